From an optimization exercise on the open Yosys and OpenROAD flow, aimed at a short achievable clock period and few clock cycles per item; shortcuts taken in it are not production practice.
In this exercise RTL edits were held to simulation tests only and were not proved equivalent to the original.
Order is by start time. A run may have started before the one above it ended, and the first run may already hold edits.
The series may have gaps, and a smaller design here may also do less where the tests do not look.
The clock cells of runs 6 to 9 come from the design's own scripts or RTL, not from TritonCTS.
No driver is modelled on the clock port, so clock power and skew are understated where the tree is cut down; a real chip needs a root buffer or a tree.
Power figures rest on the tool's default switching activity, not on a simulated workload.

==> flow/design.v <==
package fpMulPkg;
    localparam int OP_W       = 256;
    localparam int LANES      = 16;    
    localparam int FP32_LANES = 4;     
    localparam int EXP16_W = 5;
    localparam int MAN16_W = 10;
    localparam int HALF_W  = 1 + EXP16_W + MAN16_W;
    localparam int EXP32_W  = 8;
    localparam int MAN32_W  = 23;
    localparam int SINGLE_W = 1 + EXP32_W + MAN32_W;
    localparam int SLICE_W  = 13;      
    localparam int EXPSUM_W = 10;      
    localparam int SUB_PER_LANE = LANES / FP32_LANES;
    localparam int HALF_SLOTS   = OP_W / HALF_W;
    localparam int SINGLE_SLOTS = OP_W / SINGLE_W;
    localparam logic [EXPSUM_W-1:0] OFS_HH = 10'd26;   
    localparam logic [EXPSUM_W-1:0] OFS_HL = 10'd13;   
    localparam logic [EXPSUM_W-1:0] OFS_LL = 10'd0;    
    localparam logic [1:0] MODE_FP16 = 2'b00;
    localparam logic [1:0] MODE_FP32 = 2'b01;
    localparam logic [1:0] MODE_RSVD = 2'b10;    
    localparam logic [1:0] MODE_ZERO = 2'b11;
    typedef union packed {
        logic [HALF_SLOTS-1:0][HALF_W-1:0]     half;
        logic [SINGLE_SLOTS-1:0][SINGLE_W-1:0] single;
    } operandWord_t;
endpackage
`timescale 1ns/1ps
import fpMulPkg::*;
module signExpPath
(
    input  fpMulPkg::operandWord_t                   i_opA,
    input  fpMulPkg::operandWord_t                   i_opB,
    input  logic [1:0]                     i_mode,
    output logic [LANES-1:0]               o_sign,
    output logic [LANES-1:0][EXPSUM_W-1:0] o_exp,
    output logic [LANES-1:0]               o_zero
);
    logic [LANES-1:0]                     zeroA16;
    logic [LANES-1:0]                     zeroB16;
    logic [LANES-1:0]                     sign16;
    logic [LANES-1:0][EXPSUM_W-1:0]       exp16;
    logic [FP32_LANES-1:0]                zeroA32;
    logic [FP32_LANES-1:0]                zeroB32;
    logic [FP32_LANES-1:0]                sign32;
    logic [FP32_LANES-1:0][EXPSUM_W-1:0]  exp32;
    function automatic logic [EXPSUM_W-1:0] subOffset(input int k);
        case (k)
            0:       subOffset = OFS_HH;
            1, 2:    subOffset = OFS_HL;
            default: subOffset = OFS_LL;
        endcase
    endfunction
    for (genvar i = 0; i < LANES; i++) begin : gHalf
        assign zeroA16[i] = (i_opA.half[i][MAN16_W +: EXP16_W] == '0) &&
                            (i_opA.half[i][MAN16_W-1:0] == '0);
        assign zeroB16[i] = (i_opB.half[i][MAN16_W +: EXP16_W] == '0) &&
                            (i_opB.half[i][MAN16_W-1:0] == '0);
        assign sign16[i]  = i_opA.half[i][HALF_W-1] ^ i_opB.half[i][HALF_W-1];
        assign exp16[i]   = EXPSUM_W'(i_opA.half[i][MAN16_W +: EXP16_W]) +
                            EXPSUM_W'(i_opB.half[i][MAN16_W +: EXP16_W]);
    end
    for (genvar j = 0; j < FP32_LANES; j++) begin : gSingle
        assign zeroA32[j] = (i_opA.single[j][MAN32_W +: EXP32_W] == '0) &&
                            (i_opA.single[j][MAN32_W-1:0] == '0);
        assign zeroB32[j] = (i_opB.single[j][MAN32_W +: EXP32_W] == '0) &&
                            (i_opB.single[j][MAN32_W-1:0] == '0);
        assign sign32[j]  = i_opA.single[j][SINGLE_W-1] ^ i_opB.single[j][SINGLE_W-1];
        assign exp32[j]   = EXPSUM_W'(i_opA.single[j][MAN32_W +: EXP32_W]) +
                            EXPSUM_W'(i_opB.single[j][MAN32_W +: EXP32_W]);  
    end
    always_comb begin
        o_sign = '0;
        o_exp  = '0;
        o_zero = '0;
        case (i_mode)
            MODE_FP16: begin
                o_sign = sign16;
                o_exp  = exp16;
                o_zero = zeroA16 | zeroB16;
            end
            MODE_FP32: begin
                for (int s = 0; s < LANES; s++) begin
                    o_sign[s] = sign32[s / SUB_PER_LANE];
                    o_exp[s]  = exp32[s / SUB_PER_LANE] + subOffset(s % SUB_PER_LANE);
                    o_zero[s] = zeroA32[s / SUB_PER_LANE] | zeroB32[s / SUB_PER_LANE];
                end
            end
            default: begin
            end
        endcase
    end
endmodule
`timescale 1ns/1ps
import fpMulPkg::*;
module mantissaPath
(
    input  fpMulPkg::operandWord_t                  i_opA,
    input  fpMulPkg::operandWord_t                  i_opB,
    input  logic [1:0]                    i_mode,
    output logic [LANES-1:0][SLICE_W-1:0] o_manA,
    output logic [LANES-1:0][SLICE_W-1:0] o_manB
);
    logic [LANES-1:0]                    hidA16;
    logic [LANES-1:0]                    hidB16;
    logic [FP32_LANES-1:0]               hidA32;
    logic [FP32_LANES-1:0]               hidB32;
    logic [LANES-1:0][SLICE_W-1:0]       halfA;
    logic [LANES-1:0][SLICE_W-1:0]       halfB;
    logic [FP32_LANES-1:0][SLICE_W-1:0]  hiA;
    logic [FP32_LANES-1:0][SLICE_W-1:0]  loA;
    logic [FP32_LANES-1:0][SLICE_W-1:0]  hiB;
    logic [FP32_LANES-1:0][SLICE_W-1:0]  loB;
    for (genvar i = 0; i < LANES; i++) begin : gHalf
        assign hidA16[i] = |i_opA.half[i][MAN16_W +: EXP16_W];    
        assign hidB16[i] = |i_opB.half[i][MAN16_W +: EXP16_W];
        assign halfA[i]  = SLICE_W'({hidA16[i], i_opA.half[i][MAN16_W-1:0]});
        assign halfB[i]  = SLICE_W'({hidB16[i], i_opB.half[i][MAN16_W-1:0]});
    end
    for (genvar j = 0; j < FP32_LANES; j++) begin : gSingle
        assign hidA32[j] = |i_opA.single[j][MAN32_W +: EXP32_W];
        assign hidB32[j] = |i_opB.single[j][MAN32_W +: EXP32_W];
        assign hiA[j]    = SLICE_W'({hidA32[j], i_opA.single[j][MAN32_W-1:SLICE_W]});
        assign hiB[j]    = SLICE_W'({hidB32[j], i_opB.single[j][MAN32_W-1:SLICE_W]});
        assign loA[j]    = i_opA.single[j][SLICE_W-1:0];
        assign loB[j]    = i_opB.single[j][SLICE_W-1:0];
    end
    always_comb begin
        o_manA = '0;
        o_manB = '0;
        case (i_mode)
            MODE_FP16: begin
                o_manA = halfA;
                o_manB = halfB;
            end
            MODE_FP32: begin
                for (int s = 0; s < LANES; s++) begin
                    o_manA[s] = (s % SUB_PER_LANE < 2) ? hiA[s / SUB_PER_LANE]
                                                       : loA[s / SUB_PER_LANE];
                    o_manB[s] = (s % 2 == 0) ? hiB[s / SUB_PER_LANE]
                                             : loB[s / SUB_PER_LANE];
                end
            end
            default: begin
            end
        endcase
    end
endmodule
`timescale 1ns/1ps
import fpMulPkg::*;
module laneOutputStage
(
    input  logic                          clk,
    input  logic                          rstn,
    input  logic                          i_valid,
    output logic                          o_inReady,
    input  logic                          i_outReady,
    output logic                          o_valid,
    input  logic [1:0]                    i_mode,
    input  logic [LANES-1:0]              i_sign,
    input  logic [LANES-1:0][EXPSUM_W-1:0] i_exp,
    input  logic [LANES-1:0]              i_zero,
    input  logic [LANES-1:0][SLICE_W-1:0] i_manA,
    input  logic [LANES-1:0][SLICE_W-1:0] i_manB,
    output logic [LANES-1:0]              o_sign,
    output logic [LANES-1:0][EXPSUM_W-1:0] o_exp,
    output logic [LANES-1:0][SLICE_W-1:0] o_manA,
    output logic [LANES-1:0][SLICE_W-1:0] o_manB,
    output logic [1:0]                    o_mode
);
    logic                           clearAll;
    logic                           load;
    logic [LANES-1:0]               nextSign;
    logic [LANES-1:0][EXPSUM_W-1:0] nextExp;
    logic [LANES-1:0][SLICE_W-1:0]  nextManA;
    logic [LANES-1:0][SLICE_W-1:0]  nextManB;
    assign clearAll  = (i_mode == MODE_ZERO) || (i_mode == MODE_RSVD);
    assign o_inReady = !o_valid || i_outReady;      
    assign load      = i_valid && o_inReady;
    always_comb begin
        nextManA = clearAll ? '0 : i_manA;
        nextManB = clearAll ? '0 : i_manB;
        for (int l = 0; l < LANES; l++) begin
            nextSign[l] = (clearAll || i_zero[l]) ? 1'b0 : i_sign[l];
            nextExp[l]  = (clearAll || i_zero[l]) ? '0 : i_exp[l];
        end
    end
    always_ff @(posedge clk or negedge rstn) begin
        if (!rstn) begin
            o_valid <= 1'b0;
            o_mode  <= MODE_ZERO;
        end else if (o_inReady) begin
            o_valid <= i_valid;
            if (i_valid) begin
                o_mode <= i_mode;
            end
        end
    end
    always_ff @(posedge clk) begin
        if (load) begin
            o_sign <= nextSign;
            o_exp  <= nextExp;
            o_manA <= nextManA;
            o_manB <= nextManB;
        end
    end
endmodule
`timescale 1ns/1ps
import fpMulPkg::*;
module fpMulInputStage
(
    input  logic                           clk,
    input  logic                           rstn,
    input  logic                           i_valid,
    output logic                           o_inReady,
    input  logic [OP_W-1:0]                i_opA,
    input  logic [OP_W-1:0]                i_opB,
    input  logic [1:0]                     i_mode,
    output logic                           o_valid,
    input  logic                           i_outReady,
    output logic [LANES-1:0]               o_sign,
    output logic [LANES-1:0][EXPSUM_W-1:0] o_exp,
    output logic [LANES-1:0][SLICE_W-1:0]  o_manA,
    output logic [LANES-1:0][SLICE_W-1:0]  o_manB,
    output logic [1:0]                     o_mode
);
    logic [LANES-1:0]               laneSign;
    logic [LANES-1:0][EXPSUM_W-1:0] laneExp;
    logic [LANES-1:0]               laneZero;
    logic [LANES-1:0][SLICE_W-1:0]  laneManA;
    logic [LANES-1:0][SLICE_W-1:0]  laneManB;
    signExpPath uSignExp (
        .i_opA  (i_opA),
        .i_opB  (i_opB),
        .i_mode (i_mode),
        .o_sign (laneSign),
        .o_exp  (laneExp),
        .o_zero (laneZero)
    );
    mantissaPath uMantissa (
        .i_opA  (i_opA),
        .i_opB  (i_opB),
        .i_mode (i_mode),
        .o_manA (laneManA),
        .o_manB (laneManB)
    );
    laneOutputStage uOutStage (
        .clk        (clk),
        .rstn       (rstn),
        .i_valid    (i_valid),
        .o_inReady  (o_inReady),
        .i_outReady (i_outReady),
        .o_valid    (o_valid),
        .i_mode     (i_mode),
        .i_sign     (laneSign),
        .i_exp      (laneExp),
        .i_zero     (laneZero),
        .i_manA     (laneManA),
        .i_manB     (laneManB),
        .o_sign     (o_sign),
        .o_exp      (o_exp),
        .o_manA     (o_manA),
        .o_manB     (o_manB),
        .o_mode     (o_mode)
    );
endmodule
==> flow/run.sh <==
#!/bin/bash
# synth_recipe.tcl (not shown) runs the flow's synth.tcl, then flattens the netlist and writes it again
# the make line also repeats each setting of config.mk as NAME=value (left out here)
make -C /OpenROAD-flow-scripts/flow DESIGN_CONFIG=/design/flow/config.mk WORK_HOME=/design/flow/orfs CLKGATE_MAP_FILE= SYNTH_SCRIPT=/design/flow/synth_recipe.tcl finish
==> flow/config.mk <==
export PLATFORM = sky130hd
export DESIGN_NAME = fpMulInputStage
export DESIGN_NICKNAME = fpMulInputStage
export VERILOG_FILES = /design/flow/design.v
export SDC_FILE = /design/flow/constraint.sdc
export NUM_CORES = 4
export LEC_CHECK = 0
export CAP_MARGIN = 20
export CORE_AREA = 10 10 410 410
export DIE_AREA = 0 0 420 420
export SLEW_MARGIN = 20
==> flow/constraint.sdc <==
create_clock -name core_clock -period 3.2 [get_ports {clk}]
set_input_delay 0.6400 -clock core_clock [delete_from_list [all_inputs] [get_ports {clk}]]
set_output_delay 0.6400 -clock core_clock [all_outputs]
set_load 0.01 [all_outputs]
==> results of run 1 <==
==> routing by layer <==
layer | track usage [%] | share of wire, %
met1 | 28.19 | 38
met2 | 42.07 | 51
met3 | 5.140 | 6.8
met4 | 9.059 | 3.8
met5 | 0 | 0.015
==> logic make-up after synthesis <==
logic type / Yosys count / synth area share [%]
multiplexers: 29 / 1.007
XOR/XNOR: 104 / 3.160
flip-flops: 543 / 56.52
buffers and inverters: 226 / 3.694
AND/OR/NAND/NOR: 1046 / 16.08
other: 1 / 0.01301
AO/OA/AOI/OAI: 679 / 13.62
adder cells (fa/ha/maj): 124 / 5.903
==> worst min-delay path by stage <==
stage | endpoint | slack, ns | cells after the start
4_1_cts | uOutStage.o_valid$_DFFE_PN0N_ | 0.08 | 1
5_1_grt | uOutStage.o_valid$_DFFE_PN0N_ | 0.12 | 1
6_report | uOutStage.o_valid$_DFFE_PN0N_ | 0.14 | 1
3_5_place_dp | uOutStage.o_mode[1]$_DFFE_PN1P_ | 0.49 | 2
3_3_place_gp | uOutStage.o_mode[0]$_DFFE_PN1P_ | 0.47 | 2
2_1_floorplan | uOutStage.o_valid$_DFFE_PN0N_ | 0.34 | 0
==> sequential cells by signal (all words and copies together) (netlist names) <==
| register | count |
|---|---|
| uOutStage.o_manA | 184 |
| uOutStage.o_manB | 184 |
| uOutStage.o_valid | 1 |
| uOutStage.o_exp | 156 |
| uOutStage.o_sign | 16 |
| uOutStage.o_mode | 2 |
==> repair_timing <==
action                                  4_1_cts  5_1_grt
resized for setup                             0        1
setup buffers                                 1        0
endpoints found under the setup margin       50        1
pin swaps                                     1        0
hold endpoints to repair                      0        0
==> worst register-to-register path, cell delays in order (launching register included) <==
cell	delay [ns]
dfrtp_1	0.41
nand2b_4	0.09
nand2_2	0.09
clkinvlp_4	0.13
buf_12	0.17
buf_12	0.39
==> stage by stage <==
stage                     hold WS, ns  cells  power, mW  utilization [%]  TNS (ns)
after floorplan                0.3444   2787      10.97                -  -3343.28
after global placement         0.4696   6258      14.74            28.79   -103.19
after detailed placement       0.4890   6258      14.74            28.79   -104.43
after CTS                     0.08404   6393      23.61            30.36         0
after global routing           0.1192   6409      24.20            30.39         0
final                          0.1420   6412      23.42            30.40         0
==> power by group <==
part	internal, mW	total (mW)	switching (mW)
clock network	5.08	8.79	3.71
logic	2.72	6.00	3.28
registers	8.43	8.63	0.201
total	16.2	23.4	7.19
==> placed cells by master, fill, tap and decap left out, types with 12 or more instances in the layout <==
cell	synthesis	layout
nor4_1	52	45
inv_1	38	36
buf_4	54	480
buf_12	0	30
fa_1	20	20
o21ai_0	43	43
o21a_1	33	33
nand4_1	17	17
nand3_1	24	24
a211oi_1	17	17
mux2i_1	29	29
or4_1	41	41
a21oi_1	461	461
diode_2	0	19
a21o_1	37	37
nor2_1	156	154
clkbuf_16	0	74
nand2_1	607	606
o22ai_1	12	12
nor3_1	47	47
clkdlybuf4s50_1	0	1075
conb_1	1	36
nor2b_1	21	21
and3_1	30	30
ha_1	104	104
edfxtp_1	540	540
xnor2_1	59	59
xor2_1	45	45
clkbuf_1	117	25
==> area by class of cell <==
type / count / area [µm²]
flip-flops and latches: 543 / 16290
inverters: 39 / 157.7
well taps: 2072 / 2592
diodes: 19 / 47.55
clock inverters: 35 / 541.8
fillers: 16521 / 110500
clock buffers: 99 / 1946
multi-input cells: 2018 / 11680
repair buffers: 1587 / 14990
==> out/qor.csv, run 1 <==
metric,value,unit
crit_buf_inv,5,
netlist_area,0.02883,mm²
powerDensity,485.3,mW/mm²
synth_flop_cell,edfxtp_1,
place_ws,-1.148,ns
synth_top_area_share,56.25,%
cts_buffer_depth,3,
place_area,0.04571,mm²
cts_buffers,74,
cp_cell_sequence,clkdlybuf4s50_1 > buf_4 > or4_1 > nor2_1 > nand4_1 > buf_4 > buf_4 > o221ai_1 > buf_4 > or2_2 > mux2i_1,
synth_edf_count,540,
seq_area_frac_synth,56.52,%
worstSetupPathType,in -> reg,
cts_sinks,543,
cp_top_family,simple AND/OR/NAND/NOR gates,
fin_nets,4905,
ys_ff_latch,543,
place.gp.congestion,1.011,
fmax,0.3210,GHz
outcome,finished clean,
grt_pass1_wl,284.0,mm
die_h,420,µm
critPathArrivalTime,3.54,ns
worstPathRequired,3.62,ns
yosysMostFrequentCell,nand2_1,
crit_fanout,4,
postRouteWirelength,221.8,mm
p_leak,18.36,nW
ios,1114,
synth_cell_types,77,
layout-drive-gt1-share,15.18,%
grt_pass1_vias,29919,
drv_cap,0,
relSlewSlack,40.12,%
avgRoutedWirePerCell,34.59,µm
crit_slowest_cell,nor2_1,
crit_end,uOutStage.o_exp[67]$_SDFFCE_PP0P_,
die-area,0.1764,mm²
start_util,18.16,%
gr-total-overflow,0,
fin_skew,0.02475,ns
cts_max_level,3,
avgViaCountPerCell,4.650,
vias,29817,
clk_latency,0.68,ns
drc_errors,0,
slew_viol_final,0,
crit_path_frequent_cell,buf_4,
dp_hpwl,188.6,mm
grt_use_total,23.87,%
antenna_found_initial,39,
worstSetupPathDepth,11,
synthToLayoutAreaGrowth,67.39,%
critPathLaunch,i_opB[42],
drt_first_pass_iters,6,
synthTopCellsByArea,"edfxtp_1, a21oi_1, nand2_1",
synth_top_area_cell,edfxtp_1,
worst_pin_slew,0.8900,ns
grt_max_degree,108,
syn_area_per_cell,10.47,µm²
cts_hold_buf,0,
ir_worst_vdd,0.0003652,V
finalHoldViolCount,0,
reg2reg_depth,5,
r2r_end,uOutStage.o_manA[28]$_SDFFCE_PP0P_,
r2r_slack,1.37,ns
placement.io_buffers,1077,
netlist_top_cells_count,"nand2_1, edfxtp_1, a21oi_1, nor2_1, clkbuf_1",
cts_tree,built,
min_period_over_period,97.36,%
cp-start-kind,primary input,
fin_crit,3.116,ns
setup_viol,0,
r2r-start,uOutStage.o_valid$_DFFE_PN0N_,
die_width,420,µm
clkTransAtPathRegs,0.06,ns
row_count,146,
endpoint_kind,flop,
rsz0062_at_grt,false,
core_area,0.1587,mm²
postSynthCellCount,2752,
stdcell_area,0.04825,mm²
ant_nets,0,
yosysWarnings,3,
hold_path_class,in -> async,
detail_route.iter0.violations,2953,
cts_root_buf,clkbuf_16,
async_flop_share,0.5525,%
worst_slack,0.08432,ns
max_stage_delay,0.56,ns
Testbench counts, summed over its fixed seeds: cycles 16,008, items 16,000.
==> run 2: changes to the inputs <==
==> flow/design.v (replaced) <==
package fpMulPkg;
    localparam int OP_W       = 256;
    localparam int LANES      = 16;    
    localparam int FP32_LANES = 4;     
    localparam int EXP16_W = 5;
    localparam int MAN16_W = 10;
    localparam int HALF_W  = 1 + EXP16_W + MAN16_W;
    localparam int EXP32_W  = 8;
    localparam int MAN32_W  = 23;
    localparam int SINGLE_W = 1 + EXP32_W + MAN32_W;
    localparam int SLICE_W  = 13;      
    localparam int EXPSUM_W = 10;      
    localparam int SUB_PER_LANE = LANES / FP32_LANES;
    localparam int HALF_SLOTS   = OP_W / HALF_W;
    localparam int SINGLE_SLOTS = OP_W / SINGLE_W;
    localparam logic [EXPSUM_W-1:0] OFS_HH = 10'd26;   
    localparam logic [EXPSUM_W-1:0] OFS_HL = 10'd13;   
    localparam logic [EXPSUM_W-1:0] OFS_LL = 10'd0;    
    localparam logic [1:0] MODE_FP16 = 2'b00;
    localparam logic [1:0] MODE_FP32 = 2'b01;
    localparam logic [1:0] MODE_RSVD = 2'b10;    
    localparam logic [1:0] MODE_ZERO = 2'b11;
    typedef union packed {
        logic [HALF_SLOTS-1:0][HALF_W-1:0]     half;
        logic [SINGLE_SLOTS-1:0][SINGLE_W-1:0] single;
    } operandWord_t;
endpackage
`timescale 1ns/1ps
import fpMulPkg::*;
module ksAdd #(parameter int W = 5, parameter int LV = 3)
(
    input  logic [W-1:0] i_x,
    input  logic [W-1:0] i_y,
    input  logic         i_cin,
    output logic [W-1:0] o_sum,
    output logic         o_cout
);
    logic [LV:0][W-1:0] g;
    logic [LV:0][W-1:0] p;
    logic [W-1:0]       h;
    assign h    = i_x ^ i_y;
    assign g[0] = (i_x & i_y) | {{(W-1){1'b0}}, h[0] & i_cin};
    assign p[0] = {h[W-1:1], 1'b0};
    for (genvar l = 0; l < LV; l++) begin : gLevel
        for (genvar i = 0; i < W; i++) begin : gBit
            if (i >= (1 << l)) begin : gCombine
                assign g[l+1][i] = g[l][i] | (p[l][i] & g[l][i - (1 << l)]);
                assign p[l+1][i] = p[l][i] & p[l][i - (1 << l)];
            end else begin : gPass
                assign g[l+1][i] = g[l][i];
                assign p[l+1][i] = p[l][i];
            end
        end
    end
    assign o_sum  = h ^ {g[LV][W-2:0], i_cin};
    assign o_cout = g[LV][W-1];
endmodule
module signExpPath
(
    input  logic [OP_W-1:0]                 i_opA,
    input  logic [OP_W-1:0]                 i_opB,
    input  logic [1:0]                      i_mode,
    output logic [LANES-1:0]                o_live16,
    output logic [LANES-1:0]                o_sign16,
    output logic [LANES-1:0][3:0]           o_lo16,     
    output logic [LANES-1:0][1:0][2:0]      o_hi16,     
    output logic [FP32_LANES-1:0]           o_live32,
    output logic [FP32_LANES-1:0]           o_sign32,
    output logic [FP32_LANES-1:0][2:0][5:0] o_lo32,     
    output logic [FP32_LANES-1:0][2:0][1:0][4:0] o_hi32  
);
    logic m16;
    logic m32;
    assign m16 = (i_mode == MODE_FP16);
    assign m32 = (i_mode == MODE_FP32);
    for (genvar s = 0; s < LANES; s++) begin : gHalf
        logic [4:0] ea;
        logic [4:0] eb;
        assign ea = i_opA[16*s+10 +: 5];
        assign eb = i_opB[16*s+10 +: 5];
        assign o_live16[s] = m16 && (|i_opA[16*s +: 15]) && (|i_opB[16*s +: 15]);
        assign o_sign16[s] = i_opA[16*s+15] ^ i_opB[16*s+15];
        ksAdd #(.W(3), .LV(2)) uLo (
            .i_x (ea[2:0]), .i_y (eb[2:0]), .i_cin (1'b0),
            .o_sum (o_lo16[s][2:0]), .o_cout (o_lo16[s][3])
        );
        for (genvar c = 0; c < 2; c++) begin : gHi
            logic unused;
            ksAdd #(.W(3), .LV(2)) uHi (
                .i_x ({1'b0, ea[4:3]}), .i_y ({1'b0, eb[4:3]}), .i_cin (c == 1),
                .o_sum (o_hi16[s][c]), .o_cout (unused)
            );
        end
    end
    for (genvar j = 0; j < FP32_LANES; j++) begin : gSingle
        assign o_live32[j] = m32 && (|i_opA[32*j +: 31]) && (|i_opB[32*j +: 31]);
        assign o_sign32[j] = i_opA[32*j+31] ^ i_opB[32*j+31];
        logic [EXPSUM_W-1:0] ea;
        logic [EXPSUM_W-1:0] eb;
        assign ea = EXPSUM_W'(i_opA[32*j+23 +: 8]);
        assign eb = EXPSUM_W'(i_opB[32*j+23 +: 8]);
        for (genvar o = 0; o < 3; o++) begin : gOfs
            localparam logic [EXPSUM_W-1:0] OFS = (o == 0) ? OFS_LL : (o == 1) ? OFS_HL : OFS_HH;
            logic [EXPSUM_W-1:0] csS;
            logic [EXPSUM_W-1:0] csC;
            assign csS = ea ^ eb ^ OFS;
            assign csC = {(ea[EXPSUM_W-2:0] & eb[EXPSUM_W-2:0]) |
                          (ea[EXPSUM_W-2:0] & OFS[EXPSUM_W-2:0]) |
                          (eb[EXPSUM_W-2:0] & OFS[EXPSUM_W-2:0]), 1'b0};
            ksAdd #(.W(5), .LV(3)) uLo (
                .i_x (csS[4:0]), .i_y (csC[4:0]), .i_cin (1'b0),
                .o_sum (o_lo32[j][o][4:0]), .o_cout (o_lo32[j][o][5])
            );
            for (genvar c = 0; c < 2; c++) begin : gHi
                logic unused;
                ksAdd #(.W(5), .LV(3)) uHi (
                    .i_x (csS[9:5]), .i_y (csC[9:5]), .i_cin (c == 1),
                    .o_sum (o_hi32[j][o][c]), .o_cout (unused)
                );
            end
        end
    end
endmodule
`timescale 1ns/1ps
import fpMulPkg::*;
module mantissaPath
(
    input  logic [OP_W-1:0]               i_opA,
    input  logic [OP_W-1:0]               i_opB,
    input  logic [1:0]                    i_mode,
    output logic [LANES-1:0][SLICE_W-1:0] o_manA,
    output logic [LANES-1:0][SLICE_W-1:0] o_manB
);
    logic m16;
    logic m32;
    assign m16 = (i_mode == MODE_FP16);
    assign m32 = (i_mode == MODE_FP32);
    for (genvar s = 0; s < LANES; s++) begin : gLane
        localparam int J = s / SUB_PER_LANE;
        localparam int K = s % SUB_PER_LANE;
        logic [SLICE_W-1:0] halfA;
        logic [SLICE_W-1:0] halfB;
        logic [SLICE_W-1:0] sglA;
        logic [SLICE_W-1:0] sglB;
        assign halfA = {2'b00, |i_opA[16*s+10 +: 5], i_opA[16*s +: 10]};
        assign halfB = {2'b00, |i_opB[16*s+10 +: 5], i_opB[16*s +: 10]};
        assign sglA  = (K < 2) ? {2'b00, |i_opA[32*J+23 +: 8], i_opA[32*J+13 +: 10]}
                               : i_opA[32*J +: 13];
        assign sglB  = (K % 2 == 0) ? {2'b00, |i_opB[32*J+23 +: 8], i_opB[32*J+13 +: 10]}
                                    : i_opB[32*J +: 13];
        assign o_manA[s] = ({SLICE_W{m16}} & halfA) | ({SLICE_W{m32}} & sglA);
        assign o_manB[s] = ({SLICE_W{m16}} & halfB) | ({SLICE_W{m32}} & sglB);
    end
endmodule
`timescale 1ns/1ps
import fpMulPkg::*;
module laneOutputStage
(
    input  logic                                 clk,
    input  logic                                 rstn,
    input  logic                                 i_valid,
    output logic                                 o_inReady,
    input  logic                                 i_outReady,
    output logic                                 o_valid,
    input  logic [1:0]                           i_mode,
    input  logic [LANES-1:0]                     i_live16,
    input  logic [LANES-1:0]                     i_sign16,
    input  logic [LANES-1:0][3:0]                i_lo16,
    input  logic [LANES-1:0][1:0][2:0]           i_hi16,
    input  logic [FP32_LANES-1:0]                i_live32,
    input  logic [FP32_LANES-1:0]                i_sign32,
    input  logic [FP32_LANES-1:0][2:0][5:0]      i_lo32,
    input  logic [FP32_LANES-1:0][2:0][1:0][4:0] i_hi32,
    input  logic [LANES-1:0][SLICE_W-1:0]        i_manA,
    input  logic [LANES-1:0][SLICE_W-1:0]        i_manB,
    output logic [LANES-1:0]                     o_sign,
    output logic [LANES-1:0][EXPSUM_W-1:0]       o_exp,
    output logic [LANES-1:0][SLICE_W-1:0]        o_manA,
    output logic [LANES-1:0][SLICE_W-1:0]        o_manB,
    output logic [1:0]                           o_mode
);
    logic                                 pValid;
    logic [1:0]                           pMode;
    logic [LANES-1:0]                     pLive16;
    logic [LANES-1:0]                     pSign16;
    logic [LANES-1:0][3:0]                pLo16;
    logic [LANES-1:0][1:0][2:0]           pHi16;
    logic [FP32_LANES-1:0]                pLive32;
    logic [FP32_LANES-1:0]                pSign32;
    logic [FP32_LANES-1:0][2:0][5:0]      pLo32;
    logic [FP32_LANES-1:0][2:0][1:0][4:0] pHi32;
    logic [LANES-1:0][SLICE_W-1:0]        pManA;
    logic [LANES-1:0][SLICE_W-1:0]        pManB;
    logic outAdv;
    logic pAdv;
    assign outAdv    = !o_valid || i_outReady;    
    assign pAdv      = !pValid || outAdv;
    assign o_inReady = pAdv;
    always_ff @(posedge clk or negedge rstn) begin
        if (!rstn) begin
            pValid  <= 1'b0;
            o_valid <= 1'b0;
        end else begin
            if (pAdv) begin
                pValid <= i_valid;
            end
            if (outAdv) begin
                o_valid <= pValid;
            end
        end
    end
    always_ff @(posedge clk) begin
        if (pAdv) begin
            pMode   <= i_mode;
            pLive16 <= i_live16;
            pSign16 <= i_sign16;
            pLo16   <= i_lo16;
            pHi16   <= i_hi16;
            pLive32 <= i_live32;
            pSign32 <= i_sign32;
            pLo32   <= i_lo32;
            pHi32   <= i_hi32;
            pManA   <= i_manA;
            pManB   <= i_manB;
        end
    end
    logic [LANES-1:0]               nextSign;
    logic [LANES-1:0][EXPSUM_W-1:0] nextExp;
    for (genvar s = 0; s < LANES; s++) begin : gLane
        localparam int J = s / SUB_PER_LANE;
        localparam int K = s % SUB_PER_LANE;
        localparam int O = (K == 0) ? 2 : (K == 3) ? 0 : 1;
        logic [5:0]          sum16;
        logic [EXPSUM_W-1:0] sum32;
        assign sum16 = {pHi16[s][pLo16[s][3]], pLo16[s][2:0]};
        assign sum32 = {pHi32[J][O][pLo32[J][O][5]], pLo32[J][O][4:0]};
        assign nextSign[s] = (pLive16[s] && pSign16[s]) || (pLive32[J] && pSign32[J]);
        assign nextExp[s]  = ({EXPSUM_W{pLive16[s]}} & EXPSUM_W'(sum16)) |
                             ({EXPSUM_W{pLive32[J]}} & sum32);
    end
    always_ff @(posedge clk or negedge rstn) begin
        if (!rstn) begin
            o_sign <= '0;
            o_exp  <= '0;
            o_manA <= '0;
            o_manB <= '0;
            o_mode <= '0;
        end else if (outAdv) begin
            o_sign <= nextSign;
            o_exp  <= nextExp;
            o_manA <= pManA;
            o_manB <= pManB;
            o_mode <= pMode;
        end
    end
endmodule
`timescale 1ns/1ps
import fpMulPkg::*;
module fpMulInputStage
(
    input  logic                           clk,
    input  logic                           rstn,
    input  logic                           i_valid,
    output logic                           o_inReady,
    input  logic [OP_W-1:0]                i_opA,
    input  logic [OP_W-1:0]                i_opB,
    input  logic [1:0]                     i_mode,
    output logic                           o_valid,
    input  logic                           i_outReady,
    output logic [LANES-1:0]               o_sign,
    output logic [LANES-1:0][EXPSUM_W-1:0] o_exp,
    output logic [LANES-1:0][SLICE_W-1:0]  o_manA,
    output logic [LANES-1:0][SLICE_W-1:0]  o_manB,
    output logic [1:0]                     o_mode
);
    logic [LANES-1:0]                         live16;
    logic [LANES-1:0]                         sign16;
    logic [LANES-1:0][3:0]                    lo16;
    logic [LANES-1:0][1:0][2:0]               hi16;
    logic [FP32_LANES-1:0]                    live32;
    logic [FP32_LANES-1:0]                    sign32;
    logic [FP32_LANES-1:0][2:0][5:0]          lo32;
    logic [FP32_LANES-1:0][2:0][1:0][4:0]     hi32;
    logic [LANES-1:0][SLICE_W-1:0]            laneManA;
    logic [LANES-1:0][SLICE_W-1:0]            laneManB;
    signExpPath uSignExp (
        .i_opA    (i_opA),
        .i_opB    (i_opB),
        .i_mode   (i_mode),
        .o_live16 (live16),
        .o_sign16 (sign16),
        .o_lo16   (lo16),
        .o_hi16   (hi16),
        .o_live32 (live32),
        .o_sign32 (sign32),
        .o_lo32   (lo32),
        .o_hi32   (hi32)
    );
    mantissaPath uMantissa (
        .i_opA  (i_opA),
        .i_opB  (i_opB),
        .i_mode (i_mode),
        .o_manA (laneManA),
        .o_manB (laneManB)
    );
    laneOutputStage uOutStage (
        .clk        (clk),
        .rstn       (rstn),
        .i_valid    (i_valid),
        .o_inReady  (o_inReady),
        .i_outReady (i_outReady),
        .o_valid    (o_valid),
        .i_mode     (i_mode),
        .i_live16   (live16),
        .i_sign16   (sign16),
        .i_lo16     (lo16),
        .i_hi16     (hi16),
        .i_live32   (live32),
        .i_sign32   (sign32),
        .i_lo32     (lo32),
        .i_hi32     (hi32),
        .i_manA     (laneManA),
        .i_manB     (laneManB),
        .o_sign     (o_sign),
        .o_exp      (o_exp),
        .o_manA     (o_manA),
        .o_manB     (o_manB),
        .o_mode     (o_mode)
    );
endmodule
--- a/flow/config.mk
+++ b/flow/config.mk
@@ -8,4 +8,5 @@
 export CAP_MARGIN = 20
 export CORE_AREA = 10 10 410 410
 export DIE_AREA = 0 0 420 420
+export SETUP_SLACK_MARGIN = 1.6
 export SLEW_MARGIN = 20
==> run 2 against run 1 <==
Net effect:
- critical path type is now reg -> out
- die area did not move
- clock skew rose by 0.0066 ns
- still clean
- setup slack improved by 0.93 ns
- largest cell class unchanged
- critical endpoint is now o_inReady
==> out/qor.csv, run 2 <==
metric,value,unit,change
outcome,finished clean,,unchanged
final_cell_mix,"nand2_1, edfxtp_1, buf_6, dfrtp_1, buf_4",,"was clkdlybuf4s50_1, nand2_1, edfxtp_1, buf_4, a21oi_1"
die_width,420,µm,unchanged
grt_max_degree,111,,was 108
place_ws,0.03456,ns,was -1.148 ns
switching_share,29.82,%,was 30.73%
postSynthCellCount,5143,,was 2752
cp_top_family,flip-flops,,was simple AND/OR/NAND/NOR gates
yosysMostFrequentCell,nand2_1,,unchanged
cp_cell_sequence,nor2b_4 > nand2_8 > buf_6,,was clkdlybuf4s50_1 > buf_4 > or4_1 > nor2_1 > nand4_1 > buf_4 > buf_4 > o221ai_1 > buf_4 > or2_2 > mux2i_1
synth_top_area_cell,edfxtp_1,,unchanged
dr_wl_met2,140.3,mm,was 113.1 mm
core_area,0.1587,mm²,unchanged
cp-start-kind,flop,,was primary input
p_clk_share,34.1,%,was 37.5%
crit_buf_inv,1,,was 5
r2r-start,uOutStage.o_valid$_DFFE_PN0P_,,was uOutStage.o_valid$_DFFE_PN0N_
start_util,35.71,%,was 18.16%
synth_edf_count,714,,was 540
die-area,0.1764,mm²,unchanged
highest_layer,met5,,unchanged
reg2reg_depth,4,,was 5
power_frac_seq,42.2,%,was 36.8%
combPwrFrac,23.7,%,was 25.6%
detail_route.iter0.violations,5392,,was 2953
mostFrequentLayoutCell,nand2_1,,was clkdlybuf4s50_1
max_stage_delay,0.35,ns,was 0.56 ns
async_flop_share,42.70,%,was 0.5525%
layout-drive-gt1-share,32.22,%,was 15.18%
place_area,0.07102,mm²,was 0.04571 mm²
ios,1114,,unchanged
avgRoutedWirePerCell,31.97,µm,was 34.59 µm
place.gp.congestion,0.9615,,was 1.011
endpoint_kind,output port,,was flop
fmax,0.4577,GHz,was 0.3210 GHz
netlist_area,0.05669,mm²,was 0.02883 mm²
holdPathEnd,uOutStage.pManA[101]$_DFFE_PP_,,
powerDensity,586.9,mW/mm²,was 485.3 mW/mm²
worst_slack,1.015,ns,was 0.08432 ns
grt_pass1_vias,47021,,was 29919
r2r_slack,1.04,ns,was 1.37 ns
clkTransAtPathRegs,0.06,ns,about the same
stdcell_area,0.08541,mm²,was 0.04825 mm²
synthTopCellsByArea,"edfxtp_1, dfrtp_1, nand2_1",,"was edfxtp_1, a21oi_1, nand2_1"
wl_met1,106.9,mm,was 85.11 mm
ant_nets,0,,unchanged
p_sw,14.95,mW,was 7.195 mW
vias,47816,,was 29817
min_from,i_opA[124],,
drt_first_pass_iters,6,,unchanged
antenna_found_initial,75,,was 39
netlist_top_cells_count,"nand2_1, edfxtp_1, dfrtp_1, a21oi_1, nand2b_1",,"was nand2_1, edfxtp_1, a21oi_1, nor2_1, clkbuf_1"
crit_slowest_cell,dfrtp_1,,was nor2_1
rsz0062_at_grt,true,,was false
p_leak,38.33,nW,was 18.36 nW
fin_nets,7568,,was 4905
fin_crit,2.185,ns,was 3.116 ns
synth_top_area_share,37.82,%,was 56.25%
drv_cap,0,,unchanged
r2r_end,uOutStage.pManA[131]$_DFFE_PP_,,was uOutStage.o_manA[28]$_SDFFCE_PP0P_
cts_buffers,145,,was 74
fin_skew,0.03138,ns,was 0.02475 ns
syn_area_per_cell,11.02,µm²,was 10.47 µm²
drc_errors,0,,unchanged
crit_fanout,2,,was 4
grt_pass1_wl,378.6,mm,was 284.0 mm
cts_tree,built,,unchanged
hold_depth,2,,
critPathArrivalTime,1.55,ns,was 3.54 ns
hold_path_class,in -> reg,,was in -> async
avgViaCountPerCell,5.296,,was 4.650
grt_use_total,30.64,%,was 23.87%
dp_hpwl,201.9,mm,was 188.6 mm
power.internal,35.18,mW,was 16.22 mW
gr-total-overflow,0,,unchanged
postRouteWirelength,288.6,mm,was 221.8 mm
yosysWarnings,1,,was 3
ys_ff_latch,1246,,was 543
synth_flop_cell,edfxtp_1,,unchanged
worstPathRequired,2.56,ns,was 3.62 ns
seq_area_frac_synth,61.31,%,was 56.52%
ir_worst_vdd,0.0005055,V,was 0.0003652 V
setup_viol,0,,unchanged
min_period_over_period,68.28,%,was 97.36%
synthToLayoutAreaGrowth,50.67,%,was 67.39%
cts_max_level,4,,was 3
clk_latency,0.78,ns,was 0.68 ns
hold_ws,0.3114,ns,was 0.1420 ns
die_h,420,µm,unchanged
cts_buffer_depth,3,,unchanged
relSlewSlack,45.01,%,was 40.12%
dr_wl_met3,24.18,mm,was 15.02 mm
worst_pin_slew,0.8248,ns,was 0.8900 ns
cts_sinks,1246,,was 543
placement.io_buffers,1081,,was 1077
row_count,146,,unchanged
slew_viol_final,0,,unchanged
finalHoldViolCount,0,,unchanged
synth_cell_types,41,,was 77
worstSetupPathType,reg -> out,,was in -> reg
cts_root_buf,clkbuf_16,,unchanged
## run 2: worst register-to-register path: cells and delay by family (launching register included)
family / cells / cell delay (ns)
AND/OR/NAND/NOR: 2 / 0.23
buffers and inverters: 2 / 0.93
flip-flops: 1 / 0.38
## run 2: area by class of cell
type	instances	area [µm²]
Sequential cell	1246	34790
Clock buffer	197	4008
Clock inverter	73	813.3
Tap cell	2072	2592
Fill cell	13627	73340
Multi-Input combinational cell	3330	22340
Antenna cell	52	130.1
Timing Repair Buffer	1771	19550
Inverter	288	1176
## run 2: metrics by stage
stage	utilization [%]	power, mW	std cells	setup TNS (ns)
finish	53.80	50.13	9029	0
global route	53.78	51.69	9018	0
CTS	51.58	49.14	8794	0
detailed placement	44.74	30.35	8172	0
floorplan	-	24.49	5174	-689.56
global placement	44.74	30.23	8172	-0.07102
## run 2: worst max-delay path by stage
stage                                           endpoint  depth (start not counted)                           from
final                                          o_inReady                          3  uOutStage.o_valid$_DFFE_PN0P_
after detailed placement  uOutStage.pLive16[7]$_DFFE_PP_                          6                     i_opA[119]
after floorplan                                o_inReady                          4                     i_outReady
after global placement    uOutStage.pLive16[7]$_DFFE_PP_                          6                     i_opA[119]
after global routing                           o_inReady                          3  uOutStage.o_valid$_DFFE_PN0P_
after CTS                                      o_inReady                          3  uOutStage.o_valid$_DFFE_PN0P_
## run 2: power groups by stage
stage | Clock [mW] | Sequential, mW | Combinational (mW)
CTS | 17.3 | 21.0 | 10.9
floorplan | 0 | 21.1 | 3.38
detailed placement | 0 | 21.2 | 9.18
global placement | 0 | 21.1 | 9.11
finish | 17.1 | 21.1 | 11.9
global route | 17.9 | 21.3 | 12.5
## run 2: per-layer routing
layer,up-vias,GRT usage (%)
li1,20564,-
met1,24154,36.76
met2,2454,51.35
met3,616,7.126
met4,28,15.53
met5,-,0
## run 2: kinds of logic after synthesis
logic type                 after synthesis  share of synthesized area [%]
AOI/OAI and AO/OA                      656                          6.692
xor gates and xnor gates                88                          1.360
adders and majority gates              268                          6.975
buffers and inverters                  601                          4.856
DFF                                   1246                          61.31
muxes                                  108                          2.040
other                                    1                       0.006615
and+or+nand+nor                       2175                          16.76
## run 2: timing repair
item | 4_1_cts | 5_1_grt
hold buffers | 1 | 0
pin swaps | 101 | 113
endpoints found under the setup margin | 1856 | 1915
gates cloned | 79 | 24
resized for setup | 3665 | 549
endpoints found under the hold margin | 46 | 0
setup buffers | 272 | 159
Testbench counts for the RTL of run 2, summed over its fixed seeds: cycles 16,016, items 16,000.
==> run 3: changes to the inputs <==
--- a/flow/design.v
+++ b/flow/design.v
@@ -193,20 +193,23 @@
     logic [LANES-1:0][SLICE_W-1:0]        pManB;
     logic outAdv;
     logic pAdv;
-    assign outAdv    = !o_valid || i_outReady;    
-    assign pAdv      = !pValid || outAdv;
-    assign o_inReady = pAdv;
+    logic pValidNext;
+    logic oValidNext;
+    logic bothFull;     
+    assign outAdv     = !o_valid || i_outReady;    
+    assign pAdv       = !pValid || outAdv;
+    assign pValidNext = pAdv ? i_valid : pValid;
+    assign oValidNext = outAdv ? pValid : o_valid;
+    assign o_inReady  = !bothFull || i_outReady;
     always_ff @(posedge clk or negedge rstn) begin
         if (!rstn) begin
-            pValid  <= 1'b0;
-            o_valid <= 1'b0;
+            pValid   <= 1'b0;
+            o_valid  <= 1'b0;
+            bothFull <= 1'b0;
         end else begin
-            if (pAdv) begin
-                pValid <= i_valid;
-            end
-            if (outAdv) begin
-                o_valid <= pValid;
-            end
+            pValid   <= pValidNext;
+            o_valid  <= oValidNext;
+            bothFull <= pValidNext && oValidNext;
         end
     end
     always_ff @(posedge clk) begin
==> flow/flow/run.sh (new file) <==
#!/bin/bash
# Standard layout, with one extra step after placement: the port buffers that
# buffer_ports inserts as delay cells (clkdlybuf4s50_1) are swapped for plain
# buffers of the same footprint, which the later timing repair may resize.
set -euo pipefail
bash standard.sh synth floorplan place > flow_place.log 2>&1
openroad -exit -no_splash flow/portbuf.tcl > flow_portbuf.log 2>&1
bash standard.sh finish > flow_finish.log 2>&1
==> flow/flow/portbuf.tcl (new file) <==
# Swap the delay cells that buffer_ports put on the ports for plain buffers.
set results orfs/results/sky130hd/fpMulInputStage/base
read_db $results/3_place.odb
set db [ord::get_db]
set buf [$db findMaster sky130_fd_sc_hd__buf_4]
set n 0
foreach inst [[ord::get_db_block] getInsts] {
  set name [$inst getName]
  if {([string match input* $name] || [string match output* $name]) &&
      [string match sky130_fd_sc_hd__clkdlybuf4s* [[$inst getMaster] getName]]} {
    $inst swapMaster $buf
    incr n
  }
}
puts "swapped $n port buffers to [$buf getName]"
detailed_placement
check_placement -verbose
write_db $results/3_place.odb
==> flow/standard.sh (new file) <==
#!/bin/bash
# synth_recipe.tcl (not shown) runs the flow's synth.tcl, then flattens the netlist and writes it again
# the make line also repeats each setting of config.mk as NAME=value (left out here)
make -C /OpenROAD-flow-scripts/flow DESIGN_CONFIG=/design/flow/config.mk WORK_HOME=/design/flow/orfs CLKGATE_MAP_FILE= SYNTH_SCRIPT=/design/flow/synth_recipe.tcl "${@:-finish}"
removed: flow/run.sh
==> run 3 against run 2 <==
Net effect:
- non-clock buffer count increased by 347
- clock skew decreased by 0.0015 ns
- setup slack improved by 0.10 ns
- cell area increased by 11%
- count of clock-buffer cells in the layout increased by 9
- largest cell class unchanged
- worst hold slack got worse by 0.22 ns
- cell count increased by 3.7%
- die area unchanged
- sequential cell count increased by 1
==> out/qor.csv, run 3 <==
metric,value,unit,change
dp_hpwl,200.2,mm,was 201.9 mm
ys_ff_latch,1247,,was 1246
dp_cells,8218,,was 8172
worstSetupPathType,reg -> out,,unchanged
synth_top_area_cell,edfxtp_1,,unchanged
die_width,420,µm,unchanged
ir_worst_vdd,0.0004867,V,was 0.0005055 V
postRouteWirelength,298.2,mm,was 288.6 mm
final_cell_mix,"buf_4, edfxtp_1, nand2_1, buf_6, dfrtp_1",,"was nand2_1, edfxtp_1, buf_6, dfrtp_1, buf_4"
antenna_found_initial,47,,was 75
synth_top_area_share,37.93,%,was 37.82%
netlist_area,0.05653,mm²,was 0.05669 mm²
synth_edf_count,714,,unchanged
cts_tree,built,,unchanged
avgViaCountPerCell,5.361,,was 5.296
critPathArrivalTime,1.44,ns,was 1.55 ns
grt_pass1_vias,49577,,was 47021
seq_area_frac_synth,61.53,%,was 61.31%
drv_cap,0,,unchanged
cp_cell_sequence,buf_6,,was nor2b_4 > nand2_8 > buf_6
cts_buffer_depth,3,,unchanged
cp-start-kind,flop,,unchanged
fin_skew,0.02985,ns,was 0.03138 ns
cts_sinks,1247,,was 1246
syn_area_per_cell,10.99,µm²,was 11.02 µm²
avgRoutedWirePerCell,31.87,µm,was 31.97 µm
relSlewSlack,40.06,%,was 45.01%
final.setup.tns,0,ns,unchanged
register_area,0.03484,mm²,was 0.03479 mm²
synth_flop_cell,edfxtp_1,,unchanged
core_area,0.1587,mm²,unchanged
crit_fanout,2,,unchanged
layout-drive-gt1-share,48.66,%,was 32.22%
slew_viol_final,0,,unchanged
crit_buf_inv,1,,unchanged
detail_route.iter0.violations,5159,,was 5392
gr-total-overflow,0,,unchanged
max_stage_delay,0.50,ns,was 0.35 ns
min_period_over_period,65.06,%,was 68.28%
cp_top_family,flip-flops,,unchanged
grt_pass1_wl,388.9,mm,was 378.6 mm
mostFrequentLayoutCell,buf_4,,was nand2_1
die_h,420,µm,unchanged
place.gp.congestion,0.9554,,was 0.9615
endpoint_kind,output port,,unchanged
utilization,59.56,%,was 53.80%
multi_input_area,0.02496,mm²,was 0.02234 mm²
drc_errors,0,,unchanged
fmax,0.4803,GHz,was 0.4577 GHz
setup_viol,0,,unchanged
hold_path_class,in -> reg,,unchanged
cts_buffers,145,,unchanged
synthToLayoutAreaGrowth,67.26,%,was 50.67%
finalHoldViolCount,0,,unchanged
fin_nets,7920,,was 7568
rsz0062_at_grt,true,,unchanged
fill_cells,12446,,was 13627
start_util,35.61,%,was 35.71%
synth_cell_types,45,,was 41
worst_pin_slew,0.8992,ns,was 0.8248 ns
cts_max_level,4,,unchanged
grt_use_total,31.28,%,was 30.64%
postSynthCellCount,5143,,unchanged
hold_ws,0.09574,ns,was 0.3114 ns
clk_latency,0.79,ns,was 0.78 ns
fin_crit,2.082,ns,was 2.185 ns
cts_root_buf,clkbuf_16,,unchanged
worstPathRequired,2.56,ns,about the same
row_count,146,,unchanged
yosysMostFrequentCell,nand2_1,,unchanged
final_cells,9359,,was 9029
crit_slowest_cell,dfrtp_1,,unchanged
grt_max_degree,152,,was 111
placement.io_buffers,1081,,unchanged
netlist_top_cells_count,"nand2_1, edfxtp_1, dfrtp_1, a21oi_1, nand2b_1",,unchanged
p_leak,43.96,nW,was 38.33 nW
vias,50174,,was 47816
drt_first_pass_iters,6,,unchanged
stdcell_area,0.09455,mm²,was 0.08541 mm²
outcome,finished clean,,unchanged
clkTransAtPathRegs,0.06,ns,about the same
async_flop_share,42.74,%,was 42.70%
die-area,0.1764,mm²,unchanged
place_area,0.07162,mm²,was 0.07102 mm²
ios,1114,,unchanged
powerDensity,559.6,mW/mm²,was 586.9 mW/mm²
ant_nets,0,,unchanged
synthTopCellsByArea,"edfxtp_1, dfrtp_1, nand2_1",,unchanged
yosysWarnings,1,,unchanged
==> run 3: changes by cell type in the layout (fill, tap and decap cells not counted), sizes merged, moves of 4 or more <==
cell	delta
clkbuf	+8
dlymetal6s2s	-19
dlygate4sd2	-63
or4	+4
nor2	+4
buf	+834
nor3	-5
clkdlybuf4s15	-11
clkdlybuf4s50	-380
nor4	-7
bufbuf	-13
diode	-20
==> run 3: kinds of logic (layout without fill, tap and decap cells) <==
kind of cell	after synthesis	in the layout	synth area share (%)
flops	1247	1247	61.53
mux	108	108	2.045
xor+xnor	88	88	1.363
simple gates	2171	2179	16.78
other cells	1	64	0.006634
buf+inv	601	2674	4.529
fa+ha+maj	269	269	7.012
compound gates	658	658	6.738
==> run 3: area by class of cell <==
type / instances / area share, %
Tap cell: 2072 / 2.742
Antenna cell: 32 / 0.08469
Sequential cell: 1247 / 36.85
Clock buffer: 206 / 4.326
Timing Repair Buffer: 2118 / 27.52
Multi-Input combinational cell: 3334 / 26.40
Clock inverter: 62 / 0.8231
Inverter: 288 / 1.252
==> run 3: final timing paths <==
kind	startpoint	endpoint	slack, ns	cells after the start
max in group asynchronous	rstn	uOutStage.o_manA[161]$_DFFE_PN0P_	1.74	4
min in group asynchronous	rstn	uOutStage.o_exp[77]$_DFFE_PN0P_	0.52	2
max reg2reg	uOutStage.o_valid$_DFF_PN0_	uOutStage.pHi32[76]$_DFFE_PN_	1.15	10
max	uOutStage.o_manA[164]$_DFFE_PN0P_	o_manA[164]	1.12	1
min	i_valid	uOutStage.pValid$_DFF_PN0_	0.1	2
min reg2reg	uOutStage.pManB[22]$_DFFE_PN_	uOutStage.o_manB[22]$_DFFE_PN0P_	0.43	2
==> run 3: power breakdown <==
group          internal [mW]  switching (mW)  leakage [nW]
combinational           7.34            6.93          27.3
clock                   9.89            7.20          2.37
sequential              19.6            2.00          14.3
total                   36.8            16.1          44.0
==> run 3: layer usage <==
metal	wire length [µm]	share of wire, %	global-route usage (%)	vias to the layer above
met5	124	0.042	0	-
met4	23270	7.8	18.86	20
met3	26290	8.8	8.741	798
met2	142600	48	51.50	2693
met1	105900	36	36.21	25290
li1	-	-	-	21373
==> run 3: what timing repair did <==
item | in CTS | in global routing
hold buffers | 1 | 0
endpoints found under the hold margin | 38 | 0
endpoints found under the setup margin | 1756 | 1817
gates resized for setup | 1456 | 1063
cloned | 177 | 60
setup buffers | 371 | 232
pin swaps | 407 | 480
==> run 3: per-stage QoR <==
stage	setup WS, ns	power, mW
global placement	-0.3158	30.32
detailed placement	0.1106	30.44
floorplan	-0.9689	24.47
global route	1.091	54.47
finish	1.118	52.91
CTS	1.100	50.75
==> run 3: worst register-to-register path: cells and delay by family, from the launching register on <==
family        cells  cell delay, ns
buf+inv           8            1.13
flops             1            0.40
simple gates      2            0.28
Testbench counts for the RTL of run 3, summed over its fixed seeds: cycles 16,016, items 16,000.
==> run 4: changes to the inputs <==
--- a/flow/design.v
+++ b/flow/design.v
@@ -196,20 +196,26 @@
     logic pValidNext;
     logic oValidNext;
     logic bothFull;     
-    assign outAdv     = !o_valid || i_outReady;    
-    assign pAdv       = !pValid || outAdv;
-    assign pValidNext = pAdv ? i_valid : pValid;
-    assign oValidNext = outAdv ? pValid : o_valid;
+    logic pFree;        
+    logic oFree;        
     assign o_inReady  = !bothFull || i_outReady;
+    assign pAdv       = pFree || i_outReady;
+    assign outAdv     = oFree || i_outReady;       
+    assign pValidNext = (!pValid || !o_valid || i_outReady) ? i_valid : pValid;
+    assign oValidNext = (!o_valid || i_outReady) ? pValid : o_valid;
     always_ff @(posedge clk or negedge rstn) begin
         if (!rstn) begin
             pValid   <= 1'b0;
             o_valid  <= 1'b0;
             bothFull <= 1'b0;
+            pFree    <= 1'b1;
+            oFree    <= 1'b1;
         end else begin
             pValid   <= pValidNext;
             o_valid  <= oValidNext;
             bothFull <= pValidNext && oValidNext;
+            pFree    <= !(pValidNext && oValidNext);
+            oFree    <= !oValidNext;
         end
     end
     always_ff @(posedge clk) begin
--- a/flow/config.mk
+++ b/flow/config.mk
@@ -10,3 +10,4 @@
 export DIE_AREA = 0 0 420 420
 export SETUP_SLACK_MARGIN = 1.6
 export SLEW_MARGIN = 20
+export TNS_END_PERCENT = 30
==> run 4 against run 3 <==
Net effect:
- still clean on timing, DRC and antenna
- clock power is essentially flat
- cell area down 19%
- sequential power decreased by 2%
- critical endpoint is now o_manB[53]
==> out/qor.csv, run 4 <==
metric,value,unit,change
place_area,0.07056,mm²,was 0.07162 mm²
cts_max_level,4,,unchanged
relSlewSlack,38.72,%,was 40.06%
syn_area_per_cell,11.01,µm²,was 10.99 µm²
stdcell_area,0.07638,mm²,was 0.09455 mm²
start_util,35.67,%,was 35.61%
cts_sinks,1249,,was 1247
fill_cells,14908,,was 12446
fin_skew,0.03845,ns,was 0.02985 ns
avgViaCountPerCell,5.121,,was 5.361
crit_fanout,2,,unchanged
cts_root_buf,clkbuf_16,,unchanged
yosysWarnings,1,,unchanged
fin_nets,7267,,was 7920
cp-start-kind,flop,,unchanged
fmax,0.4868,GHz,was 0.4803 GHz
dp_hpwl,200.5,mm,was 200.2 mm
final_cells,8690,,was 9359
ys_ff_latch,1249,,was 1247
netlist_area,0.05663,mm²,was 0.05653 mm²
drt_first_pass_iters,6,,unchanged
core_area,0.1587,mm²,unchanged
utilization,48.12,%,was 59.56%
die_h,420,µm,unchanged
cts_tree,built,,unchanged
grt_pass1_wl,345.9,mm,was 388.9 mm
cts_buffer_depth,3,,unchanged
powerDensity,621.4,mW/mm²,was 559.6 mW/mm²
ant_nets,0,,unchanged
grt_max_degree,150,,was 152
synth_edf_count,714,,unchanged
final_cell_mix,"nand2_1, buf_4, edfxtp_1, buf_6, dfrtp_1",,"was buf_4, edfxtp_1, nand2_1, buf_6, dfrtp_1"
gr-total-overflow,0,,unchanged
clk_latency,0.78,ns,was 0.79 ns
max_stage_delay,0.50,ns,about the same
antenna_found_initial,33,,was 47
slew_viol_final,0,,unchanged
postRouteWirelength,254.2,mm,was 298.2 mm
ios,1114,,unchanged
avgRoutedWirePerCell,29.25,µm,was 31.87 µm
worst_pin_slew,0.9173,ns,was 0.8992 ns
cp_cell_sequence,buf_6,,unchanged
synth_cell_types,48,,was 45
drc_errors,0,,unchanged
crit_buf_inv,1,,unchanged
crit_slowest_cell,dfrtp_2,,was dfrtp_1
synth_top_area_cell,edfxtp_1,,unchanged
synthTopCellsByArea,"edfxtp_1, dfrtp_1, nand2_1",,unchanged
grt_use_total,27.68,%,was 31.28%
die_width,420,µm,unchanged
yosysMostFrequentCell,nand2_1,,unchanged
place.gp.congestion,0.9546,,was 0.9554
drv_cap,0,,unchanged
hold_path_class,in -> reg,,unchanged
reg2reg_depth,5,,was 10
ir_worst_vdd,0.0004845,V,was 0.0004867 V
cts_buffers,144,,was 145
final.setup.tns,0,ns,unchanged
endpoint_kind,output port,,unchanged
critPathArrivalTime,1.41,ns,was 1.44 ns
r2r_slack,1.39,ns,was 1.15 ns
min_from,i_valid,,unchanged
r2r-start,uOutStage.oFree$_DFF_PN1_,,was uOutStage.o_valid$_DFF_PN0_
rsz0062_at_grt,true,,unchanged
finalHoldViolCount,0,,unchanged
worstSetupPathType,reg -> out,,unchanged
outcome,finished clean,,unchanged
netlist_top_cells_count,"nand2_1, edfxtp_1, dfrtp_1, a21oi_1, nand2b_1",,unchanged
hold_depth,2,,unchanged
clkTransAtPathRegs,0.06,ns,about the same
placement.io_buffers,1081,,unchanged
grt_pass1_vias,44785,,was 49577
synth_flop_cell,edfxtp_1,,unchanged
setup_viol,0,,unchanged
r2r_end,uOutStage.o_manB[166]$_DFFE_PN0P_,,was uOutStage.pHi32[76]$_DFFE_PN_
p_leak,35.44,nW,was 43.96 nW
synth_top_area_share,37.86,%,was 37.93%
async_flop_share,42.83,%,was 42.74%
dp_cells,8200,,was 8218
layout-drive-gt1-share,27.46,%,was 48.66%
holdPathEnd,uOutStage.pValid$_DFF_PN0_,,unchanged
vias,44501,,was 50174
die-area,0.1764,mm²,unchanged
power,47.46,mW,was 52.91 mW
synthToLayoutAreaGrowth,34.89,%,was 67.26%
fin_crit,2.054,ns,was 2.082 ns
row_count,146,,unchanged
worstPathRequired,2.56,ns,about the same
cp_top_family,flip-flops,,unchanged
min_period_over_period,64.20,%,was 65.06%
postSynthCellCount,5143,,unchanged
mostFrequentLayoutCell,nand2_1,,was buf_4
seq_area_frac_synth,61.51,%,was 61.53%
detail_route.iter0.violations,3965,,was 5159
run 4: cell count changes after synthesis, sizes merged, moves of 2 or more:
cell / previous run / this run
clkbuf: 169 / 157
buf: 144 / 155
a211oi: 0 / 3
nand2b: 329 / 326
a21oi: 395 / 393
and2: 26 / 24
and4: 0 / 2
dfstp: 0 / 2
or2: 1 / 3
run 4: where the power goes:
part	leakage (nW)	switching, mW	internal, mW
registers	14.3	1.56	19.6
logic	18.8	5.14	4.41
clock network	2.34	6.94	9.85
total	35.4	13.6	33.8
run 4: area by class of cell:
class	count	area [µm²]	share of cell area (%)
antenna	15	37.54	0.04914
clock buffer	225	4339	5.681
clock inverter	43	464.2	0.6077
inverter	289	1085	1.420
multi-input combinational	3324	19370	25.36
sequential	1249	34890	45.68
tap	2072	2592	3.394
timing repair buffer	1473	13600	17.80
run 4: how the worst max path moves through the flow:
stage                                          start                              to  slack (ns)  depth (start not counted)
floorplan                                 i_outReady    uOutStage.pHi16[0]$_DFFE_PP_       -3.05                          1
global route        uOutStage.o_manB[53]$_DFFE_PN0P_                      o_manB[53]        1.10                          1
global placement                           i_opB[34]  uOutStage.pLive32[1]$_DFFE_PP_       -0.06                          5
finish              uOutStage.o_manB[53]$_DFFE_PN0P_                      o_manB[53]        1.15                          1
CTS                 uOutStage.o_manB[53]$_DFFE_PN0P_                      o_manB[53]        1.10                          1
detailed placement                         i_opB[34]  uOutStage.pLive32[1]$_DFFE_PP_       -0.07                          5
run 4: stage by stage:
step | hold WS, ns | setup slack, ns
global placement | 0.3938 | -0.06326
floorplan | 0.3444 | -3.054
detailed placement | 0.4252 | -0.07174
CTS | 0.04786 | 1.104
global route | 0.07439 | 1.096
finish | 0.1064 | 1.146
run 4: repair_timing:
action                                  in CTS  in global routing
endpoints found under the setup margin    1526               1586
resized for setup                          496                 99
hold endpoints to repair                    36                  0
cloned                                       0                  0
pin swaps                                    0                  1
setup buffers                              102                104
hold buffers                                 1                  0
run 4: routing by layer:
metal,wire (µm),GRT usage (%),part of all wire [%]
met1,96440,33.23,38
met2,128300,48.06,50
met3,16850,5.448,6.6
met4,12570,12.04,4.9
met5,41,0,0.016
run 4: cell families after synthesis:
family          synth area share (%)
fa+ha+maj                      6.982
xor+xnor                       1.361
buf+inv                        4.600
mux                            2.042
simple gates                   16.77
compound gates                 6.726
other cells                 0.006622
flops                          61.51
Testbench counts for the RTL of run 4, summed over its fixed seeds: cycles 16,016, items 16,000.
==> run 5: changes to the inputs <==
--- a/flow/config.mk
+++ b/flow/config.mk
@@ -6,8 +6,8 @@
 export NUM_CORES = 4
 export LEC_CHECK = 0
 export CAP_MARGIN = 20
-export CORE_AREA = 10 10 410 410
-export DIE_AREA = 0 0 420 420
+export CORE_AREA = 10 10 360 360
+export DIE_AREA = 0 0 370 370
 export SETUP_SLACK_MARGIN = 1.6
 export SLEW_MARGIN = 20
 export TNS_END_PERCENT = 30
==> run 5 against run 4 <==
Net effect:
- largest power group unchanged
- critical path depth stayed put
- via count is 0.90% higher
- core utilization grew 14 points
- clock power fell by 3%
- area after synthesis unchanged
- cell area fell by 0.60%
- global-route usage is 6.5 points higher
- power fell by 1.0%
==> out/qor.csv, run 5 <==
metric,value,unit,change
die_h,370,µm,was 420 µm
grt_use_total,34.21,%,was 27.68%
worst_slack,1.111,ns,was 1.146 ns
final.setup.tns,0,ns,unchanged
fmax,0.4787,GHz,was 0.4868 GHz
yosysWarnings,1,,unchanged
die-area,0.1369,mm²,was 0.1764 mm²
max_stage_delay,0.51,ns,was 0.50 ns
drc_errors,0,,unchanged
worstSetupPathType,reg -> out,,unchanged
dp_hpwl,190.7,mm,was 200.5 mm
fin_nets,7275,,was 7267
netlist_top_cells_count,"nand2_1, edfxtp_1, dfrtp_1, a21oi_1, nand2b_1",,unchanged
row_count,128,,was 146
antenna_found_initial,45,,was 33
dp_cells,7726,,was 8200
place_ws,0.09073,ns,was -0.07174 ns
powerDensity,618.8,mW/mm²,was 621.4 mW/mm²
hold_path_class,in -> reg,,unchanged
core_area,0.1217,mm²,was 0.1587 mm²
synth_top_area_share,37.86,%,unchanged
final_cells,8255,,was 8690
finalHoldViolCount,0,,unchanged
clkTransAtPathRegs,0.06,ns,about the same
avgRoutedWirePerCell,29.50,µm,was 29.25 µm
async_flop_share,42.83,%,unchanged
synth_edf_count,714,,unchanged
endpoint_kind,output port,,unchanged
slew_viol_final,0,,unchanged
grt_pass1_vias,44293,,was 44785
clk_latency,0.76,ns,was 0.78 ns
synthToLayoutAreaGrowth,34.08,%,was 34.89%
relSlewSlack,25.19,%,was 38.72%
p_leak,35.53,nW,was 35.44 nW
detail_route.iter0.violations,4397,,was 3965
final_cell_mix,"nand2_1, buf_4, edfxtp_1, buf_6, dfrtp_1",,unchanged
cts_sinks,1249,,unchanged
die_width,370,µm,was 420 µm
start_util,46.52,%,was 35.67%
layout-drive-gt1-share,27.32,%,was 27.46%
r2r_slack,1.33,ns,was 1.39 ns
avgViaCountPerCell,5.439,,was 5.121
synth_top_area_cell,edfxtp_1,,unchanged
grt_max_degree,200,,was 150
stdcell_area,0.07592,mm²,was 0.07638 mm²
fin_crit,2.089,ns,was 2.054 ns
register_area,0.03488,mm²,was 0.03489 mm²
worstSetupPathDepth,1,,unchanged
drv_cap,0,,unchanged
critPathArrivalTime,1.45,ns,was 1.41 ns
multi_input_area,0.01935,mm²,was 0.01937 mm²
r2r-start,uOutStage.pLive32[3]$_DFFE_PP_,,was uOutStage.oFree$_DFF_PN1_
holdPathEnd,uOutStage.pValid$_DFF_PN0_,,unchanged
cp_top_family,flip-flops,,unchanged
outcome,finished clean,,unchanged
ys_ff_latch,1249,,unchanged
syn_area_per_cell,11.01,µm²,unchanged
rsz0062_at_grt,true,,unchanged
worst_pin_slew,1.112,ns,was 0.9173 ns
cts_buffers,139,,was 144
cts_root_buf,clkbuf_16,,unchanged
gr-total-overflow,0,,unchanged
yosysMostFrequentCell,nand2_1,,unchanged
power,46.98,mW,was 47.46 mW
setup_viol,0,,unchanged
fill_cells,10286,,was 14908
netlist_area,0.05663,mm²,unchanged
hold_depth,2,,unchanged
mostFrequentLayoutCell,nand2_1,,unchanged
ir_worst_vdd,0.0006107,V,was 0.0004845 V
drt_first_pass_iters,5,,was 6
postRouteWirelength,243.5,mm,was 254.2 mm
r2r_end,uOutStage.o_exp[128]$_DFFE_PN0P_,,was uOutStage.o_manB[166]$_DFFE_PN0P_
fin_skew,0.02914,ns,was 0.03845 ns
postSynthCellCount,5143,,unchanged
cp_cell_sequence,buf_6,,unchanged
reg2reg_depth,2,,was 5
cp-start-kind,flop,,unchanged
cts_tree,built,,unchanged
grt_pass1_wl,333.4,mm,was 345.9 mm
crit_slowest_cell,dfrtp_2,,unchanged
worstPathRequired,2.56,ns,about the same
hold_ws,0.09716,ns,was 0.1064 ns
synth_cell_types,48,,unchanged
ant_nets,0,,unchanged
synth_flop_cell,edfxtp_1,,unchanged
ios,1114,,unchanged
crit_buf_inv,1,,unchanged
place_area,0.06992,mm²,was 0.07056 mm²
cts_max_level,4,,unchanged
placement.io_buffers,1081,,unchanged
seq_area_frac_synth,61.51,%,unchanged
min_period_over_period,65.27,%,was 64.20%
crit_fanout,3,,was 2
utilization,62.38,%,was 48.12%
vias,44900,,was 44501
synthTopCellsByArea,"edfxtp_1, dfrtp_1, nand2_1",,unchanged
cts_buffer_depth,3,,unchanged
min_from,i_valid,,unchanged
place.gp.congestion,0.9588,,was 0.9546
run 5: cell types whose count changed in the layout (fill, tap and decap cells not counted), sizes merged:
cell      previous run  this run
clkinv              29        20
clkinvlp             4         1
buf               1472      1484
bufbuf               0         1
clkbuf             225       226
diode               15        22
inv                293       296
run 5: power breakdown:
group          internal, mW  switching, mW  leakage (nW)  total, mW
sequential             19.6           1.55          14.3       21.1
combinational          4.49           5.10          19.0       9.60
clock                  9.64           6.63          2.26       16.3
run 5: cell families (layout without fill, tap and decap cells):
logic type | Yosys count | count (layout) | share of synthesized area (%)
buffers and inverters | 601 | 2035 | 4.600
xor gates and xnor gates | 88 | 88 | 1.361
muxes | 108 | 108 | 2.042
DFF | 1249 | 1249 | 61.51
AOI/OAI and AO/OA | 657 | 657 | 6.726
and+or+nand+nor | 2171 | 2171 | 16.77
other | 1 | 54 | 0.006622
adders and majority gates | 268 | 268 | 6.982
run 5: worst reg2reg max path, delay by kind of cell, from the launching register on:
kind	cells	cell delay, ns
compound gates	1	0.33
simple gates	1	0.49
flops	1	0.94
run 5: cell type report:
cell class | instances | share of cell area (%)
Multi-Input combinational cell | 3324 | 25.48
Sequential cell | 1249 | 45.95
Antenna cell | 22 | 0.07251
Clock inverter | 34 | 0.4548
Tap cell | 1625 | 2.678
Clock buffer | 226 | 5.636
Timing Repair Buffer | 1486 | 18.30
Inverter | 289 | 1.429
run 5: worst max-delay path by stage:
stage                                           endpoint  slack [ns]                              start
after floorplan             uOutStage.pHi16[0]$_DFFE_PP_       -3.05                         i_outReady
after global placement    uOutStage.pLive32[3]$_DFFE_PP_        0.07                         i_opB[100]
after global routing                         o_manB[206]        1.10  uOutStage.o_manB[206]$_DFFE_PN0P_
after detailed placement  uOutStage.pLive32[3]$_DFFE_PP_        0.09                         i_opB[100]
after CTS                                    o_manB[206]        1.08  uOutStage.o_manB[206]$_DFFE_PN0P_
final                                        o_manB[206]        1.11  uOutStage.o_manB[206]$_DFFE_PN0P_
run 5: what timing repair did:
item,CTS,global route
hold buffers,1,0
setup buffers,127,118
hold endpoints to repair,25,0
cloned,1,0
endpoints found under the setup margin,1669,1593
resized for setup,525,66
pin swaps,0,0
run 5: routing by layer:
metal	vias up	track usage (%)	part of all wire [%]
li1	19857	-	-
met1	22552	41.50	37
met2	2031	56.74	49
met3	416	9.773	9.2
met4	44	14.78	4.7
met5	-	0	0.12
==> run 6: changes to the inputs <==
--- a/flow/design.v
+++ b/flow/design.v
@@ -57,28 +57,24 @@
 endmodule
 module signExpPath
 (
-    input  logic [OP_W-1:0]                 i_opA,
-    input  logic [OP_W-1:0]                 i_opB,
-    input  logic [1:0]                      i_mode,
-    output logic [LANES-1:0]                o_live16,
-    output logic [LANES-1:0]                o_sign16,
-    output logic [LANES-1:0][3:0]           o_lo16,     
-    output logic [LANES-1:0][1:0][2:0]      o_hi16,     
-    output logic [FP32_LANES-1:0]           o_live32,
-    output logic [FP32_LANES-1:0]           o_sign32,
-    output logic [FP32_LANES-1:0][2:0][5:0] o_lo32,     
-    output logic [FP32_LANES-1:0][2:0][1:0][4:0] o_hi32  
+    input  logic [OP_W-1:0]                      i_opA,
+    input  logic [OP_W-1:0]                      i_opB,
+    output logic [LANES-1:0][1:0]                o_nz16,     
+    output logic [LANES-1:0]                     o_sign16,
+    output logic [LANES-1:0][3:0]                o_lo16,     
+    output logic [LANES-1:0][1:0][2:0]           o_hi16,     
+    output logic [FP32_LANES-1:0][1:0][1:0]      o_nz32,     
+    output logic [FP32_LANES-1:0]                o_sign32,
+    output logic [FP32_LANES-1:0][2:0][4:0]      o_s0_32,    
+    output logic [FP32_LANES-1:0][2:0][1:0][3:0] o_s1_32,    
+    output logic [FP32_LANES-1:0][2:0][1:0][2:0] o_s2_32     
 );
-    logic m16;
-    logic m32;
-    assign m16 = (i_mode == MODE_FP16);
-    assign m32 = (i_mode == MODE_FP32);
     for (genvar s = 0; s < LANES; s++) begin : gHalf
         logic [4:0] ea;
         logic [4:0] eb;
         assign ea = i_opA[16*s+10 +: 5];
         assign eb = i_opB[16*s+10 +: 5];
-        assign o_live16[s] = m16 && (|i_opA[16*s +: 15]) && (|i_opB[16*s +: 15]);
+        assign o_nz16[s]   = {|i_opA[16*s +: 15], |i_opB[16*s +: 15]};
         assign o_sign16[s] = i_opA[16*s+15] ^ i_opB[16*s+15];
         ksAdd #(.W(3), .LV(2)) uLo (
             .i_x (ea[2:0]), .i_y (eb[2:0]), .i_cin (1'b0),
@@ -93,7 +89,8 @@
         end
     end
     for (genvar j = 0; j < FP32_LANES; j++) begin : gSingle
-        assign o_live32[j] = m32 && (|i_opA[32*j +: 31]) && (|i_opB[32*j +: 31]);
+        assign o_nz32[j]   = {|i_opA[32*j+16 +: 15], |i_opA[32*j +: 16],
+                              |i_opB[32*j+16 +: 15], |i_opB[32*j +: 16]};
         assign o_sign32[j] = i_opA[32*j+31] ^ i_opB[32*j+31];
         logic [EXPSUM_W-1:0] ea;
         logic [EXPSUM_W-1:0] eb;
@@ -107,15 +104,19 @@
             assign csC = {(ea[EXPSUM_W-2:0] & eb[EXPSUM_W-2:0]) |
                           (ea[EXPSUM_W-2:0] & OFS[EXPSUM_W-2:0]) |
                           (eb[EXPSUM_W-2:0] & OFS[EXPSUM_W-2:0]), 1'b0};
-            ksAdd #(.W(5), .LV(3)) uLo (
-                .i_x (csS[4:0]), .i_y (csC[4:0]), .i_cin (1'b0),
-                .o_sum (o_lo32[j][o][4:0]), .o_cout (o_lo32[j][o][5])
+            ksAdd #(.W(4), .LV(2)) uS0 (
+                .i_x (csS[3:0]), .i_y (csC[3:0]), .i_cin (1'b0),
+                .o_sum (o_s0_32[j][o][3:0]), .o_cout (o_s0_32[j][o][4])
             );
-            for (genvar c = 0; c < 2; c++) begin : gHi
+            for (genvar c = 0; c < 2; c++) begin : gCin
                 logic unused;
-                ksAdd #(.W(5), .LV(3)) uHi (
-                    .i_x (csS[9:5]), .i_y (csC[9:5]), .i_cin (c == 1),
-                    .o_sum (o_hi32[j][o][c]), .o_cout (unused)
+                ksAdd #(.W(3), .LV(2)) uS1 (
+                    .i_x (csS[6:4]), .i_y (csC[6:4]), .i_cin (c == 1),
+                    .o_sum (o_s1_32[j][o][c][2:0]), .o_cout (o_s1_32[j][o][c][3])
+                );
+                ksAdd #(.W(3), .LV(2)) uS2 (
+                    .i_x (csS[9:7]), .i_y (csC[9:7]), .i_cin (c == 1),
+                    .o_sum (o_s2_32[j][o][c]), .o_cout (unused)
                 );
             end
         end
@@ -163,14 +164,15 @@
     input  logic                                 i_outReady,
     output logic                                 o_valid,
     input  logic [1:0]                           i_mode,
-    input  logic [LANES-1:0]                     i_live16,
+    input  logic [LANES-1:0][1:0]                i_nz16,
     input  logic [LANES-1:0]                     i_sign16,
     input  logic [LANES-1:0][3:0]                i_lo16,
     input  logic [LANES-1:0][1:0][2:0]           i_hi16,
-    input  logic [FP32_LANES-1:0]                i_live32,
+    input  logic [FP32_LANES-1:0][1:0][1:0]      i_nz32,
     input  logic [FP32_LANES-1:0]                i_sign32,
-    input  logic [FP32_LANES-1:0][2:0][5:0]      i_lo32,
-    input  logic [FP32_LANES-1:0][2:0][1:0][4:0] i_hi32,
+    input  logic [FP32_LANES-1:0][2:0][4:0]      i_s0_32,
+    input  logic [FP32_LANES-1:0][2:0][1:0][3:0] i_s1_32,
+    input  logic [FP32_LANES-1:0][2:0][1:0][2:0] i_s2_32,
     input  logic [LANES-1:0][SLICE_W-1:0]        i_manA,
     input  logic [LANES-1:0][SLICE_W-1:0]        i_manB,
     output logic [LANES-1:0]                     o_sign,
@@ -181,14 +183,15 @@
 );
     logic                                 pValid;
     logic [1:0]                           pMode;
-    logic [LANES-1:0]                     pLive16;
+    logic [LANES-1:0][1:0]                pNz16;
     logic [LANES-1:0]                     pSign16;
     logic [LANES-1:0][3:0]                pLo16;
     logic [LANES-1:0][1:0][2:0]           pHi16;
-    logic [FP32_LANES-1:0]                pLive32;
+    logic [FP32_LANES-1:0][1:0][1:0]      pNz32;
     logic [FP32_LANES-1:0]                pSign32;
-    logic [FP32_LANES-1:0][2:0][5:0]      pLo32;
-    logic [FP32_LANES-1:0][2:0][1:0][4:0] pHi32;
+    logic [FP32_LANES-1:0][2:0][4:0]      pS0_32;
+    logic [FP32_LANES-1:0][2:0][1:0][3:0] pS1_32;
+    logic [FP32_LANES-1:0][2:0][1:0][2:0] pS2_32;
     logic [LANES-1:0][SLICE_W-1:0]        pManA;
     logic [LANES-1:0][SLICE_W-1:0]        pManB;
     logic outAdv;
@@ -221,31 +224,49 @@
     always_ff @(posedge clk) begin
         if (pAdv) begin
             pMode   <= i_mode;
-            pLive16 <= i_live16;
+            pNz16   <= i_nz16;
             pSign16 <= i_sign16;
             pLo16   <= i_lo16;
             pHi16   <= i_hi16;
-            pLive32 <= i_live32;
+            pNz32   <= i_nz32;
             pSign32 <= i_sign32;
-            pLo32   <= i_lo32;
-            pHi32   <= i_hi32;
+            pS0_32  <= i_s0_32;
+            pS1_32  <= i_s1_32;
+            pS2_32  <= i_s2_32;
             pManA   <= i_manA;
             pManB   <= i_manB;
         end
     end
+    logic                  m16;
+    logic                  m32;
+    logic [LANES-1:0]      live16;
+    logic [FP32_LANES-1:0] live32;
+    assign m16 = (pMode == MODE_FP16);
+    assign m32 = (pMode == MODE_FP32);
+    for (genvar s = 0; s < LANES; s++) begin : gLive16
+        assign live16[s] = m16 && pNz16[s][1] && pNz16[s][0];
+    end
+    for (genvar j = 0; j < FP32_LANES; j++) begin : gLive32
+        assign live32[j] = m32 && (pNz32[j][1][1] || pNz32[j][1][0]) &&
+                                  (pNz32[j][0][1] || pNz32[j][0][0]);
+    end
     logic [LANES-1:0]               nextSign;
     logic [LANES-1:0][EXPSUM_W-1:0] nextExp;
     for (genvar s = 0; s < LANES; s++) begin : gLane
         localparam int J = s / SUB_PER_LANE;
         localparam int K = s % SUB_PER_LANE;
         localparam int O = (K == 0) ? 2 : (K == 3) ? 0 : 1;
+        logic                c4;
+        logic                c7;
         logic [5:0]          sum16;
         logic [EXPSUM_W-1:0] sum32;
         assign sum16 = {pHi16[s][pLo16[s][3]], pLo16[s][2:0]};
-        assign sum32 = {pHi32[J][O][pLo32[J][O][5]], pLo32[J][O][4:0]};
-        assign nextSign[s] = (pLive16[s] && pSign16[s]) || (pLive32[J] && pSign32[J]);
-        assign nextExp[s]  = ({EXPSUM_W{pLive16[s]}} & EXPSUM_W'(sum16)) |
-                             ({EXPSUM_W{pLive32[J]}} & sum32);
+        assign c4    = pS0_32[J][O][4];
+        assign c7    = pS1_32[J][O][c4][3];
+        assign sum32 = {pS2_32[J][O][c7], pS1_32[J][O][c4][2:0], pS0_32[J][O][3:0]};
+        assign nextSign[s] = (live16[s] && pSign16[s]) || (live32[J] && pSign32[J]);
+        assign nextExp[s]  = ({EXPSUM_W{live16[s]}} & EXPSUM_W'(sum16)) |
+                             ({EXPSUM_W{live32[J]}} & sum32);
     end
     always_ff @(posedge clk or negedge rstn) begin
         if (!rstn) begin
@@ -282,28 +303,29 @@
     output logic [LANES-1:0][SLICE_W-1:0]  o_manB,
     output logic [1:0]                     o_mode
 );
-    logic [LANES-1:0]                         live16;
+    logic [LANES-1:0][1:0]                    nz16;
     logic [LANES-1:0]                         sign16;
     logic [LANES-1:0][3:0]                    lo16;
     logic [LANES-1:0][1:0][2:0]               hi16;
-    logic [FP32_LANES-1:0]                    live32;
+    logic [FP32_LANES-1:0][1:0][1:0]          nz32;
     logic [FP32_LANES-1:0]                    sign32;
-    logic [FP32_LANES-1:0][2:0][5:0]          lo32;
-    logic [FP32_LANES-1:0][2:0][1:0][4:0]     hi32;
+    logic [FP32_LANES-1:0][2:0][4:0]          s0_32;
+    logic [FP32_LANES-1:0][2:0][1:0][3:0]     s1_32;
+    logic [FP32_LANES-1:0][2:0][1:0][2:0]     s2_32;
     logic [LANES-1:0][SLICE_W-1:0]            laneManA;
     logic [LANES-1:0][SLICE_W-1:0]            laneManB;
     signExpPath uSignExp (
         .i_opA    (i_opA),
         .i_opB    (i_opB),
-        .i_mode   (i_mode),
-        .o_live16 (live16),
+        .o_nz16   (nz16),
         .o_sign16 (sign16),
         .o_lo16   (lo16),
         .o_hi16   (hi16),
-        .o_live32 (live32),
+        .o_nz32   (nz32),
         .o_sign32 (sign32),
-        .o_lo32   (lo32),
-        .o_hi32   (hi32)
+        .o_s0_32  (s0_32),
+        .o_s1_32  (s1_32),
+        .o_s2_32  (s2_32)
     );
     mantissaPath uMantissa (
         .i_opA  (i_opA),
@@ -320,14 +342,15 @@
         .i_outReady (i_outReady),
         .o_valid    (o_valid),
         .i_mode     (i_mode),
-        .i_live16   (live16),
+        .i_nz16     (nz16),
         .i_sign16   (sign16),
         .i_lo16     (lo16),
         .i_hi16     (hi16),
-        .i_live32   (live32),
+        .i_nz32     (nz32),
         .i_sign32   (sign32),
-        .i_lo32     (lo32),
-        .i_hi32     (hi32),
+        .i_s0_32    (s0_32),
+        .i_s1_32    (s1_32),
+        .i_s2_32    (s2_32),
         .i_manA     (laneManA),
         .i_manB     (laneManB),
         .o_sign     (o_sign),
==> flow/flow/run.sh (replaced) <==
#!/bin/bash
# Standard synthesis, floorplan and placement; then the standard CTS step with
# a hook (flow/mct.tcl) that swaps the port delay cells for plain buffers and
# builds a two-level clock tree in place of TritonCTS; then the standard
# routing and finish. Each make step writes its own log under orfs/logs.
set -euo pipefail
bash standard.sh synth > flow_synth.log 2>&1
bash standard.sh floorplan place > flow_place.log 2>&1
bash standard.sh PRE_CTS_TCL="$PWD/flow/mct.tcl" cts > flow_cts.log 2>&1
bash standard.sh finish > flow_finish.log 2>&1
==> flow/flow/mct.tcl (new file) <==
# Hook sourced by ORFS cts.tcl before its clock tree synthesis (PRE_CTS_TCL).
#
# 1. The port buffers that buffer_ports inserted as delay cells (clkdlybuf4s*)
#    become plain buffers of the same footprint, which timing repair may resize.
# 2. clock_tree_synthesis is replaced by a two-level tree built here: the clock
#    port feeds four root buffers and each root feeds the leaf buffers of its
#    part of the die; each leaf buffer drives one cluster of at most 20
#    flip-flop clock pins, found by recursive bisection of the sink positions.
#    All flip-flops sit at the same depth (two clkbuf_16) from the clock port.

proc ct_bisect {pts maxn} {
  if {[llength $pts] <= $maxn} { return [list $pts] }
  set xs {}; set ys {}
  foreach p $pts { lappend xs [lindex $p 1]; lappend ys [lindex $p 2] }
  set xs [lsort -integer $xs]; set ys [lsort -integer $ys]
  set dx [expr {[lindex $xs end] - [lindex $xs 0]}]
  set dy [expr {[lindex $ys end] - [lindex $ys 0]}]
  set k [expr {$dx >= $dy ? 1 : 2}]
  set s [lsort -integer -index $k $pts]
  set h [expr {[llength $s] / 2}]
  return [concat [ct_bisect [lrange $s 0 [expr {$h - 1}]] $maxn] [ct_bisect [lrange $s $h end] $maxn]]
}

proc ct_centroid {pts} {
  set sx 0; set sy 0
  foreach p $pts { set sx [expr {$sx + [lindex $p 1]}]; set sy [expr {$sy + [lindex $p 2]}] }
  set n [llength $pts]
  return [list [expr {$sx / $n}] [expr {$sy / $n}]]
}

proc ct_build {clkport maxsink nroot bufname} {
  set block [ord::get_db_block]
  set db [ord::get_db]
  set master [$db findMaster $bufname]
  set clknet [[$block findBTerm $clkport] getNet]
  # sinks: every instance pin on the clock net
  set sinks {}
  foreach it [$clknet getITerms] {
    set inst [$it getInst]
    set bb [$inst getBBox]
    set x [expr {([$bb xMin] + [$bb xMax]) / 2}]
    set y [expr {([$bb yMin] + [$bb yMax]) / 2}]
    lappend sinks [list $it $x $y]
  }
  puts "clock sinks: [llength $sinks]"
  set clusters [ct_bisect $sinks $maxsink]
  puts "leaf clusters: [llength $clusters]"
  # leaves: one buffer per cluster
  set leaves {}
  set i 0
  foreach c $clusters {
    set xy [ct_centroid $c]
    set inst [odb::dbInst_create $block $master "ctleaf_$i"]
    set net [odb::dbNet_create $block "ctleaf_net_$i"]
    $net setSigType CLOCK
    foreach p $c {
      set it [lindex $p 0]
      $it disconnect
      $it connect $net
    }
    [$inst findITerm X] connect $net
    $inst setLocation [expr {[lindex $xy 0] - [$master getWidth] / 2}] [lindex $xy 1]
    $inst setPlacementStatus PLACED
    lappend leaves [list $inst [lindex $xy 0] [lindex $xy 1]]
    incr i
  }
  # roots: bisect the leaves into nroot groups
  set groups [ct_bisect $leaves [expr {int(ceil(double([llength $leaves]) / $nroot))}]]
  set r 0
  foreach g $groups {
    set xy [ct_centroid $g]
    set inst [odb::dbInst_create $block $master "ctroot_$r"]
    set net [odb::dbNet_create $block "ctroot_net_$r"]
    $net setSigType CLOCK
    foreach p $g { [[lindex $p 0] findITerm A] connect $net }
    [$inst findITerm X] connect $net
    [$inst findITerm A] connect $clknet
    $inst setLocation [expr {[lindex $xy 0] - [$master getWidth] / 2}] [lindex $xy 1]
    $inst setPlacementStatus PLACED
    incr r
  }
  puts "root buffers: $r"
}

proc ct_swap_port_buffers {} {
  set buf [[ord::get_db] findMaster sky130_fd_sc_hd__buf_4]
  set n 0
  foreach inst [[ord::get_db_block] getInsts] {
    set name [$inst getName]
    if {([string match input* $name] || [string match output* $name]) &&
        [string match sky130_fd_sc_hd__clkdlybuf4s* [[$inst getMaster] getName]]} {
      $inst swapMaster $buf
      incr n
    }
  }
  puts "swapped $n port buffers to [$buf getName]"
}

ct_swap_port_buffers

rename clock_tree_synthesis ct_orig_clock_tree_synthesis
proc clock_tree_synthesis {args} {
  ct_build clk 20 4 sky130_fd_sc_hd__clkbuf_16
  set_propagated_clock [all_clocks]
}
--- a/flow/config.mk
+++ b/flow/config.mk
@@ -6,8 +6,8 @@
 export NUM_CORES = 4
 export LEC_CHECK = 0
 export CAP_MARGIN = 20
-export CORE_AREA = 10 10 360 360
-export DIE_AREA = 0 0 370 370
+export CORE_AREA = 10 10 410 410
+export DIE_AREA = 0 0 420 420
 export SETUP_SLACK_MARGIN = 1.6
 export SLEW_MARGIN = 20
 export TNS_END_PERCENT = 30
removed: flow/flow/portbuf.tcl
==> run 6 against run 5 <==
Net effect:
- still clean
- sequential cell count rose by 28
- first-iteration DRC count increased by 5.8%
- cell count increased by 4.3%
- sequential power about the same
- global-route usage is 5.2 points lower
- register-to-register slack better by 0.07 ns
- critical endpoint is now o_manB[110]
==> out/qor.csv, run 6 <==
metric,value,unit,change
final_cell_mix,"nand2_1, buf_4, edfxtp_1, dfrtp_1, buf_6",,"was nand2_1, buf_4, edfxtp_1, buf_6, dfrtp_1"
cp_top_family,flip-flops,,unchanged
worst_slack,1.344,ns,was 1.111 ns
hold_ws,0.1284,ns,was 0.09716 ns
die_h,420,µm,was 370 µm
netlist_top_cells_count,"nand2_1, edfxtp_1, dfrtp_1, a21oi_1, nand2b_1",,unchanged
die-area,0.1764,mm²,was 0.1369 mm²
critPathLaunch,uOutStage.o_manB[110]$_DFFE_PN0P_,,was uOutStage.o_manB[206]$_DFFE_PN0P_
r2r_end,uOutStage.o_exp[14]$_DFFE_PN0P_,,was uOutStage.o_exp[128]$_DFFE_PN0P_
synthToLayoutAreaGrowth,35.60,%,was 34.08%
grt_pass1_wl,363.1,mm,was 333.4 mm
dp_hpwl,204.6,mm,was 190.7 mm
final.setup.tns,0,ns,unchanged
finalHoldViolCount,0,,unchanged
grt_pass1_vias,44428,,was 44293
vias,45739,,was 44900
postRouteWirelength,271.4,mm,was 243.5 mm
avgRoutedWirePerCell,31.54,µm,was 29.50 µm
clk_latency,0.52,ns,was 0.76 ns
dp_cells,8199,,was 7726
synthTopCellsByArea,"edfxtp_1, dfrtp_1, nand2_1",,unchanged
worstSetupPathType,reg -> out,,unchanged
final_cells,8606,,was 8255
die_width,420,µm,was 370 µm
seq_area_frac_synth,61.29,%,was 61.51%
r2r_slack,1.40,ns,was 1.33 ns
critPathArrivalTime,1.22,ns,was 1.45 ns
clkTransAtPathRegs,0.09,ns,was 0.06 ns
hold_path_class,in -> async,,was in -> reg
fin_skew,0.02663,ns,was 0.02914 ns
synth-simple-area-share,16.57,%,was 16.77%
setup_viol,0,,unchanged
relSlewSlack,25.62,%,was 25.19%
drc_errors,0,,unchanged
outcome,finished clean,,unchanged
slew_viol_final,0,,unchanged
yosysWarnings,1,,unchanged
ios,1114,,unchanged
fmax,0.5388,GHz,was 0.4787 GHz
cp_cell_sequence,buf_6,,unchanged
cts_hold_buf,0,,was 1
start_util,36.66,%,was 46.52%
synth_comb_area_leader,simple AND/OR/NAND/NOR gates,,unchanged
powerDensity,516.8,mW/mm²,was 618.8 mW/mm²
mostFrequentLayoutCell,nand2_1,,unchanged
r2r-start,uOutStage.pMode[1]$_DFFE_PP_,,was uOutStage.pLive32[3]$_DFFE_PP_
fill_cells,14563,,was 10286
worstPathRequired,2.56,ns,about the same
yosysMostFrequentCell,nand2_1,,unchanged
synth_top_area_share,38.28,%,was 37.86%
async_flop_share,41.90,%,was 42.83%
netlist_area,0.05820,mm²,was 0.05663 mm²
crit_fanout,2,,was 3
core_area,0.1587,mm²,was 0.1217 mm²
crit_slowest_cell,dfrtp_2,,unchanged
synth_top_area_cell,edfxtp_1,,unchanged
syn_area_per_cell,11.30,µm²,was 11.01 µm²
place_ws,0.05489,ns,was 0.09073 ns
grt_use_total,29.01,%,was 34.21%
fin_nets,7311,,was 7275
cp-start-kind,flop,,unchanged
drv_cap,0,,unchanged
crit_buf_inv,1,,unchanged
drt_first_pass_iters,6,,was 5
utilization,49.72,%,was 62.38%
synth_cell_types,54,,was 48
postSynthCellCount,5152,,was 5143
p_leak,36.03,nW,was 35.53 nW
fin_crit,1.856,ns,was 2.089 ns
min_period_over_period,58.00,%,was 65.27%
grt_max_degree,105,,was 200
synth-xor-area-share,1.023,%,was 1.361%
place.gp.congestion,0.9586,,was 0.9588
max_stage_delay,0.52,ns,was 0.51 ns
synth_flop_cell,edfxtp_1,,unchanged
placement.io_buffers,1081,,unchanged
rsz0062_at_grt,true,,unchanged
layout-drive-gt1-share,32.13,%,was 27.32%
gr-total-overflow,0,,unchanged
synth-compound-area-share,6.666,%,was 6.726%
synth_edf_count,742,,was 714
worst_pin_slew,1.105,ns,was 1.112 ns
avgViaCountPerCell,5.315,,was 5.439
reg2reg_depth,6,,was 2
row_count,146,,was 128
antenna_found_initial,39,,was 45
ir_worst_vdd,0.0005216,V,was 0.0006107 V
ant_nets,0,,unchanged
synthAdderAreaFrac,7.412,%,was 6.982%
detail_route.iter0.violations,4650,,was 4397
ys_ff_latch,1277,,was 1249
synthMuxAreaShare,2.378,%,was 2.042%
endpoint_kind,output port,,unchanged
## run 6: worst max-delay path by stage
stage | end | slack, ns | cells after the start
after floorplan | uOutStage.pHi16[0]$_DFFE_PP_ | -3.26 | 1
after global placement | uOutStage.pNz16[30]$_DFFE_PP_ | -0.13 | 3
after detailed placement | uOutStage.pNz32[10]$_DFFE_PP_ | 0.05 | 4
after CTS | o_manB[110] | 1.35 | 1
after global routing | uOutStage.o_sign[2]$_DFFE_PN0P_ | 1.34 | 7
final | o_manB[110] | 1.34 | 1
## run 6: repair_timing
item	4_1_cts	5_1_grt
setup endpoints to repair	1935	1733
gates cloned	45	6
resized for setup	632	392
pin swaps	180	99
setup buffers	128	125
## run 6: kinds of logic after synthesis
| family | Yosys count |
|---|---|
| other | 1 |
| XOR/XNOR | 68 |
| AND/OR/NAND/NOR | 2103 |
| adder cells (fa/ha/maj) | 292 |
| multiplexers | 132 |
| AO/OA/AOI/OAI | 665 |
| buffers and inverters | 614 |
| flip-flops | 1277 |
## run 6: power breakdown
group	internal (mW)	leakage, nW	total [mW]	switching (mW)
registers	19.9	14.5	21.3	1.39
logic	4.76	20.7	10.4	5.66
clock network	3.75	0.838	9.11	5.37
total	28.4	36.0	40.8	12.4
## run 6: layer usage
| metal | share of wire (%) | routed length (µm) | vias to the layer above | track usage (%) |
|---|---|---|---|---|
| met1 | 40 | 108400 | 23408 | 37.67 |
| met3 | 6.9 | 18850 | 366 | 4.597 |
| met2 | 48 | 130800 | 1933 | 48.04 |
| li1 | - | - | 20032 | - |
| met4 | 4.9 | 13370 | 0 | 12.31 |
| met5 | 0 | 0 | - | 0 |
## run 6: cell type report
type	count	area, µm²	share of cell area, %
plain buffers	68	1702	2.156
inverters	301	1145	1.451
repair buffers	1556	15500	19.64
multi-input cells	3297	22160	28.08
diodes	35	87.58	0.1110
well taps	2072	2592	3.285
flip-flops and latches	1277	35730	45.28
## run 6: per-stage QoR
step	power, mW	area, µm²
after floorplan	24.74	58320
after global placement	30.28	72120
after detailed placement	30.39	72150
after CTS	40.10	76120
after global routing	42.23	78910
final	40.79	78920
Testbench counts for the RTL of run 6, summed over its fixed seeds: cycles 16,016, items 16,000.
==> run 7: changes to the inputs <==
--- a/flow/config.mk
+++ b/flow/config.mk
@@ -8,6 +8,6 @@
 export CAP_MARGIN = 20
 export CORE_AREA = 10 10 410 410
 export DIE_AREA = 0 0 420 420
-export SETUP_SLACK_MARGIN = 1.6
+export SETUP_SLACK_MARGIN = 2.0
 export SLEW_MARGIN = 20
 export TNS_END_PERCENT = 30
==> run 7 against run 6 <==
Net effect:
- still clean
- cell area increased by 8.2%
- die area unchanged
- clock skew rose by 0.00086 ns
- clock power increased by 0.7%
- largest power group unchanged
==> out/qor.csv, run 7 <==
metric,value,unit,change
r2r-start,uOutStage.pMode[1]$_DFFE_PP_,,unchanged
reg2reg_depth,7,,was 6
relSlewSlack,24.44,%,was 25.62%
synth_edf_count,742,,unchanged
slew_viol_final,0,,unchanged
detail_route.iter0.violations,5714,,was 4650
critPathLaunch,uOutStage.pMode[1]$_DFFE_PP_,,was uOutStage.o_manB[110]$_DFFE_PN0P_
yosysWarnings,1,,unchanged
grt_max_degree,100,,was 105
utilization,53.77,%,was 49.72%
postRouteWirelength,295.3,mm,was 271.4 mm
powerDensity,499.1,mW/mm²,was 516.8 mW/mm²
crit_fanout,7,,was 2
core_area,0.1587,mm²,unchanged
outcome,finished clean,,unchanged
die-area,0.1764,mm²,unchanged
cp_top_family,buffers and inverters,,was flip-flops
drv_cap,0,,unchanged
fin_skew,0.02749,ns,was 0.02663 ns
netlist_area,0.05820,mm²,unchanged
ant_nets,0,,unchanged
postSynthCellCount,5152,,unchanged
seq_area_frac_synth,61.29,%,unchanged
power,42.60,mW,was 40.79 mW
start_util,36.66,%,unchanged
async_flop_share,41.90,%,unchanged
synth_top_area_cell,edfxtp_1,,unchanged
final_cell_mix,"nand2_1, buf_4, edfxtp_1, dfrtp_1, buf_6",,unchanged
rsz0062_at_grt,true,,unchanged
cp_cell_sequence,buf_6 > buf_12 > nor4bb_4 > buf_6 > buf_6 > a21oi_4 > a21oi_2,,was buf_6
worstSetupPathType,reg -> reg,,was reg -> out
dp_hpwl,204.6,mm,unchanged
setup_viol,0,,unchanged
cp-start-kind,flop,,unchanged
crit_path_frequent_cell,buf_6,,
synth_top_area_share,38.28,%,unchanged
r2r_slack,1.35,ns,was 1.40 ns
synth_cell_types,54,,unchanged
grt_use_total,31.21,%,was 29.01%
avgRoutedWirePerCell,33.35,µm,was 31.54 µm
gr-total-overflow,0,,unchanged
hold_path_class,in -> async,,unchanged
netlist_top_cells_count,"nand2_1, edfxtp_1, dfrtp_1, a21oi_1, nand2b_1",,unchanged
synthTopCellsByArea,"edfxtp_1, dfrtp_1, nand2_1",,unchanged
yosysMostFrequentCell,nand2_1,,unchanged
vias,48524,,was 45739
crit_slowest_cell,edfxtp_1,,was dfrtp_2
fmax,0.5410,GHz,was 0.5388 GHz
antenna_found_initial,45,,was 39
crit_buf_inv,4,,was 1
drc_errors,0,,unchanged
row_count,146,,unchanged
ir_worst_vdd,0.0005366,V,was 0.0005216 V
finalHoldViolCount,0,,unchanged
mostFrequentLayoutCell,nand2_1,,unchanged
clk_latency,0.53,ns,was 0.52 ns
synth_flop_cell,edfxtp_1,,unchanged
ios,1114,,unchanged
placement.io_buffers,1081,,unchanged
syn_area_per_cell,11.30,µm²,unchanged
drt_first_pass_iters,6,,unchanged
avgViaCountPerCell,5.480,,was 5.315
critPathArrivalTime,2.31,ns,was 1.22 ns
grt_pass1_vias,46685,,was 44428
max_stage_delay,0.52,ns,about the same
die_width,420,µm,unchanged
fin_crit,1.848,ns,was 1.856 ns
synthToLayoutAreaGrowth,46.66,%,was 35.60%
final_cells,8855,,was 8606
dp_cells,8199,,unchanged
place.gp.congestion,0.9586,,unchanged
min_period_over_period,57.76,%,was 58.00%
ys_ff_latch,1277,,unchanged
fin_nets,7559,,was 7311
worstPathRequired,3.66,ns,was 2.56 ns
die_h,420,µm,unchanged
grt_pass1_wl,387.5,mm,was 363.1 mm
endpoint_kind,flop,,was output port
r2r_end,uOutStage.o_exp[24]$_DFFE_PN0P_,,was uOutStage.o_exp[14]$_DFFE_PN0P_
worst_pin_slew,1.125,ns,was 1.105 ns
cts_hold_buf,0,,unchanged
layout-drive-gt1-share,39.17,%,was 32.13%
p_leak,38.99,nW,was 36.03 nW
clkTransAtPathRegs,0.09,ns,about the same
==> run 7: cell type report <==
class,instances,area (µm²)
Antenna cell,36,90.09
Buffer,68,1702
Fill cell,13787,73380
Inverter,301,1211
Multi-Input combinational cell,3297,23510
Sequential cell,1277,35740
Tap cell,2072,2592
Timing Repair Buffer,1804,20510
==> run 7: timing repair <==
item	CTS	global route
gates resized for setup	1102	624
endpoints found under the setup margin	2414	2189
pin swaps	379	187
gates cloned	129	28
setup buffers	234	161
==> run 7: report_power, final <==
group | switching, mW | leakage, nW | internal, mW
Clock | 5.42 | 0.838 | 3.75
Sequential | 1.49 | 14.5 | 19.9
Combinational | 6.29 | 23.7 | 5.78
==> run 7: how the worst max path moves through the flow <==
stage / slack (ns) / endpoint / cells past startpoint
5_1_grt: 1.28 / uOutStage.o_exp[132]$_DFFE_PN0P_ / 6
4_1_cts: 1.35 / o_manB[110] / 1
3_3_place_gp: -0.13 / uOutStage.pNz16[30]$_DFFE_PP_ / 3
3_5_place_dp: 0.05 / uOutStage.pNz32[10]$_DFFE_PP_ / 4
6_report: 1.35 / uOutStage.o_exp[24]$_DFFE_PN0P_ / 7
2_1_floorplan: -3.26 / uOutStage.pHi16[0]$_DFFE_PP_ / 1
==> run 7: logic make-up (layout without fill, tap and decap cells) <==
family / Yosys count / in the layout / share of synthesized area (%)
muxes: 132 / 132 / 2.378
other: 1 / 68 / 0.006443
DFF: 1277 / 1277 / 61.29
buffers and inverters: 614 / 2173 / 4.654
xor gates and xnor gates: 68 / 68 / 1.023
AOI/OAI and AO/OA: 665 / 665 / 6.666
adders and majority gates: 292 / 292 / 7.412
and+or+nand+nor: 2103 / 2108 / 16.57
==> run 7: routing by layer <==
metal / GRT usage [%] / share of wire [%] / vias up
met5: 0 / 0.013 / -
met4: 16.22 / 6.4 / 6
met3: 5.536 / 8.0 / 580
met2: 50.79 / 47 / 2621
met1: 39.70 / 38 / 24722
li1: - / - / 20595
==> run 7: metrics by stage <==
stage | hold slack, ns | cell area (µm²) | worst slack [ns] | TNS [ns]
after floorplan | 0.3444 | 58320 | -3.257 | -2416.88
final | 0.1315 | 85360 | 1.352 | 0
after global routing | 0.1615 | 85360 | 1.284 | 0
after CTS | 0.1439 | 80980 | 1.345 | 0
after detailed placement | 0.4282 | 72150 | 0.05489 | 0
after global placement | 0.4248 | 72120 | -0.1282 | -0.1282
==> run 8: changes to the inputs <==
--- a/flow/design.v
+++ b/flow/design.v
@@ -59,6 +59,7 @@
 (
     input  logic [OP_W-1:0]                      i_opA,
     input  logic [OP_W-1:0]                      i_opB,
+    input  logic [1:0]                           i_mode,
     output logic [LANES-1:0][1:0]                o_nz16,     
     output logic [LANES-1:0]                     o_sign16,
     output logic [LANES-1:0][3:0]                o_lo16,     
@@ -69,12 +70,16 @@
     output logic [FP32_LANES-1:0][2:0][1:0][3:0] o_s1_32,    
     output logic [FP32_LANES-1:0][2:0][1:0][2:0] o_s2_32     
 );
+    logic m16;
+    logic m32;
+    assign m16 = (i_mode == MODE_FP16);
+    assign m32 = (i_mode == MODE_FP32);
     for (genvar s = 0; s < LANES; s++) begin : gHalf
         logic [4:0] ea;
         logic [4:0] eb;
         assign ea = i_opA[16*s+10 +: 5];
         assign eb = i_opB[16*s+10 +: 5];
-        assign o_nz16[s]   = {|i_opA[16*s +: 15], |i_opB[16*s +: 15]};
+        assign o_nz16[s]   = {m16 && |i_opA[16*s +: 15], m16 && |i_opB[16*s +: 15]};
         assign o_sign16[s] = i_opA[16*s+15] ^ i_opB[16*s+15];
         ksAdd #(.W(3), .LV(2)) uLo (
             .i_x (ea[2:0]), .i_y (eb[2:0]), .i_cin (1'b0),
@@ -89,8 +94,8 @@
         end
     end
     for (genvar j = 0; j < FP32_LANES; j++) begin : gSingle
-        assign o_nz32[j]   = {|i_opA[32*j+16 +: 15], |i_opA[32*j +: 16],
-                              |i_opB[32*j+16 +: 15], |i_opB[32*j +: 16]};
+        assign o_nz32[j]   = {m32 && |i_opA[32*j+16 +: 15], m32 && |i_opA[32*j +: 16],
+                              m32 && |i_opB[32*j+16 +: 15], m32 && |i_opB[32*j +: 16]};
         assign o_sign32[j] = i_opA[32*j+31] ^ i_opB[32*j+31];
         logic [EXPSUM_W-1:0] ea;
         logic [EXPSUM_W-1:0] eb;
@@ -237,18 +242,14 @@
             pManB   <= i_manB;
         end
     end
-    logic                  m16;
-    logic                  m32;
     logic [LANES-1:0]      live16;
     logic [FP32_LANES-1:0] live32;
-    assign m16 = (pMode == MODE_FP16);
-    assign m32 = (pMode == MODE_FP32);
     for (genvar s = 0; s < LANES; s++) begin : gLive16
-        assign live16[s] = m16 && pNz16[s][1] && pNz16[s][0];
+        assign live16[s] = pNz16[s][1] && pNz16[s][0];
     end
     for (genvar j = 0; j < FP32_LANES; j++) begin : gLive32
-        assign live32[j] = m32 && (pNz32[j][1][1] || pNz32[j][1][0]) &&
-                                  (pNz32[j][0][1] || pNz32[j][0][0]);
+        assign live32[j] = (pNz32[j][1][1] || pNz32[j][1][0]) &&
+                           (pNz32[j][0][1] || pNz32[j][0][0]);
     end
     logic [LANES-1:0]               nextSign;
     logic [LANES-1:0][EXPSUM_W-1:0] nextExp;
@@ -317,6 +318,7 @@
     signExpPath uSignExp (
         .i_opA    (i_opA),
         .i_opB    (i_opB),
+        .i_mode   (i_mode),
         .o_nz16   (nz16),
         .o_sign16 (sign16),
         .o_lo16   (lo16),
==> flow/flow/run.sh (replaced) <==
#!/bin/bash
# Standard synthesis, floorplan and placement; then the standard CTS step with
# a hook (flow/mct.tcl) that swaps the port delay cells for plain buffers and
# builds a two-level clock tree in place of TritonCTS, and a hook
# (flow/post.tcl) that upsizes the flip-flops driving output ports; then the standard
# routing and finish. Each make step writes its own log under orfs/logs.
set -euo pipefail
bash standard.sh synth > flow_synth.log 2>&1
bash standard.sh floorplan place > flow_place.log 2>&1
bash standard.sh PRE_CTS_TCL="$PWD/flow/mct.tcl" POST_CTS_TCL="$PWD/flow/post.tcl" cts > flow_cts.log 2>&1
bash standard.sh finish > flow_finish.log 2>&1
==> flow/flow/post.tcl (new file) <==
# Hook sourced by ORFS cts.tcl after its timing repair (POST_CTS_TCL): the
# flip-flops that drive output-port buffers get the strongest drive of their
# own cell type (the long wire to the port buffer is their main load), then
# the placement is legalized again.
set n 0
foreach bt [[ord::get_db_block] getBTerms] {
  if {[$bt getIoType] ne "OUTPUT"} { continue }
  set net [$bt getNet]
  if {$net eq "NULL"} { continue }
  foreach it [$net getITerms] {
    if {![$it isOutputSignal]} { continue }
    set buf [$it getInst]
    set a [$buf findITerm A]
    if {$a eq "NULL"} { continue }
    set anet [$a getNet]
    foreach d [$anet getITerms] {
      if {![$d isOutputSignal]} { continue }
      set ff [$d getInst]
      set m [[$ff getMaster] getName]
      if {[regexp {^(sky130_fd_sc_hd__df[a-z]+)_[12]$} $m -> base]} {
        set big [[ord::get_db] findMaster ${base}_4]
        if {$big ne "NULL"} { $ff swapMaster $big; incr n }
      }
    }
  }
}
puts "upsized $n output flip-flops"
detailed_placement
check_placement -verbose
--- a/flow/config.mk
+++ b/flow/config.mk
@@ -8,6 +8,6 @@
 export CAP_MARGIN = 20
 export CORE_AREA = 10 10 410 410
 export DIE_AREA = 0 0 420 420
-export SETUP_SLACK_MARGIN = 2.0
+export SETUP_SLACK_MARGIN = 1.6
 export SLEW_MARGIN = 20
 export TNS_END_PERCENT = 30
==> run 8 against run 7 <==
Net effect:
- still clean
- routed wire length is 9.8% lower
- clock skew is 0.051 ns higher
- first-iteration DRC count is 20% lower
- area after synthesis is 0.11% higher
- via count is 7.6% lower
- cell area is 8.6% lower
- largest power group unchanged
- highest routed layer unchanged
==> out/qor.csv, run 8 <==
metric,value,unit,change
outcome,finished clean,,unchanged
worstSetupPathType,reg -> out,,was reg -> reg
rsz0062_at_grt,true,,unchanged
synthTopCellsByArea,"edfxtp_1, dfrtp_1, nand2_1",,unchanged
netlist_top_cells_count,"nand2_1, edfxtp_1, dfrtp_1, a21oi_1, nand2b_1",,unchanged
worst_pin_slew,0.9913,ns,was 1.125 ns
async_flop_share,41.63,%,was 41.90%
cp_cell_sequence,buf_6,,was buf_6 > buf_12 > nor4bb_4 > buf_6 > buf_6 > a21oi_4 > a21oi_2
synth_cell_types,48,,was 54
start_util,36.71,%,was 36.66%
grt_pass1_wl,358.0,mm,was 387.5 mm
core_area,0.1587,mm²,unchanged
synth_top_area_share,38.65,%,was 38.28%
crit_buf_inv,1,,was 4
final_cell_mix,"nand2_1, buf_4, edfxtp_1, dfrtp_4, buf_6",,"was nand2_1, buf_4, edfxtp_1, dfrtp_1, buf_6"
yosysWarnings,1,,unchanged
worstSetupPathDepth,1,,was 7
stdcell_area,0.07802,mm²,was 0.08536 mm²
fin_skew,0.07890,ns,was 0.02749 ns
cp_top_family,flip-flops,,was buffers and inverters
cp-start-kind,flop,,unchanged
vias,44858,,was 48524
p_leak,34.34,nW,was 38.99 nW
max_stage_delay,0.56,ns,was 0.52 ns
dp_hpwl,203.7,mm,was 204.6 mm
clkTransAtPathRegs,0.09,ns,about the same
postRouteWirelength,266.4,mm,was 295.3 mm
crit_slowest_cell,dfrtp_4,,was edfxtp_1
hold_ws,0.07612,ns,was 0.1315 ns
postSynthCellCount,5134,,was 5152
relSlewSlack,33.31,%,was 24.44%
endpoint_kind,output port,,was flop
crit_fanout,3,,was 7
die-area,0.1764,mm²,unchanged
seq_area_frac_synth,61.63,%,was 61.29%
place.gp.congestion,0.9804,,was 0.9586
min_period_over_period,60.02,%,was 57.76%
avgViaCountPerCell,5.342,,was 5.480
avgRoutedWirePerCell,31.72,µm,was 33.35 µm
yosysMostFrequentCell,nand2_1,,unchanged
detail_route.iter0.violations,4583,,was 5714
ir_worst_vdd,0.0005081,V,was 0.0005366 V
clk_latency,0.57,ns,was 0.53 ns
drv_cap,0,,unchanged
syn_area_per_cell,11.35,µm²,was 11.30 µm²
synthToLayoutAreaGrowth,33.90,%,was 46.66%
worstPathRequired,2.56,ns,was 3.66 ns
setup_viol,0,,unchanged
drc_errors,0,,unchanged
synth_top_area_cell,edfxtp_1,,unchanged
fin_crit,1.921,ns,was 1.848 ns
ios,1114,,unchanged
utilization,49.15,%,was 53.77%
synth_edf_count,750,,was 742
place_area,0.07208,mm²,was 0.07215 mm²
placement.io_buffers,1081,,unchanged
grt_use_total,28.56,%,was 31.21%
ant_nets,0,,unchanged
die_h,420,µm,unchanged
fin_nets,7112,,was 7559
synth_flop_cell,edfxtp_1,,unchanged
antenna_found_initial,46,,was 45
mostFrequentLayoutCell,nand2_1,,unchanged
slew_viol_final,0,,unchanged
finalHoldViolCount,0,,unchanged
grt_max_degree,136,,was 100
layout-drive-gt1-share,34.25,%,was 39.17%
drt_first_pass_iters,6,,unchanged
grt_pass1_vias,44470,,was 46685
row_count,146,,unchanged
gr-total-overflow,0,,unchanged
netlist_area,0.05827,mm²,was 0.05820 mm²
ys_ff_latch,1285,,was 1277
die_width,420,µm,unchanged
powerDensity,532.0,mW/mm²,was 499.1 mW/mm²
reg2reg_depth,3,,was 7
fmax,0.5207,GHz,was 0.5410 GHz
hold_path_class,in -> async,,unchanged
critPathArrivalTime,1.28,ns,was 2.31 ns
fill_cells,14618,,was 13787
==> run 8: power breakdown <==
| group | switching (mW) | total [mW] | internal [mW] |
|---|---|---|---|
| Combinational | 5.43 | 9.87 | 4.44 |
| Sequential | 1.48 | 22.2 | 20.7 |
| Clock | 5.46 | 9.47 | 4.01 |
| Total | 12.4 | 41.5 | 29.1 |
==> run 8: stage by stage <==
stage / worst slack, ns / power, mW / setup TNS [ns] / std cells
2_1_floorplan: -3.414 / 25.03 / -2560.86 / 5165
3_3_place_gp: 0.2649 / 30.72 / 0 / 8172
3_5_place_dp: 0.2529 / 30.82 / 0 / 8172
5_1_grt: 1.273 / 43.02 / 0 / 8395
6_report: 1.279 / 41.51 / 0 / 8398
==> run 8: path summary, 6_finish.rpt <==
| path | startpoint | to | slack (ns) |
|---|---|---|---|
| setup / recovery | uOutStage.o_manB[155]$_DFFE_PN0P_ | o_manB[129] | 1.28 |
| hold / removal | rstn | uOutStage.o_exp[148]$_DFFE_PN0P_ | 0.08 |
| setup reg to reg | uOutStage.pNz32[5]$_DFFE_PP_ | uOutStage.o_exp[73]$_DFFE_PN0P_ | 1.40 |
| hold reg to reg | uOutStage.pManA[146]$_DFFE_PP_ | uOutStage.o_manA[146]$_DFFE_PN0P_ | 0.42 |
| max in group asynchronous | rstn | uOutStage.o_manB[143]$_DFFE_PN0P_ | 2.09 |
| min in group core_clock | i_valid | uOutStage.pValid$_DFF_PN0_ | 0.39 |
==> run 8: area by class of cell <==
type | instances | area [µm²] | share of cell area [%]
Tap cell | 2072 | 2592 | 3.323
Inverter | 309 | 1190 | 1.525
Multi-Input combinational cell | 3258 | 20430 | 26.18
Antenna cell | 26 | 65.06 | 0.08339
Timing Repair Buffer | 1375 | 14010 | 17.96
Buffer | 73 | 1827 | 2.341
Sequential cell | 1285 | 37910 | 48.58
==> run 8: logic make-up (layout without fill, tap and decap cells) <==
kind of cell | count (synthesis) | after routing | synth area share [%]
multiplexers | 132 | 132 | 2.362
buffers and inverters | 622 | 1757 | 4.750
XOR/XNOR | 68 | 68 | 1.022
other | 1 | 58 | 0.006436
adder cells (fa/ha/maj) | 292 | 292 | 7.404
AO/OA/AOI/OAI | 653 | 653 | 6.848
flip-flops | 1285 | 1285 | 61.63
AND/OR/NAND/NOR | 2081 | 2081 | 15.98
==> run 8: per-layer routing <==
metal	track usage (%)	wire, µm	up-vias
met5	0	87	-
met4	10.45	12390	12
met2	48.08	128600	1954
met3	5.077	19690	380
met1	36.73	105600	22997
li1	-	-	19515
Testbench counts for the RTL of run 8, summed over its fixed seeds: cycles 16,016, items 16,000.
==> run 9: changes to the inputs <==
==> flow/flow/run.sh (replaced) <==
#!/bin/bash
# Standard synthesis, floorplan and placement; then the standard CTS step with
# a hook (flow/mct.tcl) that swaps the port delay cells for plain buffers and
# builds a two-level clock tree in place of TritonCTS; then the standard
# routing and finish. Each make step writes its own log under orfs/logs.
set -euo pipefail
bash standard.sh synth > flow_synth.log 2>&1
bash standard.sh floorplan place > flow_place.log 2>&1
bash standard.sh PRE_CTS_TCL="$PWD/flow/mct.tcl" cts > flow_cts.log 2>&1
bash standard.sh finish > flow_finish.log 2>&1
removed: flow/flow/post.tcl
==> run 9 against run 8 <==
Net effect:
- clock skew fell by 0.0052 ns
- synthesized cell count did not move
- setup slack improved by 0.040 ns
- cell area fell by 0.92%
- via count rose by 1.0%
- core utilization fell by 0.45 points
- area after synthesis did not move
- combinational power barely moved
- die area did not move
- largest cell class unchanged
- sequential power fell by 3%
- cell count rose by 1.3%
- clock power barely moved
==> out/qor.csv, run 9 <==
metric,value,unit,change
endpoint_kind,output port,,unchanged
placement.io_buffers,1081,,unchanged
slew_viol_final,0,,unchanged
final_cells,8510,,was 8398
synth_top_area_share,38.65,%,unchanged
worstPathRequired,2.56,ns,about the same
dp_hpwl,203.7,mm,unchanged
layout-drive-gt1-share,28.72,%,was 34.25%
setup_viol,0,,unchanged
relSlewSlack,34.40,%,was 33.31%
netlist_area,0.05827,mm²,unchanged
final_cell_mix,"nand2_1, buf_4, edfxtp_1, dfrtp_1, buf_6",,"was nand2_1, buf_4, edfxtp_1, dfrtp_4, buf_6"
postRouteWirelength,268.9,mm,was 266.4 mm
drc_errors,0,,unchanged
cp_top_family,flip-flops,,unchanged
synthTopCellsByArea,"edfxtp_1, dfrtp_1, nand2_1",,unchanged
ant_nets,0,,unchanged
grt_max_degree,136,,unchanged
gr-total-overflow,0,,unchanged
postSynthCellCount,5134,,unchanged
core_area,0.1587,mm²,unchanged
p_sw,12.47,mW,was 12.38 mW
worstSetupPathType,reg -> out,,unchanged
grt_pass1_vias,44169,,was 44470
synth_flop_cell,edfxtp_1,,unchanged
ios,1114,,unchanged
fin_skew,0.07369,ns,was 0.07890 ns
vias,45316,,was 44858
clk_latency,0.57,ns,about the same
place.gp.congestion,0.9804,,unchanged
synth_cell_types,48,,unchanged
ir_worst_vdd,0.0004880,V,was 0.0005081 V
die_h,420,µm,unchanged
row_count,146,,unchanged
hold_path_class,in -> async,,unchanged
crit_slowest_cell,dfrtp_2,,was dfrtp_4
fin_crit,1.881,ns,was 1.921 ns
crit_buf_inv,1,,unchanged
synth_edf_count,750,,unchanged
start_util,36.71,%,unchanged
finalHoldViolCount,0,,unchanged
die_width,420,µm,unchanged
synth_top_area_cell,edfxtp_1,,unchanged
cp-start-kind,flop,,unchanged
combPwrFrac,24.8,%,was 23.8%
powerDensity,532.6,mW/mm²,was 532.0 mW/mm²
yosysMostFrequentCell,nand2_1,,unchanged
synthToLayoutAreaGrowth,32.66,%,was 33.90%
grt_use_total,28.38,%,was 28.56%
power.internal,28.70,mW,was 29.13 mW
grt_pass1_wl,355.3,mm,was 358.0 mm
power_frac_seq,52.3,%,was 53.4%
avgRoutedWirePerCell,31.60,µm,was 31.72 µm
critPathArrivalTime,1.24,ns,was 1.28 ns
hold_ws,0.07383,ns,was 0.07612 ns
outcome,finished clean,,unchanged
avgViaCountPerCell,5.325,,was 5.342
cp_cell_sequence,buf_6,,unchanged
netlist_top_cells_count,"nand2_1, edfxtp_1, dfrtp_1, a21oi_1, nand2b_1",,unchanged
dp_cells,8172,,unchanged
worst_pin_slew,0.9749,ns,was 0.9913 ns
fin_nets,7223,,was 7112
crit_fanout,3,,unchanged
seq_area_frac_synth,61.63,%,unchanged
max_stage_delay,0.52,ns,was 0.56 ns
switching_share,30.29,%,was 29.82%
p_clk_share,22.9,%,was 22.8%
detail_route.iter0.violations,4887,,was 4583
die-area,0.1764,mm²,unchanged
yosysWarnings,1,,unchanged
min_period_over_period,58.77,%,was 60.02%
drv_cap,0,,unchanged
fmax,0.5317,GHz,was 0.5207 GHz
ys_ff_latch,1285,,unchanged
async_flop_share,41.63,%,unchanged
drt_first_pass_iters,7,,was 6
antenna_found_initial,47,,was 46
mostFrequentLayoutCell,nand2_1,,unchanged
clkTransAtPathRegs,0.09,ns,about the same
syn_area_per_cell,11.35,µm²,unchanged
p_leak,35.79,nW,was 34.34 nW
rsz0062_at_grt,true,,unchanged
[run 9: changes by cell type in the layout (fill, tap and decap cells not counted), moves of 15 or more]
cell / previous run / this run
clkbuf_16: 78 / 93
nand2_1: 1363 / 1338
buf_4: 758 / 961
dfrtp_1: 1 / 506
dfrtp_4: 531 / 0
buf_6: 501 / 382
dfrtp_2: 1 / 27
[run 9: logic make-up (layout without fill, tap and decap cells)]
group,Yosys count,in the layout,synth area share (%)
simple gates,2081,2081,15.98
flops,1285,1285,61.63
compound gates,653,653,6.848
buf+inv,622,1868,4.750
fa+ha+maj,292,292,7.404
mux,132,132,2.362
xor+xnor,68,68,1.022
other cells,1,59,0.006436
[run 9: through the flow]
stage	utilization, %	worst slack [ns]	setup TNS, ns	total power [mW]	area, µm²
floorplan	-	-3.414	-2560.86	25.03	58390
global placement	45.40	0.2649	0	30.72	72080
detailed placement	45.40	0.2529	0	30.82	72080
CTS	46.29	1.316	0	40.22	73490
global route	48.69	1.317	0	42.67	77300
finish	48.70	1.319	0	41.17	77300
[run 9: power by group through the flow]
stage | logic, mW | registers, mW | clock network [mW]
finish | 10.2 | 21.5 | 9.44
global route | 10.8 | 21.7 | 10.1
global placement | 9.08 | 21.6 | 0
floorplan | 3.26 | 21.8 | 0
CTS | 9.24 | 21.4 | 9.59
detailed placement | 9.15 | 21.7 | 0
[run 9: repair_timing]
item,in CTS,in global routing
setup endpoints to repair,1476,1711
hold buffers,0,0
setup buffers,55,127
pin swaps,38,58
resized for setup,231,555
cloned,30,26
[run 9: layer usage]
metal,vias up,share of wire [%],wire length (µm),track usage (%)
met5,-,0.033,89,0
met4,14,4.8,12800,10.99
met3,382,7.7,20600,5.037
met2,2094,48,129600,47.49
met1,23054,39,105800,36.50
li1,19772,-,-,-
[run 9: path summary, 6_finish.rpt]
check,to,startpoint,cells past startpoint,slack [ns]
min in group core_clock,uOutStage.pValid$_DFF_PN0_,i_valid,2,0.38
worst max register to register,uOutStage.o_exp[110]$_DFFE_PN0P_,uOutStage.oFree$_DFF_PN1_,7,1.45
worst min register to register,uOutStage.o_manA[146]$_DFFE_PN0P_,uOutStage.pManA[146]$_DFFE_PP_,2,0.41
worst min-delay path,uOutStage.o_exp[148]$_DFFE_PN0P_,rstn,1,0.07
max in group asynchronous,uOutStage.o_manB[143]$_DFFE_PN0P_,rstn,3,2.14
worst max-delay path,o_manB[129],uOutStage.o_manB[155]$_DFFE_PN0P_,1,1.32
[run 9: area by class of cell]
cell class	count	area [µm²]
antenna	27	67.56
tap	2072	2592
fill	14703	81440
multi-input combinational	3258	20900
timing repair buffer	1486	14770
sequential	1285	35950
buffer	73	1827
inverter	309	1192

==> re-timing with driven ports <==
How much do the figures lean on ideal ports? The routed layouts below were timed once more, with nothing changed but the port constraints. Step 1 assumes that a clkbuf_16 drives the clock port and a buf_2 every other input. Step 2 also shifts input and output timing later by t, the mid clock arrival at the registers, as if the neighbouring blocks saw the same clock. a / b / c = no drivers / after step 1 / after step 2; a / b = the first two.
run | t (ns) | setup slack, ns | hold slack, ns | worst setup path at the end | latest minus earliest clock arrival (ns)
run 1 | 0.767 | 0.084 / 0.120 / -0.647 | 0.142 / 0.091 / 0.490 | input to register | 0.045 / 0.046
run 2 | 0.844 | 1.015 / 0.931 / 0.217 | 0.311 / 0.273 / 0.434 | input to register | 0.034 / 0.034
run 3 | 0.851 | 1.118 / 1.039 / 0.717 | 0.096 / 0.057 / 0.434 | input to register | 0.038 / 0.038
run 4 | 0.852 | 1.146 / 1.056 / 0.500 | 0.106 / 0.079 / 0.424 | input to register | 0.042 / 0.042
run 5 | 0.831 | 1.111 / 1.025 / 0.474 | 0.097 / 0.051 / 0.421 | input to register | 0.032 / 0.032
run 6 | 0.713 | 1.344 / 1.146 / 0.863 | 0.128 / -0.014 / 0.433 | input to register | 0.038 / 0.038
run 7 | 0.714 | 1.352 / 1.155 / 0.866 | 0.131 / -0.010 / 0.442 | input to register | 0.038 / 0.038
run 8 | 0.715 | 1.279 / 1.092 / 0.793 | 0.076 / -0.055 / 0.417 | input to register | 0.079 / 0.079
run 9 | 0.725 | 1.319 / 1.127 / 0.814 | 0.074 / -0.062 / 0.413 | input to register | 0.080 / 0.080
With both steps, setup timing fails in run 1, where it was met with ideal ports. For run 2, which loses most, drivers alone change the setup slack by -0.084 ns; drivers and shift together by -0.798 ns.
